Context: an optimization exercise on an open-source flow, tuned for a short achievable clock period and few clock cycles per item. The choices shown serve that exercise and are no tape-out recipe. Where RTL was checked, it was by simulation tests only, not by an equivalence proof against the original. Order is by start time. A run may have started before the one above it ended, and the first run may already hold edits. Not every run is shown, and edits may drop behaviour that the tests do not exercise. For run 1, only the layout was checked, not whether the RTL still works. Power figures rest on the tool's default switching activity, not on a simulated workload.

## design/flow/design.v

```verilog
`timescale 1ns/1ps
package cache_pkg;
  localparam int TAG_WIDTH      = 26;
  localparam int INDEX_WIDTH    = 2;
  localparam int OFFSET_WIDTH   = 4;   
  localparam int WORDS_PER_LINE = 4;
  localparam int NUM_SETS       = 4;
  typedef struct packed {
    logic [TAG_WIDTH-1:0]      tag;
    logic [INDEX_WIDTH-1:0]    index;
    logic [OFFSET_WIDTH-3:0]   word_off;
    logic [1:0]                byte_off;
  } cache_addr_fields_t;
  typedef union packed {
    logic [31:0]        raw;
    cache_addr_fields_t f;
  } cache_addr_u;
  typedef struct packed {
    logic        write;
    cache_addr_u addr;
    logic [31:0] wdata;
  } cpu_req_t;
  typedef struct packed {
    logic        write;
    logic [31:0] addr;    
    logic [31:0] wdata;
  } mem_req_t;
endpackage
`timescale 1ns/1ps
package cache_ctrl_pkg;
  typedef struct packed {
    logic write_en;
    logic set_valid;
    logic set_dirty;
    logic strategy_en;   
    logic offset_sel;    
  } set_ctrl_t;
  typedef enum logic [2:0] {
    IDLE,
    COMPARE,
    WRITEBACK,
    REFILL,
    RESPOND
  } ctrl_state_e;
endpackage
`timescale 1ns/1ps
`timescale 1ns/1ps
`timescale 1ns/1ps
`timescale 1ns/1ps
`timescale 1ns/1ps
`timescale 1ns/1ps
module wb_cache (
  input  logic        clk_i,
  input  logic        rst_n_i,
  input  logic        cpu_req_valid_i,
  input  logic        cpu_req_write_i,
  input  logic [31:0] cpu_req_addr_i,
  input  logic [31:0] cpu_req_wdata_i,
  output logic        busy_o,
  output logic        cpu_ready_o,
  output logic [31:0] cpu_rdata_o,
  output logic        mem_req_o,
  output logic        mem_req_write_o,
  output logic [31:0] mem_req_addr_o,
  output logic [31:0] mem_req_wdata_o,
  input  logic        mem_ack_i,
  input  logic [31:0] mem_rdata_i
);
  logic [31:0] data_q  [4][2][4];
  logic [25:0] tag_q   [4][2];
  logic        valid_q [4][2];
  logic        dirty_q [4][2];
  logic        lru_q   [4];       
  logic        busy_q;            
  logic        mem_req_q;         
  logic        wb_q;              
  logic        ready_q;
  logic [31:0] rdata_q;
  logic        mem_write_q;
  logic [31:0] mem_addr_q;        
  logic [31:0] mem_wdata_q;
  logic [1:0]  idx_q;
  logic [1:0]  word_q;
  logic [25:0] tag_r;
  logic        write_q;
  logic [31:0] wdata_q;
  logic        way_q;
  logic [1:0]  in_idx;
  logic [1:0]  in_word;
  logic [25:0] in_tag;
  logic        take;
  logic        eq   [4][2];       
  logic        hitw [2];
  logic        hit;
  logic        vway;              
  logic        vdirty;
  logic [25:0] vtag;
  logic [31:0] hit_word [2];
  assign in_idx  = cpu_req_addr_i[5:4];
  assign in_word = cpu_req_addr_i[3:2];
  assign in_tag  = cpu_req_addr_i[31:6];
  assign take    = cpu_req_valid_i && !busy_q;
  always_comb begin
    for (int s = 0; s < 4; s++) begin
      for (int w = 0; w < 2; w++) begin
        eq[s][w] = valid_q[s][w] && (tag_q[s][w] == in_tag);
      end
    end
    for (int w = 0; w < 2; w++) begin
      hitw[w]     = eq[in_idx][w];
      hit_word[w] = data_q[in_idx][w][in_word];
    end
    hit = hitw[0] || hitw[1];
    if (!valid_q[in_idx][0])      vway = 1'b0;
    else if (!valid_q[in_idx][1]) vway = 1'b1;
    else                          vway = lru_q[in_idx];
    vdirty = valid_q[in_idx][vway] && dirty_q[in_idx][vway];
    vtag   = tag_q[in_idx][vway];
  end
  logic       ack;
  logic       wb_last;
  logic       fill_last;
  logic [1:0] cnt;
  assign cnt       = mem_addr_q[3:2];
  assign ack       = busy_q && mem_ack_i;
  assign wb_last   = wb_q && (cnt == 2'd3);
  assign fill_last = !wb_q && (cnt == 2'd3);
  always_ff @(posedge clk_i or negedge rst_n_i) begin
    if (!rst_n_i) begin
      busy_q    <= 1'b0;
      mem_req_q <= 1'b0;
      ready_q   <= 1'b0;
    end else begin
      ready_q <= 1'b0;
      if (!busy_q) begin
        if (cpu_req_valid_i) begin
          busy_q    <= !hit;
          mem_req_q <= !hit;
          ready_q   <= hit;
        end
      end else if (mem_ack_i && fill_last) begin
        busy_q    <= 1'b0;
        mem_req_q <= 1'b0;
        ready_q   <= 1'b1;
      end
    end
  end
  always_ff @(posedge clk_i) begin
    if (!busy_q) begin
      idx_q       <= in_idx;
      word_q      <= in_word;
      tag_r       <= in_tag;
      write_q     <= cpu_req_write_i;
      wdata_q     <= cpu_req_wdata_i;
      way_q       <= vway;
      wb_q        <= vdirty;
      mem_write_q <= vdirty;
      mem_addr_q  <= {vdirty ? vtag : in_tag, in_idx, 4'b0000};
      mem_wdata_q <= data_q[in_idx][vway][0];
      rdata_q     <= cpu_req_write_i ? cpu_req_wdata_i : (hitw[1] ? hit_word[1] : hit_word[0]);
    end else if (mem_ack_i) begin
      if (wb_last) begin
        wb_q        <= 1'b0;
        mem_write_q <= 1'b0;
        mem_addr_q  <= {tag_r, idx_q, 4'b0000};
      end else begin
        mem_addr_q[3:2] <= cnt + 2'd1;
      end
      mem_wdata_q <= data_q[idx_q][way_q][cnt + 2'd1];
      if (!wb_q && cnt == word_q && !write_q) begin
        rdata_q <= mem_rdata_i;
      end
    end
  end
  always_ff @(posedge clk_i) begin
    for (int s = 0; s < 4; s++) begin
      for (int w = 0; w < 2; w++) begin
        for (int k = 0; k < 4; k++) begin
          if (take && cpu_req_write_i && eq[s][w] && in_idx == 2'(s) && in_word == 2'(k)) begin
            data_q[s][w][k] <= cpu_req_wdata_i;
          end else if (ack && !wb_q && idx_q == 2'(s) && way_q == 1'(w) && cnt == 2'(k)) begin
            data_q[s][w][k] <= (write_q && word_q == 2'(k)) ? wdata_q : mem_rdata_i;
          end
        end
        if (ack && fill_last && idx_q == 2'(s) && way_q == 1'(w)) begin
          tag_q[s][w] <= tag_r;
        end
      end
    end
  end
  always_ff @(posedge clk_i or negedge rst_n_i) begin
    if (!rst_n_i) begin
      for (int s = 0; s < 4; s++) begin
        lru_q[s] <= 1'b0;
        for (int w = 0; w < 2; w++) begin
          valid_q[s][w] <= 1'b0;
          dirty_q[s][w] <= 1'b0;
        end
      end
    end else begin
      for (int s = 0; s < 4; s++) begin
        for (int w = 0; w < 2; w++) begin
          if (take && cpu_req_write_i && eq[s][w] && in_idx == 2'(s)) begin
            dirty_q[s][w] <= 1'b1;
            lru_q[s]      <= !1'(w);
          end else if (ack && fill_last && idx_q == 2'(s) && way_q == 1'(w)) begin
            valid_q[s][w] <= 1'b1;
            dirty_q[s][w] <= write_q;
            lru_q[s]      <= !1'(w);
          end
        end
      end
    end
  end
  assign busy_o          = busy_q;
  assign cpu_ready_o     = ready_q;
  assign cpu_rdata_o     = rdata_q;
  assign mem_req_o       = mem_req_q;
  assign mem_req_write_o = mem_write_q;
  assign mem_req_addr_o  = mem_addr_q;
  assign mem_req_wdata_o = mem_wdata_q;
endmodule
```

## design/flow/run.sh

```bash
#!/bin/bash
# synth_recipe.tcl (not shown) runs the flow's synth.tcl, then flattens the netlist and writes it again
# the make line also repeats each setting of config.mk as NAME=value (left out here)
make -C /OpenROAD-flow-scripts/flow DESIGN_CONFIG=/design/flow/config.mk WORK_HOME=/design/flow/orfs CLKGATE_MAP_FILE= SYNTH_SCRIPT=/design/flow/synth_recipe.tcl finish
```

## design/flow/config.mk

```make
export PLATFORM = sky130hd
export DESIGN_NAME = wb_cache
export DESIGN_NICKNAME = wb_cache
export VERILOG_FILES = /design/flow/design.v
export SDC_FILE = /design/flow/constraint.sdc
export NUM_CORES = 4
export LEC_CHECK = 0
export ABC_CLOCK_PERIOD_IN_PS = 2500
export CAP_MARGIN = 20
export CORE_MARGIN = 2
export CORE_UTILIZATION = 40
export SETUP_SLACK_MARGIN = 5
export SLEW_MARGIN = 20
```

## design/flow/constraint.sdc

```tcl
create_clock -name core_clock -period 8.0 [get_ports {clk_i}]
set_input_delay 1.6000 -clock core_clock [delete_from_list [all_inputs] [get_ports {clk_i}]]
set_output_delay 1.6000 -clock core_clock [all_outputs]
set_load 0.01 [all_outputs]
```

==> results of run 1 <==
[what timing repair did]
| action | 4_1_cts |
|---|---|
| cloned | 270 |
| setup buffers | 873 |
| pin swaps | 338 |
| setup endpoints to repair | 2466 |
| resized for setup | 2299 |
[synthesized netlist by cell type (11+ instances only)]
cell type  instances  area, µm²
nand2_1         1424       5350
edfxtp_1        1389      41700
o21a_1          1027       7710
clkbuf_1         538       2020
a22oi_1          515       3870
a21oi_1          227       1140
mux2i_1          190       1900
nor2_1           190        713
buf_1            158        593
a22o_1           151       1320
a221oi_1         143       1250
nand3_1          128        641
nand4_1          124        776
a222oi_1         121       1210
xor2_1           114        998
o21ai_0          113        566
xnor2_1          102        893
nor3_1            74        370
nor4_1            59        369
o22ai_1           57        357
inv_1             48        180
a211oi_1          35        263
a31oi_1           35        219
a32oi_1           34        298
buf_2             33        165
mux2_2            32        360
o2111ai_1         28        245
and3_1            26        163
buf_6             24        270
nand2b_1          22        138
a221o_1           19        190
dfrtp_1           19        475
nor2b_1           17        106
nand3b_1          15        113
a41oi_1           13        114
o31ai_1           11       82.6
[metal layers]
| layer | track usage (%) | GRT overflow |
|---|---|---|
| met5 | 61.6 | 28 |
| met2 | 88.3 | 611 |
| met4 | 74.4 | 420 |
| met1 | 82.0 | 188 |
| met3 | 77.5 | 194 |
[power groups by stage]
stage / clock [mW] / combinational, mW / sequential, mW
after floorplan: 0 / 3.48 / 9.35
after global placement: 0 / 7.58 / 9.40
after detailed placement: 0 / 7.64 / 9.42
after CTS: 7.69 / 10.2 / 9.21
[kinds of logic after synthesis]
logic type                 synth area share, %
muxes                                     2.95
buffers and inverters                     4.14
xor gates and xnor gates                  2.42
other                                  0.00475
adders and majority gates                0.127
AOI/OAI and AO/OA                         25.1
DFF                                       53.5
and+or+nand+nor                           11.8
[how the worst max path moves through the flow]
stage | start | end | slack, ns | depth (start not counted)
after detailed placement | cpu_req_addr_i[31] | data_q[28][6]$_DFFE_PP_ | 1.41 | 8
after floorplan | cpu_req_addr_i[7] | data_q[14][0]$_DFFE_PP_ | 3.62 | 10
after global placement | cpu_req_addr_i[31] | data_q[28][10]$_DFFE_PP_ | 1.40 | 8
after CTS | cpu_req_addr_i[7] | data_q[13][22]$_DFFE_PP_ | 4.05 | 12
[metrics by stage]
stage / util (%) / power [mW] / cells
detailed placement: 43.5 / 17.1 / 9844
global placement: 43.5 / 17.0 / 9841
CTS: 58.5 / 27.1 / 11300
floorplan: - / 12.8 / 7466
==> results.toml, run 1 <==
[status]
status = "aborted with a tool error"
stop_stage = "5_1_grt"
error_line = "[ERROR GRT-0116] Global routing finished with congestion. Check the congestion regions in the DRC Viewer."

[synth]
synthFlopType = "edfxtp_1"
syn-mean-instance-area_um2 = 10.6
synth_edf_count = 1389
synthArstFlopShare_pct = 1.35
synth_seq_cells = 1410
mappedNetlistArea_um2 = 79000
yosysUniqueCellTypes = 85
synth_cells = 7465
yosys_warnings = 9
synth.yosys.seq_area_share_pct = 53.5

[die]
die_x_um = 448
dieHeight_um = 448
pin_count = 201
start_util_pct = 40.1
fp-row-count = 163

[cts]
clockBufferDepth = 3
htree_levels = 4
root_buffer = "clkbuf_16"
cts_made_buffers = 163
cts_num_sinks = 1410
hold_buffers = 0

[grt]
grt_pass1_wl_um = 1110000
grt_use_total_pct = 81.2
grt_remaining_overflow = 1441
grt_start_max_net_pins = 45
grt_pass1_vias = 103000

[place]
port_buffers = 196
gp_congestion = 1.08
dp_slack_ns = 1.41
dpl-instance-area_um2 = 85700
hpwl_um = 300000
==> run 2: changes to the inputs <==
==> design/flow/design.v (replaced) <==
`timescale 1ns/1ps
package cache_pkg;
  localparam int TAG_WIDTH      = 26;
  localparam int INDEX_WIDTH    = 2;
  localparam int OFFSET_WIDTH   = 4;   
  localparam int WORDS_PER_LINE = 4;
  localparam int NUM_SETS       = 4;
  typedef struct packed {
    logic [TAG_WIDTH-1:0]      tag;
    logic [INDEX_WIDTH-1:0]    index;
    logic [OFFSET_WIDTH-3:0]   word_off;
    logic [1:0]                byte_off;
  } cache_addr_fields_t;
  typedef union packed {
    logic [31:0]        raw;
    cache_addr_fields_t f;
  } cache_addr_u;
  typedef struct packed {
    logic        write;
    cache_addr_u addr;
    logic [31:0] wdata;
  } cpu_req_t;
  typedef struct packed {
    logic        write;
    logic [31:0] addr;    
    logic [31:0] wdata;
  } mem_req_t;
endpackage
`timescale 1ns/1ps
package cache_ctrl_pkg;
  typedef struct packed {
    logic write_en;
    logic set_valid;
    logic set_dirty;
    logic strategy_en;   
    logic offset_sel;    
  } set_ctrl_t;
  typedef enum logic [2:0] {
    IDLE,
    COMPARE,
    WRITEBACK,
    REFILL,
    RESPOND
  } ctrl_state_e;
endpackage
`timescale 1ns/1ps
`timescale 1ns/1ps
`timescale 1ns/1ps
`timescale 1ns/1ps
`timescale 1ns/1ps
`timescale 1ns/1ps
module wb_cache (
  input  logic        clk_i,
  input  logic        rst_n_i,
  input  logic        cpu_req_valid_i,
  input  logic        cpu_req_write_i,
  input  logic [31:0] cpu_req_addr_i,
  input  logic [31:0] cpu_req_wdata_i,
  output logic        busy_o,
  output logic        cpu_ready_o,
  output logic [31:0] cpu_rdata_o,
  output logic        mem_req_o,
  output logic        mem_req_write_o,
  output logic [31:0] mem_req_addr_o,
  output logic [31:0] mem_req_wdata_o,
  input  logic        mem_ack_i,
  input  logic [31:0] mem_rdata_i
);
  logic [3:0][1:0][3:0][31:0] data_q;
  logic [3:0][1:0][25:0]      tag_q;
  logic [3:0][1:0]            valid_q;
  logic [3:0][1:0]            dirty_q;
  logic [3:0]                 lru_q;     
  logic [3:0][1:0][3:0]       pend_sel_q;
  logic [31:0] pend_data_q;
  logic        busy_q;              
  logic        wb_q;                
  logic [1:0]  cnt_q;               
  logic [1:0]  idx_q;
  logic [1:0]  word_q;
  logic [25:0] tag_r;
  logic        write_q;
  logic [31:0] wdata_q;
  logic        way_q;
  logic        busy_o_q;
  logic        mem_req_q;
  logic        ready_q;
  logic [31:0] rdata_q;
  logic        mem_write_q;
  logic [31:0] mem_addr_q;
  logic [31:0] mem_wdata_q;
  logic [3:1][31:0] wbuf_q;        
  logic [3:0]       set_vway;
  logic [3:0]       set_vdirty;
  logic [3:0][25:0] set_vtag;
  logic [3:0][3:0][31:0] set_vline;
  always_comb begin
    for (int s = 0; s < 4; s++) begin
      if (!valid_q[s][0])      set_vway[s] = 1'b0;
      else if (!valid_q[s][1]) set_vway[s] = 1'b1;
      else                     set_vway[s] = lru_q[s];
      set_vdirty[s] = valid_q[s][set_vway[s]] && dirty_q[s][set_vway[s]];
      set_vtag[s]   = tag_q[s][set_vway[s]];
      for (int k = 0; k < 4; k++) begin
        set_vline[s][k] = data_q[s][set_vway[s]][k];
      end
    end
  end
  logic [1:0]  in_idx;
  logic [1:0]  in_word;
  logic [25:0] in_tag;
  logic [3:0][1:0] hitl;           
  logic        hit;
  logic        hitw1;               
  logic [1:0][31:0] way_resp;      
  logic        vway;                
  logic        vdirty;
  logic [25:0] vtag;
  logic [3:0][31:0] victim_line;    
  assign in_idx  = cpu_req_addr_i[5:4];
  assign in_word = cpu_req_addr_i[3:2];
  assign in_tag  = cpu_req_addr_i[31:6];
  always_comb begin
    hit   = 1'b0;
    hitw1 = 1'b0;
    for (int s = 0; s < 4; s++) begin
      for (int w = 0; w < 2; w++) begin
        hitl[s][w] = valid_q[s][w] && in_idx == 2'(s) && tag_q[s][w] == in_tag;
        hit        = hit || hitl[s][w];
      end
      hitw1 = hitw1 || hitl[s][1];
    end
    for (int w = 0; w < 2; w++) begin
      if (cpu_req_write_i) begin
        way_resp[w] = cpu_req_wdata_i;
      end else if (pend_sel_q[in_idx][w][in_word]) begin
        way_resp[w] = pend_data_q;
      end else begin
        way_resp[w] = data_q[in_idx][w][in_word];
      end
    end
    vway         = set_vway[in_idx];
    vdirty       = set_vdirty[in_idx];
    vtag         = set_vtag[in_idx];
    for (int k = 0; k < 4; k++) begin
      victim_line[k] = pend_sel_q[in_idx][vway][k] ? pend_data_q : set_vline[in_idx][k];
    end
  end
  logic fill_last;
  logic miss_taken;
  assign fill_last  = !wb_q && cnt_q == 2'd3;
  assign miss_taken = cpu_req_valid_i && !hit;
  always_ff @(posedge clk_i or negedge rst_n_i) begin
    if (!rst_n_i) begin
      busy_q    <= 1'b0;
      busy_o_q  <= 1'b0;
      mem_req_q <= 1'b0;
      ready_q   <= 1'b0;
    end else begin
      busy_q    <= busy_q    ? !(mem_ack_i && fill_last) : miss_taken;
      busy_o_q  <= busy_o_q  ? !(mem_ack_i && fill_last) : miss_taken;
      mem_req_q <= mem_req_q ? !(mem_ack_i && fill_last) : miss_taken;
      ready_q   <= busy_q ? (mem_ack_i && fill_last) : (cpu_req_valid_i && hit);
    end
  end
  always_ff @(posedge clk_i) begin
    if (!busy_q) begin
      idx_q       <= in_idx;
      word_q      <= in_word;
      tag_r       <= in_tag;
      write_q     <= cpu_req_write_i;
      wdata_q     <= cpu_req_wdata_i;
      way_q       <= vway;
      wb_q        <= vdirty;
      cnt_q       <= 2'd0;
      mem_write_q <= vdirty;
      mem_addr_q  <= {vdirty ? vtag : in_tag, in_idx, 4'b0000};
      mem_wdata_q <= victim_line[0];
      for (int k = 1; k < 4; k++) begin
        wbuf_q[k] <= victim_line[k];
      end
      rdata_q     <= hitw1 ? way_resp[1] : way_resp[0];
      pend_data_q <= cpu_req_wdata_i;
    end else if (mem_ack_i) begin
      cnt_q <= cnt_q + 2'd1;
      if (wb_q && cnt_q == 2'd3) begin
        wb_q        <= 1'b0;
        mem_write_q <= 1'b0;
        mem_addr_q  <= {tag_r, idx_q, 4'b0000};
      end else begin
        mem_addr_q[3:2] <= cnt_q + 2'd1;
      end
      mem_wdata_q <= wbuf_q[1];
      wbuf_q[1]   <= wbuf_q[2];
      wbuf_q[2]   <= wbuf_q[3];
      if (!wb_q && cnt_q == word_q && !write_q) begin
        rdata_q <= mem_rdata_i;
      end
      pend_data_q <= (write_q && cnt_q == word_q) ? wdata_q : mem_rdata_i;
    end
  end
  always_ff @(posedge clk_i or negedge rst_n_i) begin
    if (!rst_n_i) begin
      for (int s = 0; s < 4; s++) begin
        for (int w = 0; w < 2; w++) begin
          for (int k = 0; k < 4; k++) begin
            pend_sel_q[s][w][k] <= 1'b0;
          end
        end
      end
    end else begin
      for (int s = 0; s < 4; s++) begin
        for (int w = 0; w < 2; w++) begin
          for (int k = 0; k < 4; k++) begin
            if (!busy_q) begin
              pend_sel_q[s][w][k] <= cpu_req_valid_i && cpu_req_write_i && hitl[s][w] &&
                                     in_word == 2'(k);
            end else begin
              pend_sel_q[s][w][k] <= mem_ack_i && !wb_q && idx_q == 2'(s) && way_q == 1'(w) &&
                                     cnt_q == 2'(k);
            end
          end
        end
      end
    end
  end
  always_ff @(posedge clk_i) begin
    for (int s = 0; s < 4; s++) begin
      for (int w = 0; w < 2; w++) begin
        for (int k = 0; k < 4; k++) begin
          if (pend_sel_q[s][w][k]) begin
            data_q[s][w][k] <= pend_data_q;
          end
        end
        if (busy_q && mem_ack_i && fill_last && idx_q == 2'(s) && way_q == 1'(w)) begin
          tag_q[s][w] <= tag_r;
        end
      end
    end
  end
  always_ff @(posedge clk_i or negedge rst_n_i) begin
    if (!rst_n_i) begin
      for (int s = 0; s < 4; s++) begin
        lru_q[s] <= 1'b0;
        for (int w = 0; w < 2; w++) begin
          valid_q[s][w] <= 1'b0;
          dirty_q[s][w] <= 1'b0;
        end
      end
    end else begin
      for (int s = 0; s < 4; s++) begin
        for (int w = 0; w < 2; w++) begin
          if (!busy_q && cpu_req_valid_i && cpu_req_write_i && hitl[s][w]) begin
            dirty_q[s][w] <= 1'b1;
            lru_q[s]      <= (w == 0);
          end else if (busy_q && mem_ack_i && fill_last && idx_q == 2'(s) && way_q == 1'(w)) begin
            valid_q[s][w] <= 1'b1;
            dirty_q[s][w] <= write_q;
            lru_q[s]      <= (w == 0);
          end
        end
      end
    end
  end
  assign busy_o          = busy_o_q;
  assign cpu_ready_o     = ready_q;
  assign cpu_rdata_o     = rdata_q;
  assign mem_req_o       = mem_req_q;
  assign mem_req_write_o = mem_write_q;
  assign mem_req_addr_o  = mem_addr_q;
  assign mem_req_wdata_o = mem_wdata_q;
endmodule
==> design/flow/flow/run.sh (new file) <==
#!/bin/bash
# The standard layout, with the port buffers made from the plain buffer
# family (which timing repair may resize) instead of the default choice.
set -uo pipefail
bash standard.sh "BUFFER_PORTS_ARGS=-buffer_cell sky130_fd_sc_hd__buf_8" finish > standard.log 2>&1
==> design/flow/standard.sh (new file) <==
#!/bin/bash
# synth_recipe.tcl (not shown) runs the flow's synth.tcl, then flattens the netlist and writes it again
# the make line also repeats each setting of config.mk as NAME=value (left out here)
make -C /OpenROAD-flow-scripts/flow DESIGN_CONFIG=/design/flow/config.mk WORK_HOME=/design/flow/orfs CLKGATE_MAP_FILE= SYNTH_SCRIPT=/design/flow/synth_recipe.tcl "${@:-finish}"
--- a/design/flow/config.mk
+++ b/design/flow/config.mk
@@ -5,9 +5,12 @@
 export SDC_FILE = /design/flow/constraint.sdc
 export NUM_CORES = 4
 export LEC_CHECK = 0
-export ABC_CLOCK_PERIOD_IN_PS = 2500
+export ABC_CLOCK_PERIOD_IN_PS = 1000
 export CAP_MARGIN = 20
+export CELL_PAD_IN_SITES_DETAIL_PLACEMENT = 1
+export CELL_PAD_IN_SITES_GLOBAL_PLACEMENT = 1
 export CORE_MARGIN = 2
 export CORE_UTILIZATION = 40
+export PLACE_DENSITY = 0.5
 export SETUP_SLACK_MARGIN = 5
 export SLEW_MARGIN = 20
removed: design/flow/run.sh
==> results.toml, run 2 <==
[min_path]
hold_depth = 2
hp-class = "register to register"

[grt]
grt_use_total_pct = 34.8
grt_pass1_wl_um = 447000
grt_most_used_layer = "met2"
met3_usage_pct = 5.65
grt_start_max_net_pins = 92
grt_use_met2_pct = 56.9
antenna_found_initial = 16
grt_use_met1_pct = 45.6
grt_remaining_overflow = 0
grt_pass1_vias = 53200

[critical_path]
crit_required_ns = 8.66
reg2reg_slack_ns = 4.80
worstPathArrival_ns = 3.99
cp_max_fo = 10
cp-end-kind = "register"
path_class = "input port to register"
cp-start-kind = "input port"
r2r_cells = 8

[drt]
ant_nets = 0
vias = 53400
first_pass_iters = 6
viasPerCell = 6.42
dr.first_iter.drc_count = 6580
wirelength_um = 342000
wl_per_cell_um = 41.1
drcViolationCount = 0

[synth]
yosysMostFrequentCell = "edfxtp_1"
muxShareOfSynthArea_pct = 13.6
synth_seq_cells = 1577
synth-xor-area-share_pct = 2.51
synth_fa_ha_area_share_pct = 0.0681
synthArstFlopShare_pct = 3.55
synth_edf_count = 1517
synth.yosys.seq_area_share_pct = 64.0
syn-mean-instance-area_um2 = 13.9
synth_compound_area_share_pct = 7.70
mappedNetlistArea_um2 = 73500
synthFlopType = "edfxtp_1"
synth_commonest_cells = "1517 x edfxtp_1, 941 x nand2_1, 489 x a21oi_1, 298 x mux4_2, 289 x mux2i_1"
synth_comb_area_leader = "multiplexers"
yosysUniqueCellTypes = 54
synth_area_leader_cell = "edfxtp_1"
yosys_warnings = 1
synth-simple-area-share_pct = 9.48
synth_area_leaders = "edfxtp_1 62%, mux4_2 9.1%, nand2_1 4.8%"
synth_cells = 5308
synth_top_area_share_pct = 62.0

[place]
hpwl_um = 166000
port_buffers = 196
dp_slack_ns = 2.18
place_inst = 7695
dpl-instance-area_um2 = 80400
gp_congestion = 0.824

[timing]
fin_tns_setup_ns = 0
setup_viol = 0
worstMarginPinSlew_ns = 1.22
skew_ns = 0.0343
fmax_ghz = 0.300
min_period_ns = 3.33
relSlewSlack_pct = 18.4
grt_setup_unrepaired = "yes"
period_share_pct = 41.6
hold_viol_final = 0
setup_slack_ns = 4.67
finalMaxSlewViolations = 0

[die]
fp-row-count = 157
die_x_um = 433
pin_count = 201
die_area_um2 = 187000
core-area_um2 = 183000
dieHeight_um = 433
start_util_pct = 40.2

[cts]
clockBufferDepth = 3
clk_pin_slew_ns = 0.06
root_buffer = "clkbuf_16"
clock_latency_ns = 0.86
cts_made_buffers = 182
cts_num_sinks = 1577
htree_levels = 4
cts_tree = "built"

[finish]
num-fill-cells = 17400
finalNetCount = 5806
top_register = "data_q"
multi_input_area_um2 = 28200
areaGrowthSynthToFinish_pct = 27.2
reg_top3 = "data_q: 1024 flops, tag_q: 208 flops, wbuf_q: 96 flops"
final_layout_size_suffix_gt1_share_pct = 28.9
largest_reg_flops = 1024
stdcell_count = 8319
final_area_um2 = 93500
layout_commonest_cell = "edfxtp_1"
ff_latch_area_um2 = 47200
final_core_util_pct = 51.1
most-common-layout-cells = "1517 x edfxtp_1, 932 x nand2_1, 451 x a21oi_1"

[status]
status = "timing/DRC/antenna clean"

[power]
vdd_drop_max_v = 0.000368
powerDensity_nw_per_um2 = 290
cellLeakagePower_nw = 33.1

[flow_run]
maxCapViolations = 0
-- run 2: changes by cell type after synthesis, sizes merged, moves of 99 or more --
cell    before   now
mux4         3   298
nand4      124    24
mux2i      190   289
a22o       151     1
o21a      1027     0
nand2     1424   941
a221oi     143     1
o31ai       11   157
a21oi      227   489
clkbuf     538   217
a22oi      515    64
a222oi     121     0
edfxtp    1389  1517
-- run 2: cell type report --
| class | instances | share of cell area [%] |
|---|---|---|
| diodes | 9 | 0.0241 |
| clock buffers | 229 | 5.22 |
| clock inverters | 100 | 0.922 |
| inverters | 10 | 0.0642 |
| multi-input cells | 3327 | 30.2 |
| flip-flops and latches | 1577 | 50.4 |
| well taps | 2464 | 3.30 |
| repair buffers | 599 | 9.78 |
| repair inverters | 4 | 0.0321 |
-- run 2: power breakdown --
part / switching [mW] / leakage (nW) / internal, mW
Combinational: 4.72 / 15.7 / 2.69
Sequential: 0.653 / 14.6 / 10.7
Clock: 3.60 / 2.81 / 4.72
Total: 8.97 / 33.1 / 18.1
-- run 2: through the flow --
step                hold WS (ns)  total power, mW
global route               0.535             27.9
detailed placement         0.488             17.8
finish                     0.497             27.1
floorplan                  0.456             14.8
CTS                        0.497             26.6
global placement           0.481             17.7
-- run 2: final timing paths --
| check | startpoint | endpoint |
|---|---|---|
| min in group asynchronous | rst_n_i | ready_q$_DFF_PN0_ |
| hold reg to reg | mem_addr_q[3]$_SDFFE_PN0P_ | mem_addr_q[3]$_SDFFE_PN0P_ |
| max in group asynchronous | rst_n_i | pend_sel_q[7]$_DFF_PN0_ |
| hold / removal | mem_addr_q[3]$_SDFFE_PN0P_ | mem_addr_q[3]$_SDFFE_PN0P_ |
| setup reg to reg | pend_sel_q[7]$_DFF_PN0_ | rdata_q[9]$_DFFE_PP_ |
| setup / recovery | cpu_req_addr_i[29] | rdata_q[22]$_DFFE_PP_ |
-- run 2: logic make-up (layout without fill, tap and decap cells) --
group | Yosys count | after routing
DFF | 1577 | 1577
muxes | 621 | 622
other | 1 | 11
buffers and inverters | 417 | 942
AOI/OAI and AO/OA | 947 | 947
xor gates and xnor gates | 211 | 211
and+or+nand+nor | 1530 | 1541
adders and majority gates | 4 | 4
-- run 2: layer usage --
layer | wire, µm | vias up | part of all wire [%]
met2 | 163000 | 2747 | 48
met4 | 18100 | 2 | 5.3
met1 | 135000 | 28700 | 39
met3 | 26500 | 724 | 7.8
li1 | - | 21300 | -
met5 | 13 | - | 0.0038
-- run 2: critical path, stage by stage --
cell	delay, ns
buf_8	0.14
xor2_2	0.22
nor4_4	0.42
nand4_1	0.21
o22ai_4	0.22
buf_12	0.16
buf_16	0.11
or2_4	0.15
buf_12	0.12
buf_12	0.11
buf_16	0.16
o21ai_4	0.11
o31ai_2	0.22
-- run 2: what timing repair did --
action,4_1_cts,5_1_grt
setup endpoints to repair,514,389
pin swaps,61,72
gates cloned,49,33
hold buffers,0,0
gates resized for setup,332,303
setup buffers,120,71
Testbench counts for the RTL of run 2, summed over its fixed seeds: cycles 28,047, accesses 3,200.
==> run 3: changes to the inputs <==
--- a/design/flow/design.v
+++ b/design/flow/design.v
@@ -89,7 +89,9 @@
   logic        mem_write_q;
   logic [31:0] mem_addr_q;
   logic [31:0] mem_wdata_q;
-  logic [3:1][31:0] wbuf_q;        
+  logic [3:0][31:0] wline_q;       
+  logic [25:0] vtag_q;              
+  logic [31:0] rword_q;             
   logic [3:0]       set_vway;
   logic [3:0]       set_vdirty;
   logic [3:0][25:0] set_vtag;
@@ -102,7 +104,7 @@
       set_vdirty[s] = valid_q[s][set_vway[s]] && dirty_q[s][set_vway[s]];
       set_vtag[s]   = tag_q[s][set_vway[s]];
       for (int k = 0; k < 4; k++) begin
-        set_vline[s][k] = data_q[s][set_vway[s]][k];
+        set_vline[s][k] = pend_sel_q[s][set_vway[s]][k] ? pend_data_q : data_q[s][set_vway[s]][k];
       end
     end
   end
@@ -142,9 +144,7 @@
     vway         = set_vway[in_idx];
     vdirty       = set_vdirty[in_idx];
     vtag         = set_vtag[in_idx];
-    for (int k = 0; k < 4; k++) begin
-      victim_line[k] = pend_sel_q[in_idx][vway][k] ? pend_data_q : set_vline[in_idx][k];
-    end
+    victim_line  = set_vline[in_idx];
   end
   logic fill_last;
   logic miss_taken;
@@ -168,35 +168,54 @@
       idx_q       <= in_idx;
       word_q      <= in_word;
       tag_r       <= in_tag;
+      vtag_q      <= vtag;
       write_q     <= cpu_req_write_i;
       wdata_q     <= cpu_req_wdata_i;
       way_q       <= vway;
       wb_q        <= vdirty;
       cnt_q       <= 2'd0;
-      mem_write_q <= vdirty;
-      mem_addr_q  <= {vdirty ? vtag : in_tag, in_idx, 4'b0000};
-      mem_wdata_q <= victim_line[0];
-      for (int k = 1; k < 4; k++) begin
-        wbuf_q[k] <= victim_line[k];
-      end
-      rdata_q     <= hitw1 ? way_resp[1] : way_resp[0];
+      wline_q     <= victim_line;
       pend_data_q <= cpu_req_wdata_i;
     end else if (mem_ack_i) begin
       cnt_q <= cnt_q + 2'd1;
       if (wb_q && cnt_q == 2'd3) begin
-        wb_q        <= 1'b0;
-        mem_write_q <= 1'b0;
-        mem_addr_q  <= {tag_r, idx_q, 4'b0000};
+        wb_q <= 1'b0;
+      end
+      if (!wb_q && cnt_q == word_q) begin
+        rword_q <= mem_rdata_i;
+      end
+      pend_data_q <= (write_q && cnt_q == word_q) ? wdata_q : mem_rdata_i;
+    end
+  end
+  logic       wb_next;
+  logic [1:0] cnt_next;
+  always_comb begin
+    wb_next  = wb_q;
+    cnt_next = cnt_q;
+    if (mem_ack_i) begin
+      cnt_next = cnt_q + 2'd1;
+      if (cnt_q == 2'd3) begin
+        wb_next = 1'b0;
+      end
+    end
+  end
+  always_ff @(posedge clk_i) begin
+    if (!busy_q) begin
+      mem_write_q <= vdirty;
+      mem_addr_q  <= {vdirty ? vtag : in_tag, in_idx, 4'b0000};
+      mem_wdata_q <= victim_line[0];
+      rdata_q     <= hitw1 ? way_resp[1] : way_resp[0];
+    end else begin
+      mem_write_q <= wb_next;
+      mem_addr_q  <= {wb_next ? vtag_q : tag_r, idx_q, cnt_next, 2'b00};
+      mem_wdata_q <= wline_q[cnt_next];
+      if (write_q) begin
+        rdata_q <= wdata_q;
+      end else if (mem_ack_i && !wb_q && cnt_q == word_q) begin
+        rdata_q <= mem_rdata_i;
       end else begin
-        mem_addr_q[3:2] <= cnt_q + 2'd1;
-      end
-      mem_wdata_q <= wbuf_q[1];
-      wbuf_q[1]   <= wbuf_q[2];
-      wbuf_q[2]   <= wbuf_q[3];
-      if (!wb_q && cnt_q == word_q && !write_q) begin
-        rdata_q <= mem_rdata_i;
-      end
-      pend_data_q <= (write_q && cnt_q == word_q) ? wdata_q : mem_rdata_i;
+        rdata_q <= rword_q;
+      end
     end
   end
   always_ff @(posedge clk_i or negedge rst_n_i) begin
==> results.toml, run 3 <==
[die]
pin_count = 201
fp-row-count = 164
die_area_um2 = 204000
die_x_um = 452
start_util_pct = 40.2
core-area_um2 = 200000
dieHeight_um = 452

[drt]
drcViolationCount = 0
dr.first_iter.drc_count = 8236
viasPerCell = 6.45
first_pass_iters = 6
vias = 60400
ant_nets = 0
wl_per_cell_um = 40.6
wirelength_um = 380000

[critical_path]
crit_path_start = "cpu_req_addr_i[13]"
slowest_delay_ns = 0.54
cp-end-kind = "register"
reg2reg_from = "pend_sel_q[16]$_DFF_PN0_"
cp_slowest_cell = "or4bb_1"
cp_max_fo = 10
path_class = "input port to register"
path_cells = "buf_8 > xnor2_1 > nand2_1 > or4bb_1 > o22ai_2 > or3_4 > buf_12 > buf_16 > a21oi_4 > o41ai_2"
worst-path-buf-inv = 3
crit_family = "simple AND/OR/NAND/NOR gates"
cp-start-kind = "input port"
crit_required_ns = 8.75
worstPathArrival_ns = 4.09

[synth]
synthFlopType = "edfxtp_1"
syn-mean-instance-area_um2 = 12.5
yosysMostFrequentCell = "edfxtp_1"
synth_commonest_cells = "1515 x edfxtp_1, 1349 x nand2_1, 573 x nor2_1, 394 x a21oi_1, 371 x clkbuf_1"
synth_area_leaders = "edfxtp_1 57%, mux4_2 10%, nand2_1 6.3%"
synthArstFlopShare_pct = 3.36
synth.yosys.seq_area_share_pct = 60.7
synth_seq_cells = 1666
mappedNetlistArea_um2 = 80300
synth_top_area_share_pct = 56.6
yosysUniqueCellTypes = 61
synth_edf_count = 1515
synth_area_leader_cell = "edfxtp_1"
synth_cells = 6409
yosys_warnings = 1

[timing]
relSlewSlack_pct = 17.9
skew_ns = 0.0380
fin_tns_setup_ns = 0
fmax_ghz = 0.299
setup_viol = 0
worstMarginPinSlew_ns = 1.23
hold_viol_final = 0
period_share_pct = 41.8
grt_setup_unrepaired = "yes"
finalMaxSlewViolations = 0
min_period_ns = 3.34
setup_slack_ns = 4.66

[grt]
grt_pass1_wl_um = 512000
grt_remaining_overflow = 0
grt_pass1_vias = 59100
grt_start_max_net_pins = 155
grt_use_total_pct = 36.5
antenna_found_initial = 17

[cts]
hold_buffers = 0
cts_made_buffers = 193
root_buffer = "clkbuf_16"
clk_pin_slew_ns = 0.06
clock_latency_ns = 0.87
htree_levels = 4
cts_tree = "built"
clockBufferDepth = 3
cts_num_sinks = 1666

[place]
port_buffers = 196
dp_slack_ns = 2.71
hpwl_um = 211000
gp_congestion = 0.873

[power]
vdd_drop_max_v = 0.000228
total_power_mw = 28.3
powerDensity_nw_per_um2 = 295
cellLeakagePower_nw = 33.1

[flow_run]
maxCapViolations = 0

[finish]
ff_latch_area_um2 = 49100
multi_input_area_um2 = 30400
top_register = "data_q"
finalNetCount = 6627
largest_reg_flops = 1024
final_layout_size_suffix_gt1_share_pct = 22.9
num-fill-cells = 19900
areaGrowthSynthToFinish_pct = 19.5
reg_top3 = "data_q: 1024 flops, tag_q: 208 flops, wline_q: 128 flops"
most-common-layout-cells = "1515 x edfxtp_1, 1343 x nand2_1, 569 x nor2_1"
layout_commonest_cell = "edfxtp_1"

[min_path]
hp-class = "register to register"
min_from = "dirty_q[0]$_DFFE_PN0P_"

[status]
status = "timing/DRC/antenna clean"
==> run 3: worst register-to-register path, stage by stage, from the launching register on <==
cell	delay (ns)
dfrtp_4	0.71
buf_6	0.35
mux4_2	0.52
a22o_1	0.22
a221oi_4	0.30
or3_4	0.24
buf_12	0.16
buf_16	0.23
a21oi_4	0.08
o41ai_2	0.28
==> run 3: what timing repair did <==
action | in CTS | in global routing
pin swaps | 19 | 11
gates resized for setup | 305 | 64
setup buffers | 60 | 32
setup endpoints to repair | 434 | 230
gates cloned | 38 | 3
hold endpoints to repair | 0 | 0
==> run 3: metal layers <==
| layer | GRT usage, % | vias to the layer above | wire, µm | share of wire [%] |
|---|---|---|---|---|
| li1 | - | 24500 | - | - |
| met1 | 50.0 | 31900 | 154000 | 40 |
| met2 | 56.2 | 3161 | 171000 | 45 |
| met3 | 6.98 | 761 | 34300 | 9.0 |
| met4 | 17.1 | 14 | 20600 | 5.4 |
| met5 | 0 | - | 99 | 0.026 |
==> run 3: where the power goes <==
| group | total, mW | switching [mW] | internal [mW] | leakage (nW) |
|---|---|---|---|---|
| clock | 8.87 | 3.83 | 5.04 | 3.06 |
| combinational | 7.49 | 4.99 | 2.49 | 14.9 |
| sequential | 11.9 | 0.738 | 11.2 | 15.2 |
==> run 3: final cells by class <==
type / instances / area share, %
Sequential cell: 1666 / 51.1
Clock buffer: 263 / 5.68
Timing Repair Buffer: 487 / 7.13
Clock inverter: 100 / 0.768
Tap cell: 2656 / 3.46
Antenna cell: 10 / 0.0261
Timing Repair inverter: 3 / 0.0235
Multi-Input combinational cell: 4158 / 31.7
Inverter: 13 / 0.0795
==> run 3: through the flow <==
step | utilization (%) | hold WS (ns) | area [µm²] | std cells
floorplan | - | 0.452 | 80900 | 6410
global placement | 43.1 | 0.469 | 86100 | 8849
detailed placement | 43.1 | 0.480 | 86100 | 8850
CTS | 47.7 | 0.492 | 95200 | 9311
global route | 48.1 | 0.518 | 96000 | 9353
finish | 48.1 | 0.493 | 96000 | 9356
==> run 3: logic make-up after synthesis <==
kind of cell | count (synthesis) | synth area share [%]
xor gates and xnor gates | 211 | 2.30
DFF | 1666 | 60.7
adders and majority gates | 4 | 0.0623
AOI/OAI and AO/OA | 1224 | 10.2
muxes | 537 | 12.5
other | 1 | 0.00467
buffers and inverters | 592 | 3.25
and+or+nand+nor | 2174 | 10.9
==> run 3: path summary, 6_finish.rpt <==
kind                                           end  slack, ns  depth (start not counted)
max                             rdata_q[8]$_DFF_P_       4.66                         10
min reg2reg                 dirty_q[0]$_DFFE_PN0P_       0.49                          2
min                         dirty_q[0]$_DFFE_PN0P_       0.49                          2
max in group asynchronous         busy_q$_DFF_PN0_       6.86                          1
min in group asynchronous  pend_sel_q[4]$_DFF_PN0_       0.68                          1
max reg2reg                     rdata_q[8]$_DFF_P_       4.82                          9
Testbench counts for the RTL of run 3, summed over its fixed seeds: cycles 28,047, accesses 3,200.
==> run 4: changes to the inputs <==
--- a/design/flow/design.v
+++ b/design/flow/design.v
@@ -73,6 +73,10 @@
   logic [3:0]                 lru_q;     
   logic [3:0][1:0][3:0]       pend_sel_q;
   logic [31:0] pend_data_q;
+  logic        pend_v_q;
+  logic [1:0]  pend_idx_q;
+  logic        pend_way_q;
+  logic [1:0]  pend_word_q;
   logic        busy_q;              
   logic        wb_q;                
   logic [1:0]  cnt_q;               
@@ -135,7 +139,7 @@
     for (int w = 0; w < 2; w++) begin
       if (cpu_req_write_i) begin
         way_resp[w] = cpu_req_wdata_i;
-      end else if (pend_sel_q[in_idx][w][in_word]) begin
+      end else if (pend_v_q && pend_way_q == 1'(w) && pend_idx_q == in_idx && pend_word_q == in_word) begin
         way_resp[w] = pend_data_q;
       end else begin
         way_resp[w] = data_q[in_idx][w][in_word];
@@ -243,6 +247,26 @@
       end
     end
   end
+  always_ff @(posedge clk_i or negedge rst_n_i) begin
+    if (!rst_n_i) begin
+      pend_v_q <= 1'b0;
+    end else if (!busy_q) begin
+      pend_v_q <= cpu_req_valid_i && cpu_req_write_i && hit;
+    end else begin
+      pend_v_q <= mem_ack_i && !wb_q;
+    end
+  end
+  always_ff @(posedge clk_i) begin
+    if (!busy_q) begin
+      pend_idx_q  <= in_idx;
+      pend_way_q  <= hitw1;
+      pend_word_q <= in_word;
+    end else begin
+      pend_idx_q  <= idx_q;
+      pend_way_q  <= way_q;
+      pend_word_q <= cnt_q;
+    end
+  end
   always_ff @(posedge clk_i) begin
     for (int s = 0; s < 4; s++) begin
       for (int w = 0; w < 2; w++) begin
==> results.toml, run 4 <==
[status]
status = "timing/DRC/antenna clean"

[die]
die_x_um = 451
start_util_pct = 40.2
core-area_um2 = 199000
pin_count = 201
dieHeight_um = 451
die_area_um2 = 204000
fp-row-count = 164

[synth]
synth_edf_count = 1515
synth_commonest_cells = "1515 x edfxtp_1, 1413 x nand2_1, 606 x nor2_1, 341 x clkbuf_1, 332 x a21oi_1"
synth_compound_area_share_pct = 10.4
mappedNetlistArea_um2 = 80100
synth.yosys.seq_area_share_pct = 61.0
yosys_warnings = 1
synthFlopType = "edfxtp_1"
muxShareOfSynthArea_pct = 11.5
synth_cells = 6498
synth_seq_cells = 1670
synthArstFlopShare_pct = 3.41
synth_fa_ha_area_share_pct = 0.0625
yosysMostFrequentCell = "edfxtp_1"
synth_area_leader_cell = "edfxtp_1"
synth_top_area_share_pct = 56.8
syn-mean-instance-area_um2 = 12.3
synth-simple-area-share_pct = 11.3
synth_comb_area_leader = "multiplexers"
yosysUniqueCellTypes = 69
synth-xor-area-share_pct = 2.35
synth_area_leaders = "edfxtp_1 57%, mux4_2 9.0%, nand2_1 6.6%"

[timing]
relSlewSlack_pct = 16.8
grt_setup_unrepaired = "yes"
worstMarginPinSlew_ns = 1.25
fmax_ghz = 0.304
skew_ns = 0.0205
finalMaxSlewViolations = 0
period_share_pct = 41.2
hold_viol_final = 0
min_period_ns = 3.29
setup_viol = 0
fin_tns_setup_ns = 0

[flow_run]
maxCapViolations = 0

[drt]
wirelength_um = 379000
vias = 60900
first_pass_iters = 6
dr.first_iter.drc_count = 8775
viasPerCell = 6.46
ant_nets = 0
drcViolationCount = 0
wl_per_cell_um = 40.1

[critical_path]
path_class = "input port to register"
crit_required_ns = 8.76
reg2reg_from = "valid_q[4]$_DFFE_PN0P_"
cp_max_fo = 10
cp-start-kind = "input port"
cp-end-kind = "register"
crit_path_start = "cpu_req_addr_i[17]"
worstPathArrival_ns = 4.06

[power]
powerDensity_nw_per_um2 = 292
cellLeakagePower_nw = 33.2
vdd_drop_max_v = 0.000186
total_power_mw = 28.0

[grt]
grt_use_total_pct = 36.4
grt_start_max_net_pins = 104
antenna_found_initial = 15
grt_pass1_vias = 59100
grt_pass1_wl_um = 508000
grt_remaining_overflow = 0

[finish]
most-common-layout-cells = "1515 x edfxtp_1, 1398 x nand2_1, 601 x nor2_1"
stdcell_count = 9435
layout_commonest_cell = "edfxtp_1"
reg_top3 = "data_q: 1024 flops, tag_q: 208 flops, wline_q: 128 flops"
final_layout_size_suffix_gt1_share_pct = 21.6
finalNetCount = 6714
top_register = "data_q"
largest_reg_flops = 1024
final_core_util_pct = 48.2
areaGrowthSynthToFinish_pct = 19.9

[min_path]
hp-class = "register to register"
min_from = "dirty_q[2]$_DFFE_PN0P_"

[cts]
cts_num_sinks = 1670
clock_latency_ns = 0.86
htree_levels = 4
cts_tree = "built"
clk_pin_slew_ns = 0.06
root_buffer = "clkbuf_16"
clockBufferDepth = 3
cts_made_buffers = 190

[place]
port_buffers = 196
hpwl_um = 215000
gp_congestion = 0.925
place_inst = 8954
run 4: cell count changes in the layout (fill, tap and decap cells not counted), sizes merged, moves of 32 or more:
cell,delta
a22oi,+128
a21oi,-67
nand2,+64
and3,-59
mux4,-42
inv,+36
xnor2,+35
a221oi,-33
a22o,-33
nor2,+33
a211oi,+32
o221ai,+32
o41ai,-32
run 4: critical path, stage by stage:
cell and delay, ns:
buf_8 0.13, xnor2_1 0.52, nand4_1 0.24, nor4_2 0.27
nand4_1 0.21, o2111ai_4 0.21, buf_12 0.19, mux2_4 0.42
a211oi_2 0.23
run 4: power breakdown:
group          internal [mW]  leakage, nW  switching [mW]
sequential              10.9         15.2           0.556
clock                   5.19         3.06            3.78
combinational           2.64         15.0            4.99
run 4: what timing repair did:
item                       CTS  global route
hold endpoints to repair     0             0
setup buffers               56            18
pin swaps                   46            12
hold buffers                 0             0
resized for setup          264           118
cloned                      38             7
setup endpoints to repair  592           319
run 4: through the flow:
stage                     cell area [µm²]  hold slack [ns]  setup slack [ns]
after floorplan                     80300            0.450              3.98
after global placement              85800            0.478              2.75
after detailed placement            85900            0.491              2.72
after CTS                           94900            0.503              4.79
after global routing                96000            0.519              4.77
final                               96000            0.508              4.71
run 4: worst paths after layout:
| kind | slack [ns] | cells past startpoint | end |
|---|---|---|---|
| max in group asynchronous | 6.90 | 1 | busy_q$_DFF_PN0_ |
| min in group asynchronous | 0.67 | 1 | valid_q[4]$_DFFE_PN0P_ |
| setup reg to reg | 5.01 | 7 | mem_wdata_q[31]$_DFF_P_ |
| hold / removal | 0.51 | 2 | dirty_q[2]$_DFFE_PN0P_ |
| setup / recovery | 4.71 | 9 | rdata_q[30]$_DFF_P_ |
| hold reg to reg | 0.51 | 2 | dirty_q[2]$_DFFE_PN0P_ |
run 4: layout make-up:
type                    count  area (µm²)
flip-flops and latches   1670       49100
diodes                      6        15.0
clock buffers             263        5440
repair inverters            4        30.0
repair buffers            471        6750
well taps                2656        3320
clock inverters            93         822
multi-input cells        4222       30400
fillers                 20000      103000
inverters                  50         221
run 4: logic make-up (layout without fill, tap and decap cells):
| kind of cell | Yosys count | after routing |
|---|---|---|
| AO/OA/AOI/OAI | 1247 | 1251 |
| XOR/XNOR | 215 | 215 |
| adder cells (fa/ha/maj) | 4 | 4 |
| buffers and inverters | 617 | 881 |
| flip-flops | 1670 | 1670 |
| multiplexers | 500 | 503 |
| other | 1 | 8 |
| AND/OR/NAND/NOR | 2244 | 2247 |
run 4: routing by layer:
layer / vias up / wire (µm) / track usage (%)
met3: 578 / 43800 / 9.91
met4: 8 / 12000 / 10.4
met5: - / 49 / 0
met1: 32200 / 164000 / 53.8
li1: 24700 / - / -
met2: 3435 / 159000 / 52.1
Testbench counts for the RTL of run 4, summed over its fixed seeds: cycles 28,047, accesses 3,200.
==> run 5: changes to the inputs <==
--- a/design/flow/design.v
+++ b/design/flow/design.v
@@ -73,10 +73,6 @@
   logic [3:0]                 lru_q;     
   logic [3:0][1:0][3:0]       pend_sel_q;
   logic [31:0] pend_data_q;
-  logic        pend_v_q;
-  logic [1:0]  pend_idx_q;
-  logic        pend_way_q;
-  logic [1:0]  pend_word_q;
   logic        busy_q;              
   logic        wb_q;                
   logic [1:0]  cnt_q;               
@@ -89,6 +85,8 @@
   logic        busy_o_q;
   logic        mem_req_q;
   logic        ready_q;
+  logic        rhit_q;              
+  logic        rway_q;              
   logic [31:0] rdata_q;
   logic        mem_write_q;
   logic [31:0] mem_addr_q;
@@ -118,7 +116,6 @@
   logic [3:0][1:0] hitl;           
   logic        hit;
   logic        hitw1;               
-  logic [1:0][31:0] way_resp;      
   logic        vway;                
   logic        vdirty;
   logic [25:0] vtag;
@@ -136,15 +133,6 @@
       end
       hitw1 = hitw1 || hitl[s][1];
     end
-    for (int w = 0; w < 2; w++) begin
-      if (cpu_req_write_i) begin
-        way_resp[w] = cpu_req_wdata_i;
-      end else if (pend_v_q && pend_way_q == 1'(w) && pend_idx_q == in_idx && pend_word_q == in_word) begin
-        way_resp[w] = pend_data_q;
-      end else begin
-        way_resp[w] = data_q[in_idx][w][in_word];
-      end
-    end
     vway         = set_vway[in_idx];
     vdirty       = set_vdirty[in_idx];
     vtag         = set_vtag[in_idx];
@@ -160,11 +148,16 @@
       busy_o_q  <= 1'b0;
       mem_req_q <= 1'b0;
       ready_q   <= 1'b0;
+      rhit_q    <= 1'b0;
     end else begin
-      busy_q    <= busy_q    ? !(mem_ack_i && fill_last) : miss_taken;
-      busy_o_q  <= busy_o_q  ? !(mem_ack_i && fill_last) : miss_taken;
-      mem_req_q <= mem_req_q ? !(mem_ack_i && fill_last) : miss_taken;
-      ready_q   <= busy_q ? (mem_ack_i && fill_last) : (cpu_req_valid_i && hit);
+      busy_q    <= busy_q    ? !(rhit_q || (mem_ack_i && fill_last)) :
+                               cpu_req_valid_i && !(hit && cpu_req_write_i);
+      busy_o_q  <= busy_o_q  ? !(rhit_q || (mem_ack_i && fill_last)) :
+                               cpu_req_valid_i && !(hit && cpu_req_write_i);
+      mem_req_q <= mem_req_q ? !(mem_ack_i && fill_last) : !busy_q && miss_taken;
+      ready_q   <= busy_q ? (rhit_q || (mem_ack_i && fill_last)) :
+                            (cpu_req_valid_i && hit && cpu_req_write_i);
+      rhit_q    <= !busy_q && cpu_req_valid_i && hit && !cpu_req_write_i;
     end
   end
   always_ff @(posedge clk_i) begin
@@ -176,6 +169,7 @@
       write_q     <= cpu_req_write_i;
       wdata_q     <= cpu_req_wdata_i;
       way_q       <= vway;
+      rway_q      <= hitw1;
       wb_q        <= vdirty;
       cnt_q       <= 2'd0;
       wline_q     <= victim_line;
@@ -208,12 +202,14 @@
       mem_write_q <= vdirty;
       mem_addr_q  <= {vdirty ? vtag : in_tag, in_idx, 4'b0000};
       mem_wdata_q <= victim_line[0];
-      rdata_q     <= hitw1 ? way_resp[1] : way_resp[0];
+      rdata_q     <= cpu_req_wdata_i;
     end else begin
       mem_write_q <= wb_next;
       mem_addr_q  <= {wb_next ? vtag_q : tag_r, idx_q, cnt_next, 2'b00};
       mem_wdata_q <= wline_q[cnt_next];
-      if (write_q) begin
+      if (rhit_q) begin
+        rdata_q <= data_q[idx_q][rway_q][word_q];
+      end else if (write_q) begin
         rdata_q <= wdata_q;
       end else if (mem_ack_i && !wb_q && cnt_q == word_q) begin
         rdata_q <= mem_rdata_i;
@@ -247,26 +243,6 @@
       end
     end
   end
-  always_ff @(posedge clk_i or negedge rst_n_i) begin
-    if (!rst_n_i) begin
-      pend_v_q <= 1'b0;
-    end else if (!busy_q) begin
-      pend_v_q <= cpu_req_valid_i && cpu_req_write_i && hit;
-    end else begin
-      pend_v_q <= mem_ack_i && !wb_q;
-    end
-  end
-  always_ff @(posedge clk_i) begin
-    if (!busy_q) begin
-      pend_idx_q  <= in_idx;
-      pend_way_q  <= hitw1;
-      pend_word_q <= in_word;
-    end else begin
-      pend_idx_q  <= idx_q;
-      pend_way_q  <= way_q;
-      pend_word_q <= cnt_q;
-    end
-  end
   always_ff @(posedge clk_i) begin
     for (int s = 0; s < 4; s++) begin
       for (int w = 0; w < 2; w++) begin
==> results.toml, run 5 <==
[status]
status = "timing/DRC/antenna clean"

[flow_run]
maxCapViolations = 0

[die]
dieHeight_um = 450
core-area_um2 = 197000
fp-row-count = 163
die_area_um2 = 202000
die_x_um = 450
pin_count = 201
start_util_pct = 40.3

[cts]
cts_made_buffers = 187
root_buffer = "clkbuf_16"
cts_tree = "built"
clockBufferDepth = 3
cts_num_sinks = 1668
clock_latency_ns = 0.85
clk_pin_slew_ns = 0.06
hold_buffers = 0
htree_levels = 4

[place]
port_buffers = 196
hpwl_um = 186000
gp_congestion = 0.848
dp_slack_ns = 3.28

[timing]
relSlewSlack_pct = 19.4
setup_slack_ns = 4.95
setup_viol = 0
skew_ns = 0.0284
fmax_ghz = 0.327
grt_setup_unrepaired = "yes"
finalMaxSlewViolations = 0
worstMarginPinSlew_ns = 1.21
hold_viol_final = 0
min_period_ns = 3.05
fin_tns_setup_ns = 0
period_share_pct = 38.2

[drt]
viasPerCell = 6.28
wirelength_um = 342000
wl_per_cell_um = 37.1
first_pass_iters = 5
vias = 58000
ant_nets = 0
drcViolationCount = 0
dr.first_iter.drc_count = 7596

[finish]
layout_commonest_cell = "edfxtp_1"
top_register = "data_q"
final_layout_size_suffix_gt1_share_pct = 20.2
most-common-layout-cells = "1516 x edfxtp_1, 1303 x nand2_1, 597 x nor2_1"
largest_reg_flops = 1024
reg_top3 = "data_q: 1024 flops, tag_q: 208 flops, wline_q: 128 flops"
areaGrowthSynthToFinish_pct = 17.6
finalNetCount = 6527

[power]
cellLeakagePower_nw = 32.0
total_power_mw = 27.9
powerDensity_nw_per_um2 = 298
vdd_drop_max_v = 0.000216

[synth]
synth_commonest_cells = "1516 x edfxtp_1, 1309 x nand2_1, 599 x nor2_1, 373 x clkbuf_1, 332 x a21oi_1"
syn-mean-instance-area_um2 = 12.5
yosysUniqueCellTypes = 54
synth.yosys.seq_area_share_pct = 61.4
yosysMostFrequentCell = "edfxtp_1"
synthArstFlopShare_pct = 3.42
synthFlopType = "edfxtp_1"
synth_area_leaders = "edfxtp_1 57%, mux4_2 9.1%, nand2_1 6.2%"
yosys_warnings = 1
synth_edf_count = 1516
synth_top_area_share_pct = 57.2
synth_area_leader_cell = "edfxtp_1"
synth_cells = 6346
synth_seq_cells = 1668
mappedNetlistArea_um2 = 79600

[critical_path]
r2r_cells = 7
slowest_delay_ns = 0.51
reg2reg_from = "valid_q[5]$_DFFE_PN0P_"
crit_required_ns = 8.57
path_cells = "inv_2 > o21a_4 > mux2i_4 > buf_6 > a31oi_1 > a211oi_1 > a21oi_1"
path_class = "register to register"
reg2reg_slack_ns = 4.95
r2r-end = "wline_q[93]$_DFFE_PN_"
cp-start-kind = "register"
cp_slowest_cell = "buf_6"
worstPathArrival_ns = 3.63
cp_max_fo = 42
cp-end-kind = "register"

[min_path]
whs_endpoint = "dirty_q[0]$_DFFE_PN0P_"
min_from = "dirty_q[0]$_DFFE_PN0P_"
hp-class = "register to register"
hold_depth = 2

[grt]
antenna_found_initial = 22
grt_start_max_net_pins = 117
grt_remaining_overflow = 0
grt_pass1_vias = 57100
grt_pass1_wl_um = 467000
grt_use_total_pct = 32.9
[run 5: changes by cell type after synthesis, moves of 26 or more]
| cell | delta |
|---|---|
| a22oi_1 | -127 |
| a211oi_2 | -27 |
| mux2_2 | +62 |
| inv_1 | -37 |
| clkbuf_1 | +32 |
| nand2_1 | -104 |
| o22ai_1 | +30 |
| mux2i_1 | +95 |
| nand3_1 | -38 |
| o2bb2ai_1 | +32 |
| o221ai_1 | -32 |
| o21ai_1 | +63 |
| o21ai_0 | -26 |
[run 5: cells by family (layout without fill, tap and decap cells)]
logic type	after synthesis	after routing	synth area share (%)
adders and majority gates	4	4	0.0629
AOI/OAI and AO/OA	1150	1155	9.22
DFF	1668	1668	61.4
xor gates and xnor gates	211	211	2.32
other	1	6	0.00471
buffers and inverters	569	793	2.95
muxes	660	662	13.7
and+or+nand+nor	2083	2087	10.4
[run 5: worst max-delay path: cells and delay by family, from the launching register on]
kind / cells / cell delay, ns
compound gates: 4 / 1.11
mux: 1 / 0.43
buf+inv: 2 / 0.75
flops: 1 / 0.43
[run 5: final cells by class]
type / count / area [µm²]
fillers: 19900 / 104000
diodes: 4 / 10.0
flip-flops and latches: 1668 / 49000
clock inverters: 64 / 489
multi-input cells: 4121 / 29300
repair buffers: 429 / 5850
inverters: 13 / 83.8
repair inverters: 2 / 15.0
well taps: 2640 / 3300
clock buffers: 285 / 5420
[run 5: timing repair]
item,4_1_cts,5_1_grt
setup endpoints to repair,505,187
setup buffers,49,12
resized for setup,189,44
pin swaps,13,11
cloned,22,9
[run 5: worst max-delay path by stage]
| stage | startpoint | to | slack, ns | depth (start not counted) |
|---|---|---|---|---|
| global route | mem_req_q$_DFF_PN0_ | mem_req_o | 4.93 | 1 |
| finish | valid_q[5]$_DFFE_PN0P_ | wline_q[93]$_DFFE_PN_ | 4.95 | 7 |
| global placement | cpu_req_addr_i[4] | mem_addr_q[30]$_DFF_P_ | 3.29 | 9 |
| detailed placement | cpu_req_addr_i[4] | mem_addr_q[30]$_DFF_P_ | 3.28 | 9 |
| CTS | mem_req_q$_DFF_PN0_ | mem_req_o | 4.92 | 1 |
| floorplan | cpu_req_addr_i[5] | busy_q$_DFF_PN0_ | 4.75 | 9 |
[run 5: metal layers]
layer  GRT usage [%]  wire, µm
met1            47.3    146000
met2            51.1    155000
met3            6.02     30300
met4            9.23     10900
met5               0        59
[run 5: report_power, final]
part	internal, mW	switching, mW
Combinational	2.82	4.73
Clock	4.84	3.71
Sequential	11.2	0.664
[run 5: stage by stage]
stage | hold slack [ns] | instance area, µm² | std cells | utilization [%]
6_report | 0.501 | 93500 | 9226 | 47.4
3_3_place_gp | 0.469 | 85400 | 8780 | 43.3
2_1_floorplan | 0.438 | 79900 | 6347 | -
5_1_grt | 0.545 | 93500 | 9224 | 47.4
4_1_cts | 0.498 | 93100 | 9201 | 47.1
3_5_place_dp | 0.480 | 85500 | 8781 | 43.3
Testbench counts for the RTL of run 5, summed over its fixed seeds: cycles 29,057, accesses 3,200.
==> run 6: changes to the inputs <==
--- a/design/flow/design.v
+++ b/design/flow/design.v
@@ -73,6 +73,10 @@
   logic [3:0]                 lru_q;     
   logic [3:0][1:0][3:0]       pend_sel_q;
   logic [31:0] pend_data_q;
+  logic        pend_v_q;
+  logic [1:0]  pend_idx_q;
+  logic        pend_way_q;
+  logic [1:0]  pend_word_q;
   logic        busy_q;              
   logic        wb_q;                
   logic [1:0]  cnt_q;               
@@ -98,6 +102,28 @@
   logic [3:0]       set_vdirty;
   logic [3:0][25:0] set_vtag;
   logic [3:0][3:0][31:0] set_vline;
+  logic [3:0] set_quick;           
+  logic [3:0] set_qconst;          
+  logic [3:0] set_qway;            
+  logic [3:0] set_qbit;            
+  logic [3:0] set_qval;            
+  logic [3:0][3:0] set_qtab;       
+  always_comb begin
+    for (int s = 0; s < 4; s++) begin
+      set_qconst[s] = !(valid_q[s][0] && valid_q[s][1]);
+      set_qway[s]   = valid_q[s][1] && !valid_q[s][0];
+      set_qbit[s]   = tag_q[s][0][0] == tag_q[s][1][0];
+      set_qval[s]   = set_qbit[s] ? tag_q[s][1][1] : tag_q[s][1][0];
+      set_quick[s]  = set_qconst[s] || tag_q[s][0][1:0] != tag_q[s][1][1:0];
+      for (int v = 0; v < 4; v++) begin
+        if (set_qconst[s]) begin
+          set_qtab[s][v] = set_qway[s];
+        end else begin
+          set_qtab[s][v] = (set_qbit[s] ? v[1] : v[0]) == set_qval[s];
+        end
+      end
+    end
+  end
   always_comb begin
     for (int s = 0; s < 4; s++) begin
       if (!valid_q[s][0])      set_vway[s] = 1'b0;
@@ -116,6 +142,9 @@
   logic [3:0][1:0] hitl;           
   logic        hit;
   logic        hitw1;               
+  logic        quick;               
+  logic        qway;                
+  logic [1:0][31:0] way_resp;      
   logic        vway;                
   logic        vdirty;
   logic [25:0] vtag;
@@ -133,6 +162,18 @@
       end
       hitw1 = hitw1 || hitl[s][1];
     end
+    quick = set_quick[in_idx];
+    qway  = set_qtab[in_idx][in_tag[1:0]];
+    for (int w = 0; w < 2; w++) begin
+      if (cpu_req_write_i) begin
+        way_resp[w] = cpu_req_wdata_i;
+      end else if (pend_v_q && pend_way_q == 1'(w) && pend_idx_q == in_idx &&
+                   pend_word_q == in_word) begin
+        way_resp[w] = pend_data_q;
+      end else begin
+        way_resp[w] = data_q[in_idx][w][in_word];
+      end
+    end
     vway         = set_vway[in_idx];
     vdirty       = set_vdirty[in_idx];
     vtag         = set_vtag[in_idx];
@@ -151,13 +192,13 @@
       rhit_q    <= 1'b0;
     end else begin
       busy_q    <= busy_q    ? !(rhit_q || (mem_ack_i && fill_last)) :
-                               cpu_req_valid_i && !(hit && cpu_req_write_i);
+                               cpu_req_valid_i && !(hit && (cpu_req_write_i || quick));
       busy_o_q  <= busy_o_q  ? !(rhit_q || (mem_ack_i && fill_last)) :
-                               cpu_req_valid_i && !(hit && cpu_req_write_i);
+                               cpu_req_valid_i && !(hit && (cpu_req_write_i || quick));
       mem_req_q <= mem_req_q ? !(mem_ack_i && fill_last) : !busy_q && miss_taken;
       ready_q   <= busy_q ? (rhit_q || (mem_ack_i && fill_last)) :
-                            (cpu_req_valid_i && hit && cpu_req_write_i);
-      rhit_q    <= !busy_q && cpu_req_valid_i && hit && !cpu_req_write_i;
+                            (cpu_req_valid_i && hit && (cpu_req_write_i || quick));
+      rhit_q    <= !busy_q && cpu_req_valid_i && hit && !cpu_req_write_i && !quick;
     end
   end
   always_ff @(posedge clk_i) begin
@@ -202,7 +243,7 @@
       mem_write_q <= vdirty;
       mem_addr_q  <= {vdirty ? vtag : in_tag, in_idx, 4'b0000};
       mem_wdata_q <= victim_line[0];
-      rdata_q     <= cpu_req_wdata_i;
+      rdata_q     <= qway ? way_resp[1] : way_resp[0];
     end else begin
       mem_write_q <= wb_next;
       mem_addr_q  <= {wb_next ? vtag_q : tag_r, idx_q, cnt_next, 2'b00};
@@ -243,6 +284,26 @@
       end
     end
   end
+  always_ff @(posedge clk_i or negedge rst_n_i) begin
+    if (!rst_n_i) begin
+      pend_v_q <= 1'b0;
+    end else if (!busy_q) begin
+      pend_v_q <= cpu_req_valid_i && cpu_req_write_i && hit;
+    end else begin
+      pend_v_q <= mem_ack_i && !wb_q;
+    end
+  end
+  always_ff @(posedge clk_i) begin
+    if (!busy_q) begin
+      pend_idx_q  <= in_idx;
+      pend_way_q  <= hitw1;
+      pend_word_q <= in_word;
+    end else begin
+      pend_idx_q  <= idx_q;
+      pend_way_q  <= way_q;
+      pend_word_q <= cnt_q;
+    end
+  end
   always_ff @(posedge clk_i) begin
     for (int s = 0; s < 4; s++) begin
       for (int w = 0; w < 2; w++) begin
==> results.toml, run 6 <==
[drt]
wirelength_um = 394000
drcViolationCount = 0
first_pass_iters = 5
ant_nets = 0
met3_wirelength_um = 30000
top_layer = "met5"
vias = 60900
viasPerCell = 6.56
wl_met2_um = 183000
wl_per_cell_um = 42.4
met1_length_um = 164000
dr.first_iter.drc_count = 7746

[timing]
relSlewSlack_pct = 19.8
skew_ns = 0.0367
hold_viol_final = 0
worstMarginPinSlew_ns = 1.20
fmax_ghz = 0.328
grt_setup_unrepaired = "yes"
setup_viol = 0
min_period_ns = 3.05
finalMaxSlewViolations = 0
period_share_pct = 38.1
fin_hold_ws_ns = 0.519
fin_tns_setup_ns = 0

[die]
pin_count = 201
fp-row-count = 172
dieHeight_um = 475
die_x_um = 475
core-area_um2 = 220000
start_util_pct = 40.3
die_area_um2 = 225000

[cts]
clockBufferDepth = 3
cts_made_buffers = 194
hold_buffers = 0
cts_num_sinks = 1672
cts_tree = "built"
clk_pin_slew_ns = 0.06
root_buffer = "clkbuf_16"
clock_latency_ns = 0.88
htree_levels = 4

[critical_path]
cp-end-kind = "register"
path_class = "register to register"
worstPathArrival_ns = 3.78
crit_required_ns = 8.73
r2r-end = "rdata_q[16]$_DFF_P_"
r2r_cells = 7
reg2reg_from = "idx_q[1]$_DFFE_PN_"
crit_path_start = "idx_q[1]$_DFFE_PN_"
cp_max_fo = 24
cp-start-kind = "register"
reg2reg_slack_ns = 4.95

[finish]
stdcell_count = 9290
finalNetCount = 6263
areaGrowthSynthToFinish_pct = 19.0
final_layout_size_suffix_gt1_share_pct = 29.7
largest_reg_flops = 1024
layout_commonest_cell = "edfxtp_1"
final_core_util_pct = 47.9
reg_top3 = "data_q: 1024 flops, tag_q: 208 flops, wline_q: 128 flops"
top_register = "data_q"
most-common-layout-cells = "1516 x edfxtp_1, 796 x mux2i_1, 747 x mux4_2"

[power]
switching_share_pct = 33.2
p_seq_share_pct = 39.5
internal_power_mw = 20.4
cellLeakagePower_nw = 39.7
p_sw_mw = 10.1
total_power_mw = 30.6
vdd_drop_max_v = 0.000217
powerDensity_nw_per_um2 = 290
pwr-share-comb_pct = 30.7
clkPwrFrac_pct = 29.8

[synth]
synth_commonest_cells = "1516 x edfxtp_1, 823 x mux2i_1, 747 x mux4_2, 581 x a21oi_1, 570 x nor2_1"
synthFlopType = "edfxtp_1"
yosys_warnings = 1
yosysUniqueCellTypes = 61
synth.yosys.seq_area_share_pct = 55.2
synth_area_leaders = "edfxtp_1 51%, mux4_2 19%, mux2i_1 9.3%"
yosysMostFrequentCell = "edfxtp_1"
syn-mean-instance-area_um2 = 14.9
synthArstFlopShare_pct = 3.47
synth_area_leader_cell = "edfxtp_1"
synth_top_area_share_pct = 51.3
synth_edf_count = 1516
mappedNetlistArea_um2 = 88700
synth_cells = 5953
synth_seq_cells = 1672

[min_path]
hold_depth = 1
min_from = "pend_data_q[9]$_DFFE_PP_"
whs_endpoint = "rdata_q[9]$_DFF_P_"
hp-class = "register to register"

[grt]
grt_use_total_pct = 34.4
grt_pass1_wl_um = 529000
grt_pass1_vias = 61700
grt_remaining_overflow = 0
antenna_found_initial = 22
grt_start_max_net_pins = 119

[place]
port_buffers = 196
gp_congestion = 0.826
place_inst = 8759
hpwl_um = 213000

[flow_run]
maxCapViolations = 0

[status]
status = "timing/DRC/antenna clean"
==> run 6: cell types whose count changed in the layout (fill, tap and decap cells not counted), moves of 38 or more <==
cell      change
a31oi_1     -287
a211oi_1     -96
a311oi_1    -182
mux2i_1     +610
nand2_1    -1180
buf_4        +52
o21ai_1      -61
a21oi_1     +248
o21ai_0      +38
nor2_1       -39
mux4_2      +426
==> run 6: critical path, cell delays in order (launching register included) <==
cell and delay, ns:
edfxtp_1 0.35, buf_4 0.53, nand2b_4 0.57, buf_6 0.42, o21ai_0 0.25, nor3_2 0.42
o22a_1 0.22, o21ai_0 0.07
==> run 6: power by group through the flow <==
| stage | registers (mW) | logic (mW) | clock network [mW] |
|---|---|---|---|
| final | 12.1 | 9.39 | 9.11 |
| after global routing | 12.2 | 9.73 | 9.51 |
| after CTS | 12.1 | 9.13 | 9.23 |
| after detailed placement | 12.2 | 8.56 | 0 |
| after global placement | 12.2 | 8.51 | 0 |
| after floorplan | 12.4 | 4.46 | 0 |
==> run 6: logic make-up (layout without fill, tap and decap cells) <==
family                     after synthesis  count (layout)  share of synthesized area (%)
xor gates and xnor gates               222             222                           2.19
AOI/OAI and AO/OA                      905             905                           5.75
other                                    1               7                        0.00423
adders and majority gates                4               4                         0.0565
buffers and inverters                  585             958                           2.89
muxes                                 1671            1671                           29.6
DFF                                   1672            1672                           55.2
and+or+nand+nor                        893             893                           4.31
==> run 6: final cells by class <==
| type | instances | area (µm²) |
|---|---|---|
| Antenna cell | 5 | 12.5 |
| Clock buffer | 272 | 5410 |
| Clock inverter | 93 | 992 |
| Fill cell | 21100 | 114000 |
| Inverter | 46 | 196 |
| Multi-Input combinational cell | 3697 | 38100 |
| Sequential cell | 1672 | 49100 |
| Tap cell | 2958 | 3700 |
| Timing Repair Buffer | 546 | 7920 |
| Timing Repair inverter | 1 | 8.76 |
==> run 6: per-layer routing <==
metal | vias to the layer above | track usage [%]
li1 | 24200 | -
met1 | 33000 | 48.2
met2 | 3075 | 54.5
met3 | 680 | 4.95
met4 | 8 | 12.9
met5 | - | 0
==> run 6: worst max path at each step <==
stage | cells past startpoint | slack (ns) | to
after floorplan | 8 | 4.62 | rdata_q[8]$_DFF_P_
after global placement | 10 | 2.62 | rdata_q[18]$_DFF_P_
after detailed placement | 10 | 2.68 | rdata_q[18]$_DFF_P_
after CTS | 2 | 4.91 | mem_req_addr_o[2]
after global routing | 2 | 4.93 | mem_req_addr_o[2]
final | 7 | 4.95 | rdata_q[16]$_DFF_P_
==> run 6: timing repair <==
| item | CTS | global route |
|---|---|---|
| cloned | 41 | 8 |
| setup endpoints to repair | 358 | 144 |
| pin swaps | 16 | 16 |
| hold endpoints to repair | 0 | 0 |
| resized for setup | 263 | 64 |
| setup buffers | 63 | 49 |
==> run 6: through the flow <==
step	instance area, µm²	worst slack [ns]
floorplan	89600	4.62
global placement	95100	2.62
detailed placement	95200	2.68
CTS	105000	4.91
global route	105000	4.93
finish	105000	4.95
Testbench counts for the RTL of run 6, summed over its fixed seeds: cycles 28,155, accesses 3,200.

-- re-timing with driven ports --
The results above use ideal ports. As a check the final layouts listed here were re-extracted and re-timed, cells and wires unchanged. Step 1 assumes that a clkbuf_16 drives the clock port and a buf_2 every other input. Step 2 moves the port delays by t, midway between the first and last clock arrival at a register: inputs arrive t later, outputs are due t later. That takes back most of the time a late clock gives input paths. Three values: no drivers, after step 1, after step 2; two values: the first two.
run | t (ns) | slack for setup (ns) | hold WS [ns] | latest minus earliest clock arrival (ns) | slew at the worst register clock pin (ns)
run 2 | 0.936 | 4.672 / 4.463 / 3.526 | 0.497 / 0.497 / 0.497 | 0.039 / 0.039 | 0.07 / 0.07
run 3 | 0.948 | 4.658 / 4.478 / 3.530 | 0.493 / 0.493 / 0.493 | 0.040 / 0.040 | 0.07 / 0.07
run 4 | 0.933 | 4.707 / 4.513 / 3.579 | 0.508 / 0.508 / 0.508 | 0.024 / 0.023 | 0.07 / 0.07
run 5 | 0.920 | 4.946 / 4.761 / 3.840 | 0.501 / 0.501 / 0.501 | 0.037 / 0.037 | 0.07 / 0.07
run 6 | 0.956 | 4.951 / 4.794 / 3.838 | 0.519 / 0.519 / 0.519 | 0.038 / 0.038 | 0.07 / 0.07
After both steps setup and hold are still met in every run listed. The setup slack of run 2, which loses most, moves by -0.209 ns with the drivers and by -1.146 ns with both steps.
